This design comes from an exercise in tuning for small area on the open sky130 flow, not from production work.
RTL that was checked went through simulation tests only; none was proved equivalent to the original.
The runs stand in the order in which they began. Some may have run side by side, so a run need not build on the results above it, and the first need not be the original design.
Some runs may be left out. An edit can pass the tests and still lose a function that they never use.
The RTL of run 2 was laid out without a check of its function.
Power is estimated from default activity; no workload was simulated.

$ cat flow/run.sh
#!/bin/bash
# synth_recipe.tcl (not shown) runs the flow's synth.tcl, then flattens the netlist and writes it again
# the make line also repeats each setting of config.mk as NAME=value (left out here)
make -C /OpenROAD-flow-scripts/flow DESIGN_CONFIG=/design/flow/config.mk WORK_HOME=/design/flow/orfs CLKGATE_MAP_FILE= SYNTH_SCRIPT=/design/flow/synth_recipe.tcl finish
$ cat flow/config.mk
export PLATFORM = sky130hd
export DESIGN_NAME = regfile_sb
export DESIGN_NICKNAME = regfile_sb
export VERILOG_FILES = /design/flow/design.v
export SDC_FILE = /design/flow/constraint.sdc
export NUM_CORES = 4
export LEC_CHECK = 0
export CAP_MARGIN = 20
export CORE_MARGIN = 2
export CORE_UTILIZATION = 40
export PLACE_DENSITY = 0.6
export SLEW_MARGIN = 20
export SYNTH_HIERARCHICAL = 1
$ cat flow/constraint.sdc
create_clock -name core_clock -period 7.0 [get_ports {clk}]
set_input_delay 1.4000 -clock core_clock [delete_from_list [all_inputs] [get_ports {clk}]]
set_output_delay 1.4000 -clock core_clock [all_outputs]
set_load 0.01 [all_outputs]
$ cat flow/design.v
package riscv_pkg;
    localparam int XLEN   = 32;
    localparam int NREGS  = 32;
    localparam int RIDX_W = $clog2(NREGS);
    typedef logic [RIDX_W-1:0] reg_idx_t;
    typedef logic [XLEN-1:0]   xdata_t;
    localparam reg_idx_t REG_ZERO = '0;
endpackage
module rf_wrhold
#(
    parameter int DWIDTH = riscv_pkg::XLEN
) (
    input  logic              we,
    input  logic              we_n,
    input  logic [DWIDTH-1:0] wdata,
    input  logic [DWIDTH-1:0] q,
    output logic [DWIDTH-1:0] d
);
    assign d = ({DWIDTH{we}} & wdata) | ({DWIDTH{we_n}} & q);
endmodule
module rf_rdport
#(
    parameter int DWIDTH = riscv_pkg::XLEN,
    parameter int NIN    = riscv_pkg::NREGS
) (
    input  logic [NIN-1:0]             sel,
    input  logic [NIN-1:0][DWIDTH-1:0] din,
    output logic [DWIDTH-1:0]          dout
);
    always_comb begin
        dout = '0;
        for (int i = 0; i < NIN; i++) begin
            dout = dout | ({DWIDTH{sel[i]}} & din[i]);
        end
    end
endmodule
module regfile_sb
#(
    parameter int DWIDTH = riscv_pkg::XLEN,
    parameter int NREGS  = riscv_pkg::NREGS,
    parameter int AWIDTH = $clog2(NREGS),
    parameter int BYPASS = 1
) (
    input  logic              clk,
    input  logic              rst_n,
    input  logic [AWIDTH-1:0] rs1,
    input  logic [AWIDTH-1:0] rs2,
    output logic [DWIDTH-1:0] porta,
    output logic [DWIDTH-1:0] portb,
    output logic              porta_ready,
    output logic              portb_ready,
    input  logic              issue_en,
    input  logic [AWIDTH-1:0] issue_rd,
    input  logic              RegWen,
    input  logic [AWIDTH-1:0] rd,
    input  logic [DWIDTH-1:0] writedata,
    output logic [NREGS-1:0]  pending
);
    localparam bit FWD = (BYPASS != 0);
    logic [NREGS-1:1][DWIDTH-1:0] regs;      
    logic [NREGS-1:1][DWIDTH-1:0] regs_nxt;
    logic [NREGS-1:1]             vld;       
    logic [NREGS-1:1]             we;        
    logic [NREGS-1:0]             sel_a, sel_b;
    logic [NREGS-1:0][DWIDTH-1:0] rdin;
    logic                         byp_a, byp_b;
    logic [NREGS-1:1]             pend_q;
    always_comb begin
        for (int i = 1; i < NREGS; i++) begin
            we[i] = RegWen && (rd == AWIDTH'(i));
        end
    end
    for (genvar i = 1; i < NREGS; i++) begin : g_word
        rf_wrhold #(.DWIDTH(DWIDTH)) u_hold (
            .we    (we[i]),
            .we_n  (!we[i]),
            .wdata (writedata),
            .q     (regs[i]),
            .d     (regs_nxt[i])
        );
    end
    always_ff @(posedge clk) begin
        regs <= regs_nxt;
    end
    always_ff @(posedge clk or negedge rst_n) begin
        if (!rst_n) begin
            vld <= '0;
        end else begin
            vld <= vld | we;
        end
    end
    always_ff @(posedge clk or negedge rst_n) begin
        if (!rst_n) begin
            pend_q <= '0;
        end else begin
            for (int i = 1; i < NREGS; i++) begin
                if (issue_en && issue_rd == AWIDTH'(i)) begin
                    pend_q[i] <= 1'b1;
                end else if (we[i]) begin
                    pend_q[i] <= 1'b0;
                end
            end
        end
    end
    assign pending = {pend_q, 1'b0};
    assign byp_a = FWD && RegWen && (rd == rs1) && (rs1 != '0);
    assign byp_b = FWD && RegWen && (rd == rs2) && (rs2 != '0);
    always_comb begin
        sel_a[0] = byp_a;
        sel_b[0] = byp_b;
        rdin[0]  = writedata;
        for (int i = 1; i < NREGS; i++) begin
            sel_a[i] = (rs1 == AWIDTH'(i)) && vld[i] && !byp_a;
            sel_b[i] = (rs2 == AWIDTH'(i)) && vld[i] && !byp_b;
            rdin[i]  = regs[i];
        end
    end
    rf_rdport #(.DWIDTH(DWIDTH), .NIN(NREGS)) u_rda (.sel(sel_a), .din(rdin), .dout(porta));
    rf_rdport #(.DWIDTH(DWIDTH), .NIN(NREGS)) u_rdb (.sel(sel_b), .din(rdin), .dout(portb));
    assign porta_ready = (rs1 == '0) || !pending[rs1] || (FWD && RegWen && (rd == rs1));
    assign portb_ready = (rs2 == '0) || !pending[rs2] || (FWD && RegWen && (rd == rs2));
endmodule
==> notes.md, run 1 <==
Met2 wire length: 89400 µm
Most numerous cell on the critical path: clkdlybuf4s50_1
Final setup skew: 0 ps
Area grow syn2layout: 14.7%
RSZ-0062 raised after global routing: false
TritonCTS Buffers: 111
Layout cell share with drive strength beyond 1: 14.4%
Yosys reg bits: 1054
Clk Latency, worst-skew pair: 720 ps
IO Port Bufs: 152
Yosys top cell by area: dfxtp_1
Final Setup Violations: 0
Status: finished clean
Period utilisation layout: 98.2%
Power per cell area: 324 nW/µm²
Slowest stage delay, CP: 690 ps
Max FO, Critical Path: 20
Hold bufs inserted after CTS: 0
Root buffer cell: clkbuf_16
HP Class: reg2reg
CP required: 5600 ps
Full die area: 116000 µm²
Met1 Routed Length: 80100 µm
DRT Pass-1 Iters: 9
CP max-delay cell: or4_1
Initial antenna violation count: 9
Postcts setup bufs: 0
Crit start category: input pin
Placement Rows: 123
# IOs: 154
Most common flop cell mapped by yosys: dfxtp_1
Nets: 4288
CTS tree: built
Routed length per instance: 36.7 µm
Non-Filler Instances: 5829
Initial Util: 40.4%
Largest net degree at the start of global routing: 63
# clock sinks: 1054
Synth Warn #: 8
Largest cells by area after synthesis: dfxtp_1 (44%), a22o_1 (18%), a22oi_1 (17%), buf_6 (5.2%), nand4_1 (3.6%)
Met3 wire len: 29700 µm
Sequential area share after synthesis: 47.2%
Synth unique cells: 45
Hold Slack: 477 ps
Fin. Hold Viols: 0
Relative slew slack: 15.6%
Max VDD drop: 0.233 mV
Post-synthesis async set-or-reset flop share: 5.88%
Post-synth top cells: a22oi_1 (1024), dfxtp_1 (992), a22o_1 (941)
Final wirelength: 214000 µm
Worst setup EP type: output pin
EDFF count, synth: 0
Placed insts: 5618
Hpwl dp: 133000 µm
Crit Path Class: in2out
Final GP Congestion: 0.949
DR top layer: met5
First-pass GRT wire length: 301000 µm
Die width: 341 µm
Fmax: 145 MHz
Maxcap violations: 0
Critical path cell sequence: clkdlybuf4s50_1 > xor2_1 > nor4_4 > buf_4 > a311oi_1 > and3_2 > buf_12 > a22oi_1 > nand4_1 > or4_1 > clkdlybuf4s50_1
Slew @ Worst Pin: 1270 ps
Final Max Tran Viols: 0
DR vias/cell: 7.42
Grt total ovfl: 0
Post-Syn Area: 45400 µm²
Area share of the largest cell type after synthesis: 43.7%
Initial DRC Count: 7525
Post-cts repair resize count: 0
Worst path arrival time: 5480 ps
Cell with the most instances after synthesis: a22oi_1
# H-tree levels: 3
Util after Layout: 46.3%
Vias in the first global route: 40664
Gate count after technology mapping: 4128
Clock transition at path regs: 60 ps
Remaining DRCs: 0
Die H: 341 µm
Tot GR Track Use: 35.3%
Min cycle time layout: 6880 ps
DR vias: 43273
CTS Buffer Depth: 3
Setup TNS Final: 0 ps
P_leak: 0.0209 µW
Core Region: 112000 µm²
Number of routed nets with antenna violations: 0
Post-Syn Area per Cell: 11.0 µm²
path summary, 6_finish.rpt:
| kind | from | to | slack [ps] | depth (start not counted) |
|---|---|---|---|---|
| max reg2reg | vld[23]$_DFF_PN0_ | vld[23]$_DFF_PN0_ | 6160 | 1 |
| max in group asynchronous | rst_n | vld[13]$_DFF_PN0_ | 5580 | 2 |
| max | rd[4] | portb[21] | 120 | 11 |
| min reg2reg | vld[15]$_DFF_PN0_ | vld[15]$_DFF_PN0_ | 480 | 1 |
| min in group asynchronous | rst_n | pend_q[20]$_DFFE_PN0P_ | 860 | 2 |
| min | vld[15]$_DFF_PN0_ | vld[15]$_DFF_PN0_ | 480 | 1 |
sequential cells by signal, indices dropped and copies added (netlist names):
register	count
vld	31
pend_q	31
regs	992
cell usage in the layout, fill, tap and decap left out, types with 62 or more instances in the layout:
| master | instances |
|---|---|
| a22o_2 | 62 |
| clkbuf_16 | 115 |
| clkdlybuf4s50_1 | 150 |
| buf_4 | 203 |
| or4_1 | 65 |
| nand4_1 | 260 |
| a22o_1 | 941 |
| a22oi_1 | 1024 |
| dfxtp_1 | 992 |
| dfrtp_1 | 62 |
kinds of logic after synthesis:
group / Yosys count / share of synthesized area, %
flops: 1054 / 47.2
buf+inv: 443 / 7.38
mux: 21 / 0.758
other cells: 1 / 0.00826
compound gates: 2073 / 37.4
simple gates: 526 / 7.14
xor+xnor: 10 / 0.193
through the flow:
step | setup slack [ps] | total power [µW] | cell area, µm²
after global placement | 326 | 10300 | 48000
after CTS | 301 | 16800 | 52000
after floorplan | 1930 | 9310 | 45400
after global routing | 111 | 17400 | 52100
after detailed placement | 309 | 10300 | 48000
final | 123 | 16900 | 52100
report_power, final:
group          leakage [µW]  total [µW]  internal (µW)  switching (µW)
logic               0.00994        2130           1170             960
registers           0.00899        8250           7220            1030
clock network       0.00199        6510           3860            2660
layer usage:
| metal | vias to the layer above | global-route usage (%) |
|---|---|---|
| met3 | 948 | 12.1 |
| met2 | 3868 | 51.4 |
| li1 | 17307 | - |
| met5 | - | 0.531 |
| met1 | 21144 | 45.0 |
| met4 | 6 | 20.9 |
worst max-delay path: cells and delay by family:
kind	cells	cell delay [ps]
buf+inv	4	1470
compound gates	2	360
xor+xnor	1	200
simple gates	4	2020
area by class of cell:
cell class	count	area [µm²]
clock buffers	152	3250
inverters	43	161
clock inverters	56	796
fillers	10369	60400
repair buffers	391	3760
multi-input cells	2631	20800
flip-flops and latches	1054	21400
well taps	1500	1880
diodes	2	5.00
==> inputs of run 2 (changes only) <==
--- a/flow/design.v
+++ b/flow/design.v
@@ -18,6 +18,14 @@
 );
     assign d = ({DWIDTH{we}} & wdata) | ({DWIDTH{we_n}} & q);
 endmodule
+module rf_aoi3
+(
+    input  logic [2:0] sel,
+    input  logic [2:0] din,
+    output logic       y_n
+);
+    assign y_n = !(|(sel & din));
+endmodule
 module rf_rdport
 #(
     parameter int DWIDTH = riscv_pkg::XLEN,
@@ -27,11 +35,26 @@
     input  logic [NIN-1:0][DWIDTH-1:0] din,
     output logic [DWIDTH-1:0]          dout
 );
+    localparam int NGRP = (NIN + 2) / 3;
+    logic [3*NGRP-1:0] sel_x;
     always_comb begin
-        dout = '0;
-        for (int i = 0; i < NIN; i++) begin
-            dout = dout | ({DWIDTH{sel[i]}} & din[i]);
+        sel_x = '0;
+        sel_x[NIN-1:0] = sel;
+    end
+    for (genvar b = 0; b < DWIDTH; b++) begin : g_bit
+        logic [3*NGRP-1:0] din_x;
+        logic [NGRP-1:0]   grp_n;
+        for (genvar i = 0; i < 3*NGRP; i++) begin : g_in
+            if (i < NIN) begin : g_used
+                assign din_x[i] = din[i][b];
+            end else begin : g_pad
+                assign din_x[i] = 1'b0;
+            end
         end
+        for (genvar g = 0; g < NGRP; g++) begin : g_grp
+            rf_aoi3 u_aoi (.sel(sel_x[3*g +: 3]), .din(din_x[3*g +: 3]), .y_n(grp_n[g]));
+        end
+        assign dout[b] = !(&grp_n);
     end
 endmodule
 module regfile_sb
@@ -103,17 +126,19 @@
         end
     end
     assign pending = {pend_q, 1'b0};
-    assign byp_a = FWD && RegWen && (rd == rs1) && (rs1 != '0);
-    assign byp_b = FWD && RegWen && (rd == rs2) && (rs2 != '0);
     always_comb begin
+        byp_a = 1'b0;
+        byp_b = 1'b0;
+        for (int i = 1; i < NREGS; i++) begin
+            sel_a[i] = (rs1 == AWIDTH'(i)) && vld[i] && !(FWD && we[i]);
+            sel_b[i] = (rs2 == AWIDTH'(i)) && vld[i] && !(FWD && we[i]);
+            byp_a    = byp_a || (FWD && (rs1 == AWIDTH'(i)) && we[i]);
+            byp_b    = byp_b || (FWD && (rs2 == AWIDTH'(i)) && we[i]);
+            rdin[i]  = regs[i];
+        end
         sel_a[0] = byp_a;
         sel_b[0] = byp_b;
         rdin[0]  = writedata;
-        for (int i = 1; i < NREGS; i++) begin
-            sel_a[i] = (rs1 == AWIDTH'(i)) && vld[i] && !byp_a;
-            sel_b[i] = (rs2 == AWIDTH'(i)) && vld[i] && !byp_b;
-            rdin[i]  = regs[i];
-        end
     end
     rf_rdport #(.DWIDTH(DWIDTH), .NIN(NREGS)) u_rda (.sel(sel_a), .din(rdin), .dout(porta));
     rf_rdport #(.DWIDTH(DWIDTH), .NIN(NREGS)) u_rdb (.sel(sel_b), .din(rdin), .dout(portb));
==> flow/flow/run.sh (new file) <==
#!/bin/bash
# Standard ORFS layout (standard.sh, synthesis unchanged) with two layout choices:
#  - ports are buffered with a small plain buffer instead of the resizer's default pick;
#  - CTS uses clkbuf_8 leaves over larger sink clusters and no dummy balancing loads.
set -euo pipefail
CTS="-sink_clustering_enable -repair_clock_nets -dont_use_dummy_load"
CTS="$CTS -buf_list sky130_fd_sc_hd__clkbuf_8 -sink_clustering_size 16 -sink_clustering_max_diameter 100"
bash standard.sh \
    "BUFFER_PORTS_ARGS=-buffer_cell sky130_fd_sc_hd__buf_1" \
    "CTS_ARGS=$CTS" \
    finish > standard_flow.log 2>&1
==> flow/standard.sh (new file) <==
#!/bin/bash
# synth_recipe.tcl (not shown) runs the flow's synth.tcl, then flattens the netlist and writes it again
# the make line also repeats each setting of config.mk as NAME=value (left out here)
make -C /OpenROAD-flow-scripts/flow DESIGN_CONFIG=/design/flow/config.mk WORK_HOME=/design/flow/orfs CLKGATE_MAP_FILE= SYNTH_SCRIPT=/design/flow/synth_recipe.tcl "${@:-finish}"
removed: flow/run.sh
==> notes.md, run 2 <==
Post-Syn Area: 43700 µm² (was 45400 µm²)
DRT Pass-1 Iters: 15 (was 9)
Yosys reg bits: 1054 (unchanged)
Most common flop cell mapped by yosys: dfxtp_1 (unchanged)
RSZ-0062 raised after global routing: false (unchanged)
Yosys top cell by area: dfxtp_1 (unchanged)
Area share of the largest cell type after synthesis: 45.4% (was 43.7%)
Util after Layout: 43.5% (was 46.3%)
Placed Area: 46200 µm² (was 48000 µm²)
Final setup skew: 0 ps (unchanged)
Routed length per instance: 35.9 µm (was 36.7 µm)
Synth unique cells: 60 (was 45)
Die H: 335 µm (was 341 µm)
Status: finished clean (unchanged)
Maxcap violations: 0 (unchanged)
CP required: 5600 ps (about the same)
R2R Setup Slk: 6120 ps (was 6160 ps)
Full die area: 112000 µm² (was 116000 µm²)
Setup TNS Final: 0 ps (unchanged)
CTS tree: built (unchanged)
Fmax: 152 MHz (was 145 MHz)
Slew @ Worst Pin: 1260 ps (was 1270 ps)
Min cycle time layout: 6590 ps (was 6880 ps)
Commonest non-fill, non-tap cell in the layout: dfxtp_1 (was a22oi_1)
Comb pwr share: 15.9% (was 12.6%)
Post-Syn Area per Cell: 12.0 µm² (was 11.0 µm²)
Worst setup EP type: output pin (unchanged)
Largest net degree at the start of global routing: 63 (unchanged)
Crit Path Class: in2out (unchanged)
Clock transition at path regs: 110 ps (was 60 ps)
EDFF count, synth: 0 (unchanged)
Switching fraction of total power: 30.4% (was 27.5%)
Final wirelength: 194000 µm (was 214000 µm)
Reg power frac: 61.7% (was 48.8%)
IO Port Bufs: 152 (unchanged)
Max reg flops: 992 (unchanged)
Synth Warn #: 8 (unchanged)
Critical path cell sequence: buf_1 > buf_4 > and4bb_2 > nand2_2 > buf_4 > nand2_1 > nor3_2 > buf_4 > a222oi_1 > nand3_1 > or3_1 > buf_1 (was clkdlybuf4s50_1 > xor2_1 > nor4_4 > buf_4 > a311oi_1 > and3_2 > buf_12 > a22oi_1 > nand4_1 > or4_1 > clkdlybuf4s50_1)
Largest cells by area after synthesis: dfxtp_1 (45%), a22o_1 (19%), a222oi_1 (16%), buf_6 (4.9%), dfrtp_1 (3.6%) (was dfxtp_1 (44%), a22o_1 (18%), a22oi_1 (17%), buf_6 (5.2%), nand4_1 (3.6%))
DR vias: 41581 (was 43273)
CP max-delay cell: nor3_2 (was or4_1)
Slowest stage delay, CP: 960 ps (was 690 ps)
Crit path launch: rd[1] (was rd[4])
Number of routed nets with antenna violations: 0 (unchanged)
Post-synth top cells: dfxtp_1 (992), a22o_1 (941), a222oi_1 (704) (was a22oi_1 (1024), dfxtp_1 (992), a22o_1 (941))
Final Setup Violations: 0 (unchanged)
Vias in the first global route: 38746 (was 40664)
Commonest cells after routing, fill and taps aside: dfxtp_1 (992), a22o_1 (941), a222oi_1 (704) (was a22oi_1 (1024), dfxtp_1 (992), a22o_1 (941))
TritonCTS Buffers: 75 (was 111)
Clock power frac: 22.3% (was 38.6%)
Clk Latency, worst-skew pair: 700 ps (was 720 ps)
CP delay by family, top: simple AND/OR/NAND/NOR gates (unchanged)
Cell Int Power: 9230 µW (was 12200 µW)
DR vias/cell: 7.70 (was 7.42)
Final Max Tran Viols: 0 (unchanged)
Hpwl dp: 116000 µm (was 133000 µm)
Psw: 4040 µW (was 4650 µW)
Biggest regs: regs x992, pend_q x31, vld x31 (unchanged)
P_leak: 0.0188 µW (was 0.0209 µW)
RR Endpoint: pend_q[25]$_DFFE_PN0P_ (was vld[23]$_DFF_PN0_)
Fin. Hold Viols: 0 (unchanged)
Power per cell area: 281 nW/µm² (was 324 nW/µm²)
Worst reg2reg path depth: 2 (was 1)
Nets: 4041 (was 4288)
Tot GR Track Use: 32.8% (was 35.3%)
# IOs: 154 (unchanged)
Crit start category: input pin (unchanged)
Worst r2r src: pend_q[25]$_DFFE_PN0P_ (was vld[23]$_DFF_PN0_)
Filler instances: 10201 (was 10369)
HP Class: reg2reg (unchanged)
# clock sinks: 1054 (unchanged)
Relative slew slack: 15.7% (was 15.6%)
CTS Buffer Depth: 3 (unchanged)
Top reg by flops: regs (unchanged)
Grt total ovfl: 0 (unchanged)
Hold bufs inserted after CTS: 0 (unchanged)
Final instance area: 47200 µm² (was 52100 µm²)
Final GP Congestion: 1.02 (was 0.949)
Post-cts repair resize count: 0 (unchanged)
Area grow syn2layout: 8.13% (was 14.7%)
First-pass GRT wire length: 275000 µm (was 301000 µm)
Initial antenna violation count: 6 (was 9)
# H-tree levels: 3 (unchanged)
Post-synthesis async set-or-reset flop share: 5.88% (unchanged)
Sequential area share after synthesis: 49.0% (was 47.2%)
Gate count after technology mapping: 3651 (was 4128)
Initial DRC Count: 10752 (was 7525)
Initial Util: 40.3% (was 40.4%)
WP buf/inv: 5 (was 4)
Worst path arrival time: 5190 ps (was 5480 ps)
Max FO, Critical Path: 35 (was 20)
Hold Slack: 479 ps (was 477 ps)
CP endpoint: portb[26] (was portb[21])
Critical Path Stages: 12 (was 11)
Most numerous cell on the critical path: buf_4 (was clkdlybuf4s50_1)
Layout cell share with drive strength beyond 1: 12.1% (was 14.4%)
Die width: 335 µm (was 341 µm)
Period utilisation layout: 94.1% (was 98.2%)
Max VDD drop: 0.140 mV (was 0.233 mV)
Placement Rows: 121 (was 123)
Root buffer cell: clkbuf_8 (was clkbuf_16)
Postcts setup bufs: 0 (unchanged)
Cell with the most instances after synthesis: dfxtp_1 (was a22oi_1)
Core Region: 109000 µm² (was 112000 µm²)
Remaining DRCs: 0 (unchanged)
## run 2: worst register-to-register path: stages, from the launching register on
cell     delay, ps
dfrtp_1        490
nand2_1        170
o21ai_0        100
## run 2: cell families (layout without fill, tap and decap cells)
group           count (synthesis)  after routing  synth area share [%]
compound gates               1773           1773                  37.4
flops                        1054           1054                  49.0
simple gates                  536            536                  6.91
buf+inv                       254            460                  5.53
mux                            21             21                 0.916
xor+xnor                       10             10                 0.200
other cells                     3            134                0.0258
## run 2: worst min-delay path by stage
stage	start	to	cells past startpoint
after global placement	vld[27]$_DFF_PN0_	vld[27]$_DFF_PN0_	1
final	vld[1]$_DFF_PN0_	vld[1]$_DFF_PN0_	1
after detailed placement	vld[12]$_DFF_PN0_	vld[12]$_DFF_PN0_	1
after global routing	vld[1]$_DFF_PN0_	vld[1]$_DFF_PN0_	1
after floorplan	vld[10]$_DFF_PN0_	vld[10]$_DFF_PN0_	1
after CTS	vld[31]$_DFF_PN0_	vld[31]$_DFF_PN0_	1
## run 2: cell type report
class,instances,area [µm²],area share (%)
diodes,5,12.5,0.0265
clock buffers,75,1030,2.18
inverters,33,124,0.262
multi-input cells,2469,20700,43.9
flip-flops and latches,1054,21400,45.3
well taps,1414,1770,3.74
repair buffers,352,2170,4.60
## run 2: per-stage QoR
step                      std cells  total power (µW)  setup WS [ps]
after floorplan                3777              9380           1080
after global placement         5322             10200            661
after detailed placement       5322             10300            602
after CTS                      5397             13200            597
after global routing           5399             13700            392
final                          5402             13300            415
## run 2: power groups by stage
stage / combinational [µW] / sequential, µW / clock [µW]
after floorplan: 1370 / 8010 / 0
after global placement: 1990 / 8230 / 0
after detailed placement: 2040 / 8240 / 0
after CTS: 2040 / 8130 / 2980
after global routing: 2230 / 8310 / 3200
final: 2110 / 8190 / 2960
## run 2: metal layers
metal,up-vias,share of wire (%),track usage (%)
met5,-,0.027,0.608
met4,4,6.0,18.3
met3,546,14,8.15
met2,3685,42,46.7
met1,20511,39,45.0
li1,16835,-,-
## run 2: Yosys stat by module (local to each module, per instance), excerpt
module | cells | copies in the design | area (µm²) | flops+latches
regfile_sb | 1511 | 1 | 24300 | 1054
rf_aoi3 | 1 | 704 | 10.0 | 0
==> inputs of run 3 (changes only) <==
--- a/flow/design.v
+++ b/flow/design.v
@@ -18,11 +18,13 @@
 );
     assign d = ({DWIDTH{we}} & wdata) | ({DWIDTH{we_n}} & q);
 endmodule
-module rf_aoi3
-(
-    input  logic [2:0] sel,
-    input  logic [2:0] din,
-    output logic       y_n
+module rf_aoi
+#(
+    parameter int N = 3
+) (
+    input  logic [N-1:0] sel,
+    input  logic [N-1:0] din,
+    output logic         y_n
 );
     assign y_n = !(|(sel & din));
 endmodule
@@ -36,23 +38,15 @@
     output logic [DWIDTH-1:0]          dout
 );
     localparam int NGRP = (NIN + 2) / 3;
-    logic [3*NGRP-1:0] sel_x;
-    always_comb begin
-        sel_x = '0;
-        sel_x[NIN-1:0] = sel;
-    end
     for (genvar b = 0; b < DWIDTH; b++) begin : g_bit
-        logic [3*NGRP-1:0] din_x;
-        logic [NGRP-1:0]   grp_n;
-        for (genvar i = 0; i < 3*NGRP; i++) begin : g_in
-            if (i < NIN) begin : g_used
-                assign din_x[i] = din[i][b];
-            end else begin : g_pad
-                assign din_x[i] = 1'b0;
-            end
+        logic [NIN-1:0]  din_b;
+        logic [NGRP-1:0] grp_n;
+        for (genvar i = 0; i < NIN; i++) begin : g_in
+            assign din_b[i] = din[i][b];
         end
         for (genvar g = 0; g < NGRP; g++) begin : g_grp
-            rf_aoi3 u_aoi (.sel(sel_x[3*g +: 3]), .din(din_x[3*g +: 3]), .y_n(grp_n[g]));
+            localparam int N = (3*g + 3 <= NIN) ? 3 : NIN - 3*g;
+            rf_aoi #(.N(N)) u_aoi (.sel(sel[3*g +: N]), .din(din_b[3*g +: N]), .y_n(grp_n[g]));
         end
         assign dout[b] = !(&grp_n);
     end
--- a/flow/flow/run.sh
+++ b/flow/flow/run.sh
@@ -4,7 +4,7 @@
 #  - CTS uses clkbuf_8 leaves over larger sink clusters and no dummy balancing loads.
 set -euo pipefail
 CTS="-sink_clustering_enable -repair_clock_nets -dont_use_dummy_load"
-CTS="$CTS -buf_list sky130_fd_sc_hd__clkbuf_8 -sink_clustering_size 16 -sink_clustering_max_diameter 100"
+CTS="$CTS -buf_list sky130_fd_sc_hd__clkbuf_8 -sink_clustering_size 12 -sink_clustering_max_diameter 100"
 bash standard.sh \
     "BUFFER_PORTS_ARGS=-buffer_cell sky130_fd_sc_hd__buf_1" \
     "CTS_ARGS=$CTS" \
==> notes.md, run 3 <==
Status: finished clean (unchanged)
Yosys reg bits: 1054 (unchanged)
Reg area: 21400 µm² (unchanged)
Clock power frac: 24.4% (was 22.3%)
CP required: 5600 ps (about the same)
TritonCTS Buffers: 97 (was 75)
P_leak: 0.0186 µW (was 0.0188 µW)
Period utilisation layout: 96.4% (was 94.1%)
Hpwl dp: 117000 µm (was 116000 µm)
Min cycle time layout: 6750 ps (was 6590 ps)
Post-Syn Area: 43800 µm² (was 43700 µm²)
Reg power frac: 60.2% (was 61.7%)
WP buf/inv: 3 (was 5)
Critical path cell sequence: buf_1 > nor2_1 > nand2_2 > nor3_1 > nor4_1 > a31oi_1 > or4_2 > buf_4 > a222oi_1 > nand4_1 > or3_1 > buf_1 (was buf_1 > buf_4 > and4bb_2 > nand2_2 > buf_4 > nand2_1 > nor3_2 > buf_4 > a222oi_1 > nand3_1 > or3_1 > buf_1)
Commonest non-fill, non-tap cell in the layout: dfxtp_1 (unchanged)
Max FO, Critical Path: 22 (was 35)
Layout cell share with drive strength beyond 1: 14.3% (was 12.1%)
# clock sinks: 1054 (unchanged)
Cell with the most instances after synthesis: dfxtp_1 (unchanged)
Final GP Congestion: 0.997 (was 1.02)
Largest cells by area after synthesis: dfxtp_1 (45%), a22o_1 (19%), a222oi_1 (15%), buf_6 (4.9%), dfrtp_1 (3.5%) (was dfxtp_1 (45%), a22o_1 (19%), a222oi_1 (16%), buf_6 (4.9%), dfrtp_1 (3.6%))
HP Class: reg2reg (unchanged)
Post-synth top cells: dfxtp_1 (992), a22o_1 (941), a222oi_1 (640) (was dfxtp_1 (992), a22o_1 (941), a222oi_1 (704))
Worst r2r src: pend_q[1]$_DFFE_PN0P_ (was pend_q[25]$_DFFE_PN0P_)
Hold path depth: 1 (unchanged)
CP max-delay cell: or4_2 (was nor3_2)
Post-cts repair resize count: 0 (unchanged)
Fin. Hold Viols: 0 (unchanged)
Relative slew slack: 17.9% (was 15.7%)
Synth Warn #: 7 (was 8)
Clk Latency, worst-skew pair: 760 ps (was 700 ps)
Hold Slack: 470 ps (was 479 ps)
Yosys top cell by area: dfxtp_1 (unchanged)
Psw: 4140 µW (was 4040 µW)
DR vias: 42136 (was 41581)
Vias in the first global route: 39686 (was 38746)
Worst path arrival time: 5350 ps (was 5190 ps)
DRT Pass-1 Iters: 15 (unchanged)
Area grow syn2layout: 7.87% (was 8.13%)
RSZ-0062 raised after global routing: false (unchanged)
Post-synthesis async set-or-reset flop share: 5.88% (unchanged)
RR Endpoint: pend_q[1]$_DFFE_PN0P_ (was pend_q[25]$_DFFE_PN0P_)
Biggest regs: regs x992, pend_q x31, vld x31 (unchanged)
Gate count after technology mapping: 3649 (was 3651)
Initial Util: 40.3% (about the same)
Filler instances: 10219 (was 10201)
Initial antenna violation count: 11 (was 6)
Most numerous cell on the critical path: buf_1 (was buf_4)
CP delay by family, top: simple AND/OR/NAND/NOR gates (unchanged)
Final wirelength: 204000 µm (was 194000 µm)
R2R Setup Slk: 6210 ps (was 6120 ps)
IO Port Bufs: 152 (unchanged)
# H-tree levels: 3 (unchanged)
Final worst-path setup slack: 252 ps (was 415 ps)
Area share of the largest cell type after synthesis: 45.3% (was 45.4%)
Nets: 3919 (was 4041)
# IOs: 154 (unchanged)
Post-Syn Area per Cell: 12.0 µm² (about the same)
Routed length per instance: 38.6 µm (was 35.9 µm)
Final setup skew: 0 ps (unchanged)
Initial DRC Count: 11940 (was 10752)
Worst reg2reg path depth: 1 (was 2)
Power per cell area: 288 nW/µm² (was 281 nW/µm²)
Switching fraction of total power: 30.4% (about the same)
Worst setup EP type: output pin (unchanged)
Max VDD drop: 0.159 mV (was 0.140 mV)
CTS tree: built (unchanged)
Hold Path Origin: vld[12]$_DFF_PN0_ (was vld[1]$_DFF_PN0_)
WHS Endpoint: vld[12]$_DFF_PN0_ (was vld[1]$_DFF_PN0_)
Max reg flops: 992 (unchanged)
Slew @ Worst Pin: 1230 ps (was 1260 ps)
Commonest cells after routing, fill and taps aside: dfxtp_1 (992), a22o_1 (941), a222oi_1 (640) (was dfxtp_1 (992), a22o_1 (941), a222oi_1 (704))
Synth unique cells: 61 (was 60)
Final Setup Violations: 0 (unchanged)
Die width: 335 µm (about the same)
First-pass GRT wire length: 287000 µm (was 275000 µm)
Comb pwr share: 15.4% (was 15.9%)
Placement Setup Slack: 429 ps (was 602 ps)
DR vias/cell: 7.98 (was 7.70)
Clock transition at path regs: 80 ps (was 110 ps)
Sequential area share after synthesis: 48.8% (was 49.0%)
Most common flop cell mapped by yosys: dfxtp_1 (unchanged)
Setup TNS Final: 0 ps (unchanged)
Slowest stage delay, CP: 910 ps (was 960 ps)
Placement Rows: 121 (unchanged)
Die H: 335 µm (about the same)
Final Max Tran Viols: 0 (unchanged)
Crit start category: input pin (unchanged)
Remaining DRCs: 0 (unchanged)
Top reg by flops: regs (unchanged)
Number of routed nets with antenna violations: 0 (unchanged)
Full die area: 112000 µm² (about the same)
Postcts setup bufs: 0 (unchanged)
Hold bufs inserted after CTS: 0 (unchanged)
Core Region: 109000 µm² (about the same)
Largest net degree at the start of global routing: 63 (unchanged)
Cell Int Power: 9500 µW (was 9230 µW)
Util after Layout: 43.5% (about the same)
Maxcap violations: 0 (unchanged)
Tot GR Track Use: 34.5% (was 32.8%)
EDFF count, synth: 0 (unchanged)
Area occupied by multi-input gates: 20400 µm² (was 20700 µm²)
Grt total ovfl: 0 (unchanged)
Fmax: 148 MHz (was 152 MHz)
CTS Buffer Depth: 3 (unchanged)
Crit Path Class: in2out (unchanged)
Root buffer cell: clkbuf_8 (unchanged)
-- run 3: changes by cell type after synthesis --
cell / previous run / this run
conb_1: 3 / 1
a22oi_2: 0 / 64
a222oi_1: 704 / 640
-- run 3: logic make-up after synthesis --
kind of cell | after synthesis | synth area share [%]
compound gates | 1773 | 37.7
flops | 1054 | 48.8
simple gates | 536 | 6.88
buf+inv | 254 | 5.51
mux | 21 | 0.913
xor+xnor | 10 | 0.200
other cells | 1 | 0.00855
-- run 3: metrics by stage --
step                      instances  total power [µW]  cell area (µm²)
after floorplan                3649              9390            43900
after global placement         5178             10200            45900
after detailed placement       5178             10300            45900
after CTS                      5275             13500            47300
after global routing           5278             14100            47300
final                          5281             13600            47300
-- run 3: final cells by class --
type | count | share of cell area, %
Inverter | 33 | 0.262
Tap cell | 1414 | 3.74
Multi-Input combinational cell | 2341 | 43.2
Timing Repair Buffer | 336 | 4.71
Clock buffer | 97 | 2.82
Sequential cell | 1054 | 45.3
Antenna cell | 6 | 0.0317
-- run 3: worst max-delay path by stage --
stage / startpoint / to / slack, ps / depth (start not counted)
5_1_grt: rd[4] / porta[20] / 110 / 12
6_report: rd[3] / porta[28] / 250 / 12
3_5_place_dp: rs1[1] / porta[12] / 430 / 12
3_3_place_gp: rd[4] / porta[23] / 440 / 12
2_1_floorplan: rd[4] / portb[10] / 100 / 9
4_1_cts: rs1[1] / porta[9] / 430 / 12
-- run 3: power groups by stage --
| stage | sequential, µW | combinational [µW] | clock (µW) |
|---|---|---|---|
| 2_1_floorplan | 8030 | 1360 | 0 |
| 3_3_place_gp | 8240 | 1980 | 0 |
| 3_5_place_dp | 8250 | 2030 | 0 |
| 4_1_cts | 8140 | 2040 | 3330 |
| 5_1_grt | 8330 | 2210 | 3560 |
| 6_report | 8210 | 2100 | 3330 |
-- run 3: per-layer routing --
layer	part of all wire, %	global-route usage (%)	vias up	wire [µm]
li1	-	-	16608	-
met1	38	47.2	20647	78400
met2	39	46.0	4188	79400
met3	16	11.4	689	32300
met4	6.7	22.0	4	13700
met5	0.011	0	-	23
==> inputs of run 4 (changes only) <==
--- a/flow/config.mk
+++ b/flow/config.mk
@@ -7,7 +7,7 @@
 export LEC_CHECK = 0
 export CAP_MARGIN = 20
 export CORE_MARGIN = 2
-export CORE_UTILIZATION = 40
-export PLACE_DENSITY = 0.6
+export CORE_UTILIZATION = 55
+export PLACE_DENSITY = 0.7
 export SLEW_MARGIN = 20
 export SYNTH_HIERARCHICAL = 1
==> notes.md, run 4 <==
Slew @ Worst Pin: 1220 ps (was 1230 ps)
Post-Syn Area per Cell: 12.0 µm² (unchanged)
Period utilisation layout: 94.4% (was 96.4%)
Min cycle time layout: 6610 ps (was 6750 ps)
Hold Path Origin: vld[6]$_DFF_PN0_ (was vld[12]$_DFF_PN0_)
Vias in the first global route: 38090 (was 39686)
CP max-delay cell: nor2b_1 (was or4_2)
Final setup skew: 0 ps (unchanged)
HP Class: reg2reg (unchanged)
TritonCTS Buffers: 97 (unchanged)
Gate count after technology mapping: 3649 (unchanged)
Post-Syn Area: 43800 µm² (unchanged)
Biggest regs: regs x992, pend_q x31, vld x31 (unchanged)
Worst r2r src: pend_q[2]$_DFFE_PN0P_ (was pend_q[1]$_DFFE_PN0P_)
Final wirelength: 184000 µm (was 204000 µm)
Max reg flops: 992 (unchanged)
Root buffer cell: clkbuf_8 (unchanged)
Clock transition at path regs: 80 ps (about the same)
Placed Area: 45500 µm² (was 45900 µm²)
First-pass GRT wire length: 263000 µm (was 287000 µm)
Sequential area share after synthesis: 48.8% (unchanged)
Placement Rows: 103 (was 121)
Initial DRC Count: 10941 (was 11940)
Crit start category: input pin (unchanged)
Most numerous cell on the critical path: buf_1 (unchanged)
Full die area: 82000 µm² (was 112000 µm²)
Critical path cell sequence: buf_1 > nor2b_1 > nand2_2 > nand2_1 > nor3_2 > buf_4 > a222oi_1 > nand4_1 > or3_1 > buf_1 (was buf_1 > nor2_1 > nand2_2 > nor3_1 > nor4_1 > a31oi_1 > or4_2 > buf_4 > a222oi_1 > nand4_1 > or3_1 > buf_1)
Maxcap violations: 0 (unchanged)
Most common flop cell mapped by yosys: dfxtp_1 (unchanged)
CTS tree: built (unchanged)
Fin. Hold Viols: 0 (unchanged)
# IOs: 154 (unchanged)
Largest cells by area after synthesis: dfxtp_1 (45%), a22o_1 (19%), a222oi_1 (15%), buf_6 (4.9%), dfrtp_1 (3.5%) (unchanged)
Hpwl dp: 111000 µm (was 117000 µm)
Die H: 286 µm (was 335 µm)
Setup TNS Final: 0 ps (unchanged)
Slowest stage delay, CP: 890 ps (was 910 ps)
DRT Pass-1 Iters: 17 (was 15)
Area share of the largest cell type after synthesis: 45.3% (unchanged)
Post-synth top cells: dfxtp_1 (992), a22o_1 (941), a222oi_1 (640) (unchanged)
Relative slew slack: 18.0% (was 17.9%)
Die width: 286 µm (was 335 µm)
Status: finished clean (unchanged)
Yosys reg bits: 1054 (unchanged)
Max VDD drop: 0.203 mV (was 0.159 mV)
Post-cts repair resize count: 0 (unchanged)
Clk Latency, worst-skew pair: 710 ps (was 760 ps)
Remaining DRCs: 0 (unchanged)
# clock sinks: 1054 (unchanged)
Worst setup EP type: output pin (unchanged)
Largest net degree at the start of global routing: 63 (unchanged)
CP required: 5600 ps (about the same)
Postcts setup bufs: 0 (unchanged)
Hold path depth: 1 (unchanged)
Final GP Congestion: 1.06 (was 0.997)
Final Max Tran Viols: 0 (unchanged)
R2R Setup Slk: 6180 ps (was 6210 ps)
Synth Warn #: 7 (unchanged)
Initial antenna violation count: 8 (was 11)
Worst path arrival time: 5210 ps (was 5350 ps)
Tot GR Track Use: 42.5% (was 34.5%)
Final Setup Violations: 0 (unchanged)
Power per cell area: 290 nW/µm² (was 288 nW/µm²)
CP delay by family, top: simple AND/OR/NAND/NOR gates (unchanged)
Routed length per instance: 37.3 µm (was 38.6 µm)
EDFF count, synth: 0 (unchanged)
Layout cell share with drive strength beyond 1: 14.4% (was 14.3%)
Core Region: 79000 µm² (was 109000 µm²)
WHS Endpoint: vld[6]$_DFF_PN0_ (was vld[12]$_DFF_PN0_)
WP buf/inv: 3 (unchanged)
Number of routed nets with antenna violations: 0 (unchanged)
Commonest non-fill, non-tap cell in the layout: dfxtp_1 (unchanged)
Initial Util: 55.5% (was 40.3%)
Crit Path Class: in2out (unchanged)
Cell with the most instances after synthesis: dfxtp_1 (unchanged)
DR vias/cell: 8.47 (was 7.98)
P_leak: 0.0187 µW (was 0.0186 µW)
Grt total ovfl: 0 (unchanged)
Hold bufs inserted after CTS: 0 (unchanged)
Yosys top cell by area: dfxtp_1 (unchanged)
Final instance area: 46800 µm² (was 47300 µm²)
# H-tree levels: 3 (unchanged)
Nets: 3943 (was 3919)
Area grow syn2layout: 6.81% (was 7.87%)
RSZ-0062 raised after global routing: false (unchanged)
Commonest cells after routing, fill and taps aside: dfxtp_1 (992), a22o_1 (941), a222oi_1 (640) (unchanged)
DR vias: 41838 (was 42136)
Post-synthesis async set-or-reset flop share: 5.88% (unchanged)
Fmax: 151 MHz (was 148 MHz)
IO Port Bufs: 152 (unchanged)
Top reg by flops: regs (unchanged)
CTS Buffer Depth: 3 (unchanged)
Worst reg2reg path depth: 1 (unchanged)
Synth unique cells: 61 (unchanged)
Max FO, Critical Path: 21 (was 22)
RR Endpoint: pend_q[2]$_DFFE_PN0P_ (was pend_q[1]$_DFFE_PN0P_)
## run 4: cell type report
type / count / area (µm²)
fill: 6672 / 32200
sequential: 1054 / 21400
multi-input combinational: 2341 / 20400
timing repair buffer: 360 / 2220
clock buffer: 97 / 1340
tap: 1050 / 1310
inverter: 33 / 124
antenna: 2 / 5.00
## run 4: per-layer routing
metal,vias up,wire (µm),track usage [%]
met5,-,138,0
met3,737,26500,10.8
met1,20332,67800,57.7
li1,16645,-,-
met2,4112,75100,59.8
met4,12,14500,28.0
## run 4: worst max-delay path by stage
stage,start,end,slack [ps],depth (start not counted)
2_1_floorplan,rd[4],portb[10],100,9
3_3_place_gp,rd[3],porta[12],540,10
3_5_place_dp,rd[3],porta[16],620,10
4_1_cts,rd[3],porta[16],610,10
5_1_grt,rd[3],portb[21],410,10
6_report,rd[3],portb[21],390,10
## run 4: per-stage QoR
step | instances | utilization (%) | power, µW | hold WS [ps] | setup slack, ps
after floorplan | 3649 | - | 9390 | 435 | 98.6
after global placement | 4838 | 57.6 | 10200 | 449 | 537
after detailed placement | 4838 | 57.6 | 10300 | 452 | 623
after CTS | 4935 | 59.3 | 13400 | 472 | 609
after global routing | 4936 | 59.3 | 14000 | 490 | 411
final | 4937 | 59.3 | 13600 | 472 | 393
## run 4: where the power goes
group / switching [µW] / internal (µW) / total (µW)
sequential: 1010 / 7210 / 8220
clock: 2030 / 1230 / 3260
combinational: 1040 / 1060 / 2100
## run 4: logic make-up after synthesis
group | count (synthesis) | synth area share (%)
flip-flops | 1054 | 48.8
XOR/XNOR | 10 | 0.200
multiplexers | 21 | 0.913
AND/OR/NAND/NOR | 536 | 6.88
other | 1 | 0.00855
AO/OA/AOI/OAI | 1773 | 37.7
buffers and inverters | 254 | 5.51
==> inputs of run 5 (changes only) <==
--- a/flow/design.v
+++ b/flow/design.v
@@ -75,12 +75,12 @@
 );
     localparam bit FWD = (BYPASS != 0);
     logic [NREGS-1:1][DWIDTH-1:0] regs;      
-    logic [NREGS-1:1][DWIDTH-1:0] regs_nxt;
+    logic [NREGS-1:1][DWIDTH-1:0] regs_nxt;  
     logic [NREGS-1:1]             vld;       
+    logic [NREGS-1:1]             vld_nxt;
     logic [NREGS-1:1]             we;        
-    logic [NREGS-1:0]             sel_a, sel_b;
-    logic [NREGS-1:0][DWIDTH-1:0] rdin;
-    logic                         byp_a, byp_b;
+    logic [NREGS-1:1]             sel_a, sel_b;
+    logic [NREGS-1:1][DWIDTH-1:0] rdin;
     logic [NREGS-1:1]             pend_q;
     always_comb begin
         for (int i = 1; i < NREGS; i++) begin
@@ -99,11 +99,12 @@
     always_ff @(posedge clk) begin
         regs <= regs_nxt;
     end
+    assign vld_nxt = vld | we;
     always_ff @(posedge clk or negedge rst_n) begin
         if (!rst_n) begin
             vld <= '0;
         end else begin
-            vld <= vld | we;
+            vld <= vld_nxt;
         end
     end
     always_ff @(posedge clk or negedge rst_n) begin
@@ -121,21 +122,14 @@
     end
     assign pending = {pend_q, 1'b0};
     always_comb begin
-        byp_a = 1'b0;
-        byp_b = 1'b0;
         for (int i = 1; i < NREGS; i++) begin
-            sel_a[i] = (rs1 == AWIDTH'(i)) && vld[i] && !(FWD && we[i]);
-            sel_b[i] = (rs2 == AWIDTH'(i)) && vld[i] && !(FWD && we[i]);
-            byp_a    = byp_a || (FWD && (rs1 == AWIDTH'(i)) && we[i]);
-            byp_b    = byp_b || (FWD && (rs2 == AWIDTH'(i)) && we[i]);
-            rdin[i]  = regs[i];
+            sel_a[i] = (rs1 == AWIDTH'(i)) && (FWD ? vld_nxt[i] : vld[i]);
+            sel_b[i] = (rs2 == AWIDTH'(i)) && (FWD ? vld_nxt[i] : vld[i]);
+            rdin[i]  = FWD ? regs_nxt[i] : regs[i];
         end
-        sel_a[0] = byp_a;
-        sel_b[0] = byp_b;
-        rdin[0]  = writedata;
     end
-    rf_rdport #(.DWIDTH(DWIDTH), .NIN(NREGS)) u_rda (.sel(sel_a), .din(rdin), .dout(porta));
-    rf_rdport #(.DWIDTH(DWIDTH), .NIN(NREGS)) u_rdb (.sel(sel_b), .din(rdin), .dout(portb));
+    rf_rdport #(.DWIDTH(DWIDTH), .NIN(NREGS-1)) u_rda (.sel(sel_a), .din(rdin), .dout(porta));
+    rf_rdport #(.DWIDTH(DWIDTH), .NIN(NREGS-1)) u_rdb (.sel(sel_b), .din(rdin), .dout(portb));
     assign porta_ready = (rs1 == '0) || !pending[rs1] || (FWD && RegWen && (rd == rs1));
     assign portb_ready = (rs2 == '0) || !pending[rs2] || (FWD && RegWen && (rd == rs2));
 endmodule
--- a/flow/flow/run.sh
+++ b/flow/flow/run.sh
@@ -4,7 +4,7 @@
 #  - CTS uses clkbuf_8 leaves over larger sink clusters and no dummy balancing loads.
 set -euo pipefail
 CTS="-sink_clustering_enable -repair_clock_nets -dont_use_dummy_load"
-CTS="$CTS -buf_list sky130_fd_sc_hd__clkbuf_8 -sink_clustering_size 12 -sink_clustering_max_diameter 100"
+CTS="$CTS -buf_list sky130_fd_sc_hd__clkbuf_8 -sink_clustering_size 14 -sink_clustering_max_diameter 100"
 bash standard.sh \
     "BUFFER_PORTS_ARGS=-buffer_cell sky130_fd_sc_hd__buf_1" \
     "CTS_ARGS=$CTS" \
--- a/flow/config.mk
+++ b/flow/config.mk
@@ -7,7 +7,7 @@
 export LEC_CHECK = 0
 export CAP_MARGIN = 20
 export CORE_MARGIN = 2
-export CORE_UTILIZATION = 55
-export PLACE_DENSITY = 0.7
+export CORE_UTILIZATION = 40
+export PLACE_DENSITY = 0.6
 export SLEW_MARGIN = 20
 export SYNTH_HIERARCHICAL = 1
==> notes.md, run 5 <==
Crit start category: input pin (unchanged)
# IOs: 154 (unchanged)
Vias in the first global route: 37615 (was 38090)
Most common flop cell mapped by yosys: dfxtp_1 (unchanged)
WHS Endpoint: regs[831]$_DFF_P_ (was vld[6]$_DFF_PN0_)
Adder-cell area share of the yosys netlist: 0% (unchanged)
Largest net degree at the start of global routing: 63 (unchanged)
WP buf/inv: 6 (was 3)
Post-synth top cells: dfxtp_1 (992), a22o_1 (941), a222oi_1 (640) (unchanged)
Area grow syn2layout: 7.50% (was 6.81%)
Initial DRC Count: 11122 (was 10941)
TritonCTS Buffers: 85 (was 97)
Max reg flops: 992 (unchanged)
EDFF count, synth: 0 (unchanged)
Postcts setup bufs: 0 (unchanged)
Critical path cell sequence: buf_1 > buf_4 > nand2_1 > nor2_1 > nand2_2 > buf_4 > inv_1 > buf_4 > a22o_1 > a222oi_1 > nand4_1 > or3_1 > buf_1 (was buf_1 > nor2b_1 > nand2_2 > nand2_1 > nor3_2 > buf_4 > a222oi_1 > nand4_1 > or3_1 > buf_1)
Clock transition at path regs: 40 ps (was 80 ps)
Hpwl dp: 119000 µm (was 111000 µm)
Initial Util: 40.5% (was 55.5%)
Post-synthesis mux area share: 0.884% (was 0.913%)
Hold Path Origin: regs[831]$_DFF_P_ (was vld[6]$_DFF_PN0_)
Period utilisation layout: 96.0% (was 94.4%)
CP required: 5600 ps (about the same)
Synth unique cells: 54 (was 61)
Worst reg2reg path depth: 2 (was 1)
Placement Rows: 119 (was 103)
Most numerous cell on the critical path: buf_4 (was buf_1)
Sequential area share after synthesis: 50.1% (was 48.8%)
Max FO, Critical Path: 34 (was 21)
Worst setup EP type: output pin (unchanged)
CTS tree: built (unchanged)
DR vias/cell: 7.85 (was 8.47)
Compound-Gate Fraction of Synth Area: 36.4% (was 37.7%)
Worst r2r src: vld[1]$_DFF_PN0_ (was pend_q[2]$_DFFE_PN0P_)
Full die area: 109000 µm² (was 82000 µm²)
Total Power: 13500 µW (was 13600 µW)
Final Setup Violations: 0 (unchanged)
Hold bufs inserted after CTS: 0 (unchanged)
Final setup skew: 0 ps (unchanged)
Relative slew slack: 16.7% (was 18.0%)
Worst path arrival time: 5320 ps (was 5210 ps)
Crit Path Class: in2out (unchanged)
Max VDD drop: 0.170 mV (was 0.203 mV)
CTS Buffer Depth: 3 (unchanged)
Slowest stage delay, CP: 570 ps (was 890 ps)
Slew @ Worst Pin: 1250 ps (was 1220 ps)
P_leak: 0.0184 µW (was 0.0187 µW)
Setup TNS Final: 0 ps (unchanged)
Final wirelength: 206000 µm (was 184000 µm)
CP delay by family, top: buffers and inverters (was simple AND/OR/NAND/NOR gates)
Post-cts repair resize count: 0 (unchanged)
Clk Latency, worst-skew pair: 740 ps (was 710 ps)
Power per cell area: 293 nW/µm² (was 290 nW/µm²)
Post-Syn Area per Cell: 12.0 µm² (about the same)
Final GP Congestion: 0.986 (was 1.06)
# H-tree levels: 3 (unchanged)
XOR/XNOR Fraction of Synth Area: 0.205% (was 0.200%)
Yosys top cell by area: dfxtp_1 (unchanged)
DR vias: 40532 (was 41838)
Top reg by flops: regs (unchanged)
Die H: 331 µm (was 286 µm)
Min cycle time layout: 6720 ps (was 6610 ps)
Nets: 3819 (was 3943)
Grt total ovfl: 0 (unchanged)
Commonest cells after routing, fill and taps aside: dfxtp_1 (992), a22o_1 (941), a222oi_1 (640) (unchanged)
Status: finished clean (unchanged)
Biggest regs: regs x992, pend_q x31, vld x31 (unchanged)
Initial antenna violation count: 20 (was 8)
Tot GR Track Use: 35.9% (was 42.5%)
Post-synthesis simple-gate area fraction: 6.65% (was 6.88%)
# clock sinks: 1054 (unchanged)
Number of routed nets with antenna violations: 0 (unchanged)
Commonest non-fill, non-tap cell in the layout: dfxtp_1 (unchanged)
HP Class: reg2reg (unchanged)
Maxcap violations: 0 (unchanged)
Routed length per instance: 39.8 µm (was 37.3 µm)
Yosys reg bits: 1054 (unchanged)
Remaining DRCs: 0 (unchanged)
R2R Setup Slk: 6020 ps (was 6180 ps)
Gate count after technology mapping: 3557 (was 3649)
Fin. Hold Viols: 0 (unchanged)
Hold path depth: 1 (unchanged)
Post-synthesis async set-or-reset flop share: 5.88% (unchanged)
First-pass GRT wire length: 285000 µm (was 263000 µm)
Fmax: 149 MHz (was 151 MHz)
RR Endpoint: vld[1]$_DFF_PN0_ (was pend_q[2]$_DFFE_PN0P_)
Core Region: 106000 µm² (was 79000 µm²)
Largest cells by area after synthesis: dfxtp_1 (46%), a22o_1 (19%), a222oi_1 (15%), buf_6 (5.0%), dfrtp_1 (3.6%) (was dfxtp_1 (45%), a22o_1 (19%), a222oi_1 (15%), buf_6 (4.9%), dfrtp_1 (3.5%))
IO Port Bufs: 152 (unchanged)
Layout cell share with drive strength beyond 1: 12.6% (was 14.4%)
Final Max Tran Viols: 0 (unchanged)
DRT Pass-1 Iters: 15 (was 17)
Synth Warn #: 7 (unchanged)
CP max-delay cell: or3_1 (was nor2b_1)
Area share of the largest cell type after synthesis: 46.5% (was 45.3%)
Root buffer cell: clkbuf_8 (unchanged)
Cell with the most instances after synthesis: dfxtp_1 (unchanged)
Largest family of logic cells by synthesized area: compound AO/OA/AOI/OAI gates (unchanged)
RSZ-0062 raised after global routing: false (unchanged)
Post-Syn Area: 42700 µm² (was 43800 µm²)
Die width: 331 µm (was 286 µm)
==> run 5: cell types whose count changed in the layout (fill, tap and decap cells not counted), moves of 12 or more <==
cell,previous run,this run
nand2b_1,42,11
o2bb2ai_1,0,16
clkbuf_8,97,85
nor2_1,15,37
buf_1,148,127
nor3_2,58,46
inv_1,33,62
o22ai_1,16,0
a22oi_2,64,0
o21ai_0,16,1
nand2_1,65,77
nor4_2,0,16
clkbuf_2,4,22
buf_4,201,166
==> run 5: power by group <==
group / internal, µW / switching, µW / leakage, µW
registers: 7180 / 358 / 0.00899
clock network: 1090 / 2070 / 0.000611
logic: 1080 / 1690 / 0.00882
==> run 5: area by class of cell <==
| type | count | area [µm²] |
|---|---|---|
| fill | 9743 | 59600 |
| sequential | 1054 | 21400 |
| clock buffer | 85 | 1170 |
| multi-input combinational | 2230 | 19300 |
| antenna | 10 | 25.0 |
| tap | 1391 | 1740 |
| inverter | 63 | 236 |
| timing repair buffer | 329 | 2100 |
==> run 5: how the worst max path moves through the flow <==
stage,startpoint,end,slack [ps],depth (start not counted)
global route,rd[2],porta[4],210,14
floorplan,rd[1],porta[0],270,10
CTS,rd[2],portb[4],640,13
global placement,rd[2],porta[4],600,14
finish,rd[2],portb[4],280,13
detailed placement,rd[2],portb[4],660,13
==> run 5: cell families after synthesis <==
| logic type | Yosys count |
|---|---|
| multiplexers | 21 |
| AO/OA/AOI/OAI | 1673 |
| flip-flops | 1054 |
| buffers and inverters | 273 |
| XOR/XNOR | 10 |
| AND/OR/NAND/NOR | 525 |
| other | 1 |
==> run 5: worst reg2reg max path, cell delays in order, from the launching register on <==
cell,delay [ps]
dfrtp_1,390
a21oi_1,390
inv_1,80
==> run 5: per-stage QoR <==
stage	utilization, %	hold slack [ps]	setup slack [ps]	cell area (µm²)	instances
3_5_place_dp	42.4	459	657	44700	5067
5_1_grt	43.5	497	213	45900	5155
3_3_place_gp	42.4	452	597	44700	5067
6_report	43.5	475	277	45900	5162
4_1_cts	43.5	475	637	45900	5152
2_1_floorplan	-	425	267	42700	3557
==> run 5: per-layer routing <==
metal | GRT usage, % | wire length, µm | vias to the layer above
met1 | 47.8 | 78500 | 19805
met5 | 1.52 | 366 | -
li1 | - | - | 16069
met2 | 47.9 | 80200 | 3938
met4 | 22.3 | 13900 | 21
met3 | 14.3 | 32700 | 699
==> inputs of run 6 (changes only) <==
--- a/flow/design.v
+++ b/flow/design.v
@@ -88,13 +88,15 @@
         end
     end
     for (genvar i = 1; i < NREGS; i++) begin : g_word
-        rf_wrhold #(.DWIDTH(DWIDTH)) u_hold (
-            .we    (we[i]),
-            .we_n  (!we[i]),
-            .wdata (writedata),
-            .q     (regs[i]),
-            .d     (regs_nxt[i])
-        );
+        for (genvar h = 0; h < DWIDTH; h++) begin : g_bit
+            rf_wrhold #(.DWIDTH(1)) u_hold (
+                .we    (we[i]),
+                .we_n  (!we[i]),
+                .wdata (writedata[h]),
+                .q     (regs[i][h]),
+                .d     (regs_nxt[i][h])
+            );
+        end
     end
     always_ff @(posedge clk) begin
         regs <= regs_nxt;
==> notes.md, run 6 <==
Post-synth top cells: a22o_1 (1003), dfxtp_1 (992), a222oi_1 (640) (was dfxtp_1 (992), a22o_1 (941), a222oi_1 (640))
Final setup skew: 0 ps (unchanged)
Fin. Hold Viols: 0 (unchanged)
R2R Setup Slk: 6020 ps (about the same)
Top reg by flops: regs (unchanged)
Initial Util: 40.4% (was 40.5%)
Most common flop cell mapped by yosys: dfxtp_1 (unchanged)
First-pass GRT wire length: 281000 µm (was 285000 µm)
Relative slew slack: 24.2% (was 16.7%)
Max VDD drop: 0.128 mV (was 0.170 mV)
Number of routed nets with antenna violations: 0 (unchanged)
Power per cell area: 292 nW/µm² (was 293 nW/µm²)
Routed length per instance: 39.1 µm (was 39.8 µm)
Area share of the largest cell type after synthesis: 49.0% (was 46.5%)
Yosys reg bits: 1054 (unchanged)
CP max-delay cell: buf_4 (was or3_1)
Slowest stage delay, CP: 520 ps (was 570 ps)
RSZ-0062 raised after global routing: false (unchanged)
Core Region: 100000 µm² (was 106000 µm²)
Post-Syn Area per Cell: 12.0 µm² (about the same)
Placement Rows: 116 (was 119)
Maxcap violations: 0 (unchanged)
Vias in the first global route: 38309 (was 37615)
Grt total ovfl: 0 (unchanged)
Gate count after technology mapping: 3371 (was 3557)
Final Setup Violations: 0 (unchanged)
CTS Buffer Depth: 3 (unchanged)
Hold Slack: 490 ps (was 475 ps)
DR vias: 40186 (was 40532)
Clock transition at path regs: 40 ps (about the same)
TritonCTS Buffers: 85 (unchanged)
Area grow syn2layout: 12.8% (was 7.50%)
Max reg flops: 992 (unchanged)
CP required: 5600 ps (about the same)
CP delay by family, top: simple AND/OR/NAND/NOR gates (was buffers and inverters)
Period utilisation layout: 92.4% (was 96.0%)
Die width: 322 µm (was 331 µm)
Hpwl dp: 112000 µm (was 119000 µm)
Crit start category: input pin (unchanged)
IO Port Bufs: 152 (unchanged)
Synth Warn #: 7 (unchanged)
# IOs: 154 (unchanged)
Met1 GRT Util: 48.2% (was 47.8%)
Commonest cells after routing, fill and taps aside: a22o_1 (1003), dfxtp_1 (992), a222oi_1 (640) (was dfxtp_1 (992), a22o_1 (941), a222oi_1 (640))
Critical path cell sequence: buf_1 > nand2_1 > nor2_1 > nand2_2 > inv_1 > buf_4 > nor2_1 > nor3_2 > buf_4 > a222oi_1 > nand4_1 > or3_1 > buf_1 (was buf_1 > buf_4 > nand2_1 > nor2_1 > nand2_2 > buf_4 > inv_1 > buf_4 > a22o_1 > a222oi_1 > nand4_1 > or3_1 > buf_1)
M3 GR Usage: 11.2% (was 14.3%)
P_leak: 0.0182 µW (was 0.0184 µW)
Worst setup EP type: output pin (unchanged)
Fmax: 155 MHz (was 149 MHz)
Min cycle time layout: 6470 ps (was 6720 ps)
Root buffer cell: clkbuf_8 (unchanged)
Remaining DRCs: 0 (unchanged)
Post-synthesis async set-or-reset flop share: 5.88% (unchanged)
# clock sinks: 1054 (unchanged)
CTS tree: built (unchanged)
Slew @ Worst Pin: 1140 ps (was 1250 ps)
Postcts setup bufs: 0 (unchanged)
Largest cells by area after synthesis: dfxtp_1 (49%), a22o_1 (22%), a222oi_1 (16%), dfrtp_1 (3.8%), nand4_1 (2.0%) (was dfxtp_1 (46%), a22o_1 (19%), a222oi_1 (15%), buf_6 (5.0%), dfrtp_1 (3.6%))
Final Max Tran Viols: 0 (unchanged)
Commonest non-fill, non-tap cell in the layout: a22o_1 (was dfxtp_1)
Hold bufs inserted after CTS: 0 (unchanged)
Worst path arrival time: 5070 ps (was 5320 ps)
Layout cell share with drive strength beyond 1: 10.7% (was 12.6%)
Synth unique cells: 53 (was 54)
Status: finished clean (unchanged)
Nets: 3813 (was 3819)
Total Power: 13400 µW (was 13500 µW)
Full die area: 104000 µm² (was 109000 µm²)
Post-Syn Area: 40600 µm² (was 42700 µm²)
EDFF count, synth: 0 (unchanged)
Cell with the most instances after synthesis: a22o_1 (was dfxtp_1)
Global routing usage on met2: 51.3% (was 47.9%)
Yosys top cell by area: dfxtp_1 (unchanged)
Initial DRC Count: 9246 (was 11122)
Final wirelength: 200000 µm (was 206000 µm)
Max FO, Critical Path: 33 (was 34)
Tot GR Track Use: 36.8% (was 35.9%)
Final GP Congestion: 0.912 (was 0.986)
Largest net degree at the start of global routing: 63 (unchanged)
WP buf/inv: 5 (was 6)
Sequential area share after synthesis: 52.8% (was 50.1%)
# H-tree levels: 3 (unchanged)
HP Class: reg2reg (unchanged)
Post-cts repair resize count: 0 (unchanged)
Crit Path Class: in2out (unchanged)
Die H: 322 µm (was 331 µm)
Clk Latency, worst-skew pair: 720 ps (was 740 ps)
Initial antenna violation count: 15 (was 20)
DRT Pass-1 Iters: 13 (was 15)
DR vias/cell: 7.85 (about the same)
Filler instances: 9294 (was 9743)
Biggest regs: regs x992, pend_q x31, vld x31 (unchanged)
Busiest grt layer: met2 (unchanged)
## run 6: changes by cell type after synthesis, sizes merged
cell	before	now
buf	202	16
## run 6: power by group
group	leakage, µW	internal (µW)	switching [µW]
registers	0.00899	7180	356
clock network	0.000611	1090	2040
logic	0.00862	1070	1620
## run 6: layer usage
metal / up-vias / share of wire, %
met3: 795 / 14
li1: 16098 / -
met1: 19479 / 37
met5: - / 0.068
met2: 3803 / 40
met4: 11 / 7.8
## run 6: cell families after synthesis
logic type	share of synthesized area [%]
compound gates	38.1
mux	0.932
simple gates	7.00
buf+inv	0.932
xor+xnor	0.216
other cells	0.00925
flops	52.8
## run 6: per-stage QoR
stage	worst slack, ps	setup TNS, ps	cells	cell area (µm²)	util (%)
global route	428	0	5116	45800	45.6
detailed placement	659	0	5027	44600	44.4
floorplan	-32.3	-32.3	3371	40600	-
finish	529	0	5121	45800	45.6
CTS	662	0	5112	45700	45.6
global placement	605	0	5026	44600	44.4
## run 6: worst paths after layout
| path | endpoint | start | cells after the start |
|---|---|---|---|
| max in group asynchronous | vld[30]$_DFF_PN0_ | rst_n | 2 |
| hold reg to reg | regs[725]$_DFF_P_ | regs[725]$_DFF_P_ | 1 |
| setup reg to reg | vld[16]$_DFF_PN0_ | vld[16]$_DFF_PN0_ | 2 |
| min in group asynchronous | pend_q[16]$_DFFE_PN0P_ | rst_n | 2 |
| hold / removal | regs[725]$_DFF_P_ | regs[725]$_DFF_P_ | 1 |
| setup / recovery | porta[23] | rd[2] | 13 |
## run 6: area by class of cell
cell class	instances	area, µm²	share of cell area, %
flip-flops and latches	1054	21400	46.8
repair buffers	323	1920	4.19
well taps	1357	1700	3.71
inverters	63	236	0.517
diodes	9	22.5	0.0492
multi-input cells	2230	19300	42.2
clock buffers	85	1170	2.56
==> inputs of run 7 (changes only) <==
--- a/flow/design.v
+++ b/flow/design.v
@@ -17,6 +17,21 @@
     output logic [DWIDTH-1:0] d
 );
     assign d = ({DWIDTH{we}} & wdata) | ({DWIDTH{we_n}} & q);
+endmodule
+module rf_seldec
+#(
+    parameter int NREGS  = riscv_pkg::NREGS,
+    parameter int AWIDTH = $clog2(NREGS)
+) (
+    input  logic [AWIDTH-1:0] rs,
+    input  logic [NREGS-1:1]  vld,
+    output logic [NREGS-1:1]  sel
+);
+    always_comb begin
+        for (int i = 1; i < NREGS; i++) begin
+            sel[i] = (rs == AWIDTH'(i)) && vld[i];
+        end
+    end
 endmodule
 module rf_aoi
 #(
@@ -123,11 +138,11 @@
         end
     end
     assign pending = {pend_q, 1'b0};
+    rf_seldec #(.NREGS(NREGS), .AWIDTH(AWIDTH)) u_sela (.rs(rs1), .vld(FWD ? vld_nxt : vld), .sel(sel_a));
+    rf_seldec #(.NREGS(NREGS), .AWIDTH(AWIDTH)) u_selb (.rs(rs2), .vld(FWD ? vld_nxt : vld), .sel(sel_b));
     always_comb begin
         for (int i = 1; i < NREGS; i++) begin
-            sel_a[i] = (rs1 == AWIDTH'(i)) && (FWD ? vld_nxt[i] : vld[i]);
-            sel_b[i] = (rs2 == AWIDTH'(i)) && (FWD ? vld_nxt[i] : vld[i]);
-            rdin[i]  = FWD ? regs_nxt[i] : regs[i];
+            rdin[i] = FWD ? regs_nxt[i] : regs[i];
         end
     end
     rf_rdport #(.DWIDTH(DWIDTH), .NIN(NREGS-1)) u_rda (.sel(sel_a), .din(rdin), .dout(porta));
==> notes.md, run 7 <==
Clock transition at path regs: 100 ps (was 40 ps)
Largest net degree at the start of global routing: 63 (unchanged)
P_leak: 0.0186 µW (was 0.0182 µW)
# H-tree levels: 3 (unchanged)
Fin. Hold Viols: 0 (unchanged)
Yosys top cell by area: dfxtp_1 (unchanged)
Area occupied by multi-input gates: 19100 µm² (was 19300 µm²)
Synth unique cells: 49 (was 53)
Crit start category: input pin (unchanged)
Max VDD drop: 0.131 mV (was 0.128 mV)
# clock sinks: 1054 (unchanged)
Largest family of logic cells by synthesized area: compound AO/OA/AOI/OAI gates (unchanged)
Initial Util: 40.4% (about the same)
Slew @ Worst Pin: 1240 ps (was 1140 ps)
Final Max Tran Viols: 0 (unchanged)
Post-Syn Area per Cell: 12.1 µm² (was 12.0 µm²)
Placement Rows: 116 (unchanged)
CP delay by family, top: simple AND/OR/NAND/NOR gates (unchanged)
Die H: 322 µm (about the same)
CTS tree: built (unchanged)
Initial antenna violation count: 10 (was 15)
RSZ-0062 raised after global routing: false (unchanged)
WHS Endpoint: vld[22]$_DFF_PN0_ (was regs[725]$_DFF_P_)
Layout cell share with drive strength beyond 1: 10.5% (was 10.7%)
TritonCTS Buffers: 85 (unchanged)
Reg power frac: 56.7% (was 56.4%)
Max FO, Critical Path: 32 (was 33)
Full die area: 104000 µm² (about the same)
Final wirelength: 197000 µm (was 200000 µm)
Vias in the first global route: 37439 (was 38309)
Compound-Gate Fraction of Synth Area: 38.0% (was 38.1%)
DR vias: 40070 (was 40186)
Post-synthesis simple-gate area fraction: 7.49% (was 7.00%)
Setup TNS Final: 0 ps (unchanged)
Top reg by flops: regs (unchanged)
R2R Setup Slk: 6170 ps (was 6020 ps)
Biggest regs: regs x992, pend_q x31, vld x31 (unchanged)
Most common flop cell mapped by yosys: dfxtp_1 (unchanged)
CTS Buffer Depth: 3 (unchanged)
HP Class: reg2reg (unchanged)
Final GP Congestion: 0.924 (was 0.912)
DRT Pass-1 Iters: 14 (was 13)
Status: finished clean (unchanged)
Hpwl dp: 119000 µm (was 112000 µm)
Core Region: 100000 µm² (unchanged)
Cell Int Power: 9330 µW (was 9340 µW)
Util after Layout: 45.3% (was 45.6%)
IO Port Bufs: 152 (unchanged)
Gate count after technology mapping: 3358 (was 3371)
Post-synthesis async set-or-reset flop share: 5.88% (unchanged)
Initial DRC Count: 9637 (was 9246)
Commonest non-fill, non-tap cell in the layout: a22o_1 (unchanged)
Area share of the largest cell type after synthesis: 49.0% (about the same)
Power per cell area: 292 nW/µm² (about the same)
Critical path cell sequence: buf_1 > nand2b_1 > nor2_1 > nand2_2 > buf_4 > nand2b_1 > and3_2 > a222oi_1 > nand4_1 > or3_1 > buf_1 (was buf_1 > nand2_1 > nor2_1 > nand2_2 > inv_1 > buf_4 > nor2_1 > nor3_2 > buf_4 > a222oi_1 > nand4_1 > or3_1 > buf_1)
Slowest stage delay, CP: 880 ps (was 520 ps)
Comb pwr share: 19.7% (was 20.1%)
Postcts setup bufs: 0 (unchanged)
# IOs: 154 (unchanged)
Worst r2r src: pend_q[25]$_DFFE_PN0P_ (was vld[16]$_DFF_PN0_)
Placed Area: 44300 µm² (was 44600 µm²)
DR vias/cell: 7.83 (was 7.85)
Min cycle time layout: 6560 ps (was 6470 ps)
Hold Path Origin: vld[22]$_DFF_PN0_ (was regs[725]$_DFF_P_)
Fmax: 152 MHz (was 155 MHz)
CP max-delay cell: a222oi_1 (was buf_4)
Final Setup Violations: 0 (unchanged)
Final instance area: 45500 µm² (was 45800 µm²)
Root buffer cell: clkbuf_8 (unchanged)
Nets: 3817 (was 3813)
EDFF count, synth: 0 (unchanged)
Adder-cell area share of the yosys netlist: 0% (unchanged)
Grt total ovfl: 0 (unchanged)
Cell with the most instances after synthesis: a22o_1 (unchanged)
Switching fraction of total power: 29.8% (was 30.1%)
Post-cts repair resize count: 0 (unchanged)
Hold bufs inserted after CTS: 0 (unchanged)
Post-synthesis mux area share: 0.941% (was 0.932%)
Hold path depth: 1 (unchanged)
Reg area: 21400 µm² (unchanged)
CP required: 5600 ps (about the same)
RR Endpoint: pend_q[25]$_DFFE_PN0P_ (was vld[16]$_DFF_PN0_)
Worst reg2reg path depth: 2 (unchanged)
XOR/XNOR Fraction of Synth Area: 0.216% (about the same)
Remaining DRCs: 0 (unchanged)
Number of routed nets with antenna violations: 0 (unchanged)
First-pass GRT wire length: 275000 µm (was 281000 µm)
Relative slew slack: 17.2% (was 24.2%)
Max reg flops: 992 (unchanged)
Final setup skew: 0 ps (unchanged)
Hold Slack: 485 ps (was 490 ps)
Filler instances: 9260 (was 9294)
Commonest cells after routing, fill and taps aside: a22o_1 (1000), dfxtp_1 (992), a222oi_1 (640) (was a22o_1 (1003), dfxtp_1 (992), a222oi_1 (640))
Maxcap violations: 0 (unchanged)
Die width: 322 µm (about the same)
Clk Latency, worst-skew pair: 730 ps (was 720 ps)
Largest cells by area after synthesis: dfxtp_1 (49%), a22o_1 (22%), a222oi_1 (16%), dfrtp_1 (3.8%), nand4_1 (2.0%) (unchanged)
Period utilisation layout: 93.7% (was 92.4%)
Psw: 3960 µW (was 4020 µW)
Crit Path Class: in2out (unchanged)
Worst setup EP type: output pin (unchanged)
Tot GR Track Use: 36.1% (was 36.8%)
Yosys reg bits: 1054 (unchanged)
Post-Syn Area: 40600 µm² (about the same)
Area grow syn2layout: 12.1% (was 12.8%)
WP buf/inv: 3 (was 5)
Post-synth top cells: a22o_1 (1000), dfxtp_1 (992), a222oi_1 (640) (was a22o_1 (1003), dfxtp_1 (992), a222oi_1 (640))
Sequential area share after synthesis: 52.8% (about the same)
Worst path arrival time: 5160 ps (was 5070 ps)
Clock power frac: 23.5% (was 23.4%)
Synth Warn #: 8 (was 7)
Routed length per instance: 38.5 µm (was 39.1 µm)
## run 7: cell types whose count changed after synthesis, moves of 5 or more
cell / delta
and3_1: +62
nor3b_2: +6
inv_1: -28
nand2b_1: +20
nor2_1: -20
buf_2: -6
nor3_1: -42
o2bb2ai_1: -16
nor4_1: -15
o21ai_0: +11
nand2_1: +13
or2_1: +5
## run 7: power groups by stage
| stage | Clock [µW] | Sequential, µW | Combinational [µW] |
|---|---|---|---|
| 4_1_cts | 3130 | 7530 | 2530 |
| 5_1_grt | 3330 | 7640 | 2770 |
| 3_3_place_gp | 0 | 7640 | 2460 |
| 2_1_floorplan | 0 | 7580 | 1700 |
| 6_report | 3130 | 7540 | 2620 |
| 3_5_place_dp | 0 | 7660 | 2510 |
## run 7: cell type report
cell class,count,share of cell area (%)
clock buffers,85,2.57
multi-input cells,2252,41.9
well taps,1357,3.73
flip-flops and latches,1054,47.1
diodes,2,0.0110
repair buffers,333,4.37
inverters,35,0.289
## run 7: cell families after synthesis
logic type	count (synthesis)
and+or+nand+nor	545
xor gates and xnor gates	10
other	1
AOI/OAI and AO/OA	1674
muxes	22
DFF	1054
buffers and inverters	52
## run 7: through the flow
| step | std cells | total power [µW] | setup WS (ps) |
|---|---|---|---|
| CTS | 5116 | 13200 | 601 |
| global placement | 5031 | 10100 | 587 |
| global route | 5117 | 13700 | 458 |
| detailed placement | 5031 | 10200 | 611 |
| finish | 5118 | 13300 | 440 |
| floorplan | 3358 | 9280 | 1090 |
## run 7: how the worst max path moves through the flow
stage	start	end	slack, ps	cells after the start
after floorplan	rd[1]	porta[0]	1090	10
after global placement	rd[1]	portb[19]	590	11
after detailed placement	rd[1]	porta[19]	610	11
after CTS	rd[1]	porta[19]	600	11
after global routing	rd[1]	portb[19]	460	11
final	rd[1]	porta[19]	440	11
## run 7: metal layers
metal | GRT usage (%) | routed length, µm
met1 | 49.3 | 74500
met2 | 50.0 | 78300
met3 | 11.0 | 31200
met4 | 21.1 | 12800
met5 | 0.602 | 72
==> inputs of run 8 (changes only) <==
--- a/flow/design.v
+++ b/flow/design.v
@@ -17,21 +17,6 @@
     output logic [DWIDTH-1:0] d
 );
     assign d = ({DWIDTH{we}} & wdata) | ({DWIDTH{we_n}} & q);
-endmodule
-module rf_seldec
-#(
-    parameter int NREGS  = riscv_pkg::NREGS,
-    parameter int AWIDTH = $clog2(NREGS)
-) (
-    input  logic [AWIDTH-1:0] rs,
-    input  logic [NREGS-1:1]  vld,
-    output logic [NREGS-1:1]  sel
-);
-    always_comb begin
-        for (int i = 1; i < NREGS; i++) begin
-            sel[i] = (rs == AWIDTH'(i)) && vld[i];
-        end
-    end
 endmodule
 module rf_aoi
 #(
@@ -97,11 +82,20 @@
     logic [NREGS-1:1]             sel_a, sel_b;
     logic [NREGS-1:1][DWIDTH-1:0] rdin;
     logic [NREGS-1:1]             pend_q;
-    always_comb begin
-        for (int i = 1; i < NREGS; i++) begin
-            we[i] = RegWen && (rd == AWIDTH'(i));
+    function automatic logic [NREGS-1:0] dec5(input logic [AWIDTH-1:0] a, input logic en);
+        logic [3:0] hi;
+        logic [7:0] lo;
+        hi = 4'(en) << a[4:3];
+        lo = 8'(1) << a[2:0];
+        for (int i = 0; i < NREGS; i++) begin
+            dec5[i] = hi[i >> 3] && lo[i & 7];
         end
-    end
+    endfunction
+    logic [NREGS-1:0] dec_w, dec_a, dec_b;
+    assign dec_w = dec5(rd, RegWen);
+    assign dec_a = dec5(rs1, 1'b1);
+    assign dec_b = dec5(rs2, 1'b1);
+    assign we    = dec_w[NREGS-1:1];
     for (genvar i = 1; i < NREGS; i++) begin : g_word
         for (genvar h = 0; h < DWIDTH; h++) begin : g_bit
             rf_wrhold #(.DWIDTH(1)) u_hold (
@@ -138,11 +132,11 @@
         end
     end
     assign pending = {pend_q, 1'b0};
-    rf_seldec #(.NREGS(NREGS), .AWIDTH(AWIDTH)) u_sela (.rs(rs1), .vld(FWD ? vld_nxt : vld), .sel(sel_a));
-    rf_seldec #(.NREGS(NREGS), .AWIDTH(AWIDTH)) u_selb (.rs(rs2), .vld(FWD ? vld_nxt : vld), .sel(sel_b));
     always_comb begin
         for (int i = 1; i < NREGS; i++) begin
-            rdin[i] = FWD ? regs_nxt[i] : regs[i];
+            sel_a[i] = dec_a[i] && (FWD ? vld_nxt[i] : vld[i]);
+            sel_b[i] = dec_b[i] && (FWD ? vld_nxt[i] : vld[i]);
+            rdin[i]  = FWD ? regs_nxt[i] : regs[i];
         end
     end
     rf_rdport #(.DWIDTH(DWIDTH), .NIN(NREGS-1)) u_rda (.sel(sel_a), .din(rdin), .dout(porta));
==> notes.md, run 8 <==
Post-cts repair resize count: 0 (unchanged)
Postcts setup bufs: 0 (unchanged)
Gate count after technology mapping: 3397 (was 3358)
IO Port Bufs: 152 (unchanged)
DRT Pass-1 Iters: 14 (unchanged)
Number of routed nets with antenna violations: 0 (unchanged)
Final wirelength: 200000 µm (was 197000 µm)
Synth unique cells: 52 (was 49)
P_leak: 0.0183 µW (was 0.0186 µW)
Final setup skew: 0 ps (unchanged)
DR vias/cell: 7.83 (about the same)
Yosys top cell by area: dfxtp_1 (unchanged)
Crit start category: input pin (unchanged)
Placement Rows: 116 (unchanged)
Post-synth top cells: a22o_1 (1003), dfxtp_1 (992), a222oi_1 (640) (was a22o_1 (1000), dfxtp_1 (992), a222oi_1 (640))
Die H: 322 µm (about the same)
Initial antenna violation count: 12 (was 10)
Cell with the most instances after synthesis: a22o_1 (unchanged)
TritonCTS Buffers: 85 (unchanged)
Period utilisation layout: 94.6% (was 93.7%)
Yosys reg bits: 1054 (unchanged)
# clock sinks: 1054 (unchanged)
Initial DRC Count: 8774 (was 9637)
Layout cell share with drive strength beyond 1: 10.5% (about the same)
Util after Layout: 45.6% (was 45.3%)
Max FO, Critical Path: 32 (unchanged)
Root buffer cell: clkbuf_8 (unchanged)
Commonest cells after routing, fill and taps aside: a22o_1 (1003), dfxtp_1 (992), a222oi_1 (640) (was a22o_1 (1000), dfxtp_1 (992), a222oi_1 (640))
Hpwl dp: 113000 µm (was 119000 µm)
Post-synthesis async set-or-reset flop share: 5.88% (unchanged)
Biggest regs: regs x992, pend_q x31, vld x31 (unchanged)
Area grow syn2layout: 12.7% (was 12.1%)
Routed length per instance: 38.9 µm (was 38.5 µm)
CTS tree: built (unchanged)
CTS Buffer Depth: 3 (unchanged)
Worst setup EP type: output pin (unchanged)
Slew @ Worst Pin: 1230 ps (was 1240 ps)
Sequential area share after synthesis: 52.8% (about the same)
Full die area: 104000 µm² (about the same)
RSZ-0062 raised after global routing: false (unchanged)
Clk Latency, worst-skew pair: 790 ps (was 730 ps)
Fin. Hold Viols: 0 (unchanged)
R2R Setup Slk: 6080 ps (was 6170 ps)
HP Class: reg2reg (unchanged)
Final Setup Violations: 0 (unchanged)
Maxcap violations: 0 (unchanged)
Power per cell area: 293 nW/µm² (was 292 nW/µm²)
Remaining DRCs: 0 (unchanged)
Die width: 322 µm (about the same)
Post-Syn Area: 40500 µm² (was 40600 µm²)
Largest net degree at the start of global routing: 63 (unchanged)
Area share of the largest cell type after synthesis: 49.0% (about the same)
Final Max Tran Viols: 0 (unchanged)
Largest cells by area after synthesis: dfxtp_1 (49%), a22o_1 (22%), a222oi_1 (16%), dfrtp_1 (3.8%), nand4_1 (2.0%) (unchanged)
Top reg by flops: regs (unchanged)
EDFF count, synth: 0 (unchanged)
# IOs: 154 (unchanged)
Grt total ovfl: 0 (unchanged)
Synth Warn #: 7 (was 8)
Max VDD drop: 0.151 mV (was 0.131 mV)
Initial Util: 40.4% (about the same)
Status: finished clean (unchanged)
Crit Path Class: in2out (unchanged)
Core Region: 100000 µm² (unchanged)
Worst path arrival time: 5220 ps (was 5160 ps)
Clock transition at path regs: 90 ps (was 100 ps)
Post-Syn Area per Cell: 11.9 µm² (was 12.1 µm²)
Vias in the first global route: 37574 (was 37439)
CP required: 5600 ps (about the same)
Commonest non-fill, non-tap cell in the layout: a22o_1 (unchanged)
Min cycle time layout: 6620 ps (was 6560 ps)
First-pass GRT wire length: 278000 µm (was 275000 µm)
Hold Slack: 487 ps (was 485 ps)
Tot GR Track Use: 36.7% (was 36.1%)
DR vias: 40315 (was 40070)
Hold bufs inserted after CTS: 0 (unchanged)
Fmax: 151 MHz (was 152 MHz)
Most common flop cell mapped by yosys: dfxtp_1 (unchanged)
Relative slew slack: 17.7% (was 17.2%)
Final GP Congestion: 0.914 (was 0.924)
Max reg flops: 992 (unchanged)
Nets: 3844 (was 3817)
# H-tree levels: 3 (unchanged)
## run 8: report_power, final
group          leakage [µW]  switching (µW)  total, µW  internal [µW]
clock network      0.000611            2080       3170           1090
logic               0.00871            1630       2680           1060
registers           0.00899             353       7540           7180
total                0.0183            4060      13400           9330
## run 8: metrics by stage
| step | area [µm²] | setup slack [ps] | std cells | TNS, ps | power [µW] |
|---|---|---|---|---|---|
| 2_1_floorplan | 40600 | -221 | 3397 | -13650 | 9300 |
| 3_3_place_gp | 44500 | 658 | 5057 | 0 | 10200 |
| 3_5_place_dp | 44500 | 627 | 5057 | 0 | 10200 |
| 4_1_cts | 45700 | 614 | 5142 | 0 | 13300 |
| 5_1_grt | 45700 | 279 | 5146 | 0 | 13800 |
| 6_report | 45700 | 381 | 5148 | 0 | 13400 |
## run 8: path summary, 6_finish.rpt
path,from,end,depth (start not counted)
max,rd[2],porta[28],12
min,vld[18]$_DFF_PN0_,vld[18]$_DFF_PN0_,2
max reg2reg,vld[10]$_DFF_PN0_,vld[10]$_DFF_PN0_,2
min reg2reg,vld[18]$_DFF_PN0_,vld[18]$_DFF_PN0_,2
max in group asynchronous,rst_n,vld[1]$_DFF_PN0_,2
min in group asynchronous,rst_n,pend_q[23]$_DFFE_PN0P_,2
## run 8: final cells by class
type	instances	area (µm²)
antenna	5	12.5
clock buffer	85	1170
fill	9159	54600
inverter	69	259
multi-input combinational	2246	19200
sequential	1054	21400
tap	1357	1700
timing repair buffer	332	1950
## run 8: critical path, cell delays in order
cell and delay, ps:
buf_1 330, nand2b_1 130, nor2_1 430, nand2_2 110, inv_1 880, nor2_1 250, nor3_2 230, buf_4 570
a222oi_1 170, nand3_1 220, or3_1 260, buf_1 190
## run 8: per-layer routing
| layer | global-route usage, % | part of all wire, % |
|---|---|---|
| met2 | 50.7 | 40 |
| met5 | 1.06 | 0.097 |
| met3 | 14.3 | 15 |
| met4 | 24.3 | 7.2 |
| met1 | 47.0 | 38 |
## run 8: cells by family after synthesis
family	synth area share, %
buffers and inverters	1.05
flip-flops	52.8
multiplexers	0.685
XOR/XNOR	0.216
AO/OA/AOI/OAI	38.3
other	0.00925
AND/OR/NAND/NOR	6.93

==> re-timing with driven ports <==
How much do the figures lean on ideal ports? The routed layouts below were timed once more, with nothing changed but the port constraints.
Step 1, drivers: a clkbuf_16 drives clk and a buf_2 each remaining input, both assumed.
Step 2 moves the port delays by t, midway between the first and last clock arrival at a register: inputs arrive t later, outputs are due t later. That takes back most of the time a late clock gives input paths.
Slacks: ideal ports / drivers / drivers and shift; pairs: ideal ports / drivers.
| run | shift t [ns] | setup slack, ns | worst setup path at the end | slew at the worst register clock pin (ns) |
|---|---|---|---|---|
| run 1 | 0.784 | 0.123 / 0.099 / 0.099 | input to output | 0.07 / 0.07 |
| run 2 | 0.794 | 0.415 / 0.392 / 0.392 | input to output | 0.12 / 0.12 |
| run 3 | 0.841 | 0.252 / 0.229 / 0.229 | input to output | 0.09 / 0.09 |
| run 4 | 0.796 | 0.393 / 0.363 / 0.363 | input to output | 0.09 / 0.09 |
| run 5 | 0.809 | 0.277 / 0.159 / 0.159 | input to output | 0.11 / 0.11 |
| run 6 | 0.788 | 0.529 / 0.408 / 0.408 | input to output | 0.11 / 0.11 |
| run 7 | 0.816 | 0.440 / 0.392 / 0.392 | input to output | 0.11 / 0.11 |
| run 8 | 0.838 | 0.381 / 0.360 / 0.360 | input to output | 0.11 / 0.11 |
After both steps setup and hold are still met in every run listed. For run 6, which loses most, drivers alone change the setup slack by -0.121 ns; drivers and shift together by -0.121 ns.
